Context: an optimization exercise on an open-source flow, tuned for small area. The choices shown serve that exercise and are no tape-out recipe.
Function was checked by simulation only, so behaviour that the tests miss may differ from the original.
Runs are listed by start time; runs that overlapped did not see each other's results, and the first one shown may already differ from the original design.
Not every run is shown, and edits may drop behaviour that the tests do not exercise.
No activity file was given, so power comes from the tool's default toggle rates.

## run.sh

```bash
#!/bin/bash
# synth_recipe.tcl (not shown) runs the flow's synth.tcl, then flattens the netlist and writes it again
# the make line also repeats each setting of config.mk as NAME=value (left out here)
make -C /OpenROAD-flow-scripts/flow DESIGN_CONFIG=/design/flow/config.mk WORK_HOME=/design/flow/orfs CLKGATE_MAP_FILE= SYNTH_SCRIPT=/design/flow/synth_recipe.tcl finish
```

## config.mk

```make
export PLATFORM = sky130hd
export DESIGN_NAME = alu_operand_issue
export DESIGN_NICKNAME = alu_operand_issue
export VERILOG_FILES = /design/flow/design.v
export SDC_FILE = /design/flow/constraint.sdc
export NUM_CORES = 4
export LEC_CHECK = 0
export CAP_MARGIN = 20
export CORE_MARGIN = 2
export CORE_UTILIZATION = 30
export SLEW_MARGIN = 20
```

## constraint.sdc

```tcl
create_clock -name core_clock -period 5.5 [get_ports {clk}]
set_input_delay 1.1000 -clock core_clock [delete_from_list [all_inputs] [get_ports {clk}]]
set_output_delay 1.1000 -clock core_clock [all_outputs]
set_load 0.01 [all_outputs]
```

## design.v

```verilog
package alu_pkg;
    localparam int ALU_DATA_W = 32;
    localparam int ALU_REG_AW = 5;
    typedef enum logic [3:0] {
        OP_ADD   = 4'd0,
        OP_SUB   = 4'd1,
        OP_AND   = 4'd2,
        OP_OR    = 4'd3,
        OP_SLL   = 4'd4,
        OP_SRL   = 4'd5,
        OP_XNOR  = 4'd6,
        OP_EQ    = 4'd7,
        OP_LT    = 4'd8,
        OP_GT    = 4'd9,
        OP_XOR   = 4'd10,
        OP_SLLEQ = 4'd11,
        OP_BEQ8  = 4'd12,
        OP_RSB   = 4'd13,
        OP_NOT   = 4'd14
    } alu_op_e;
endpackage
module regfile_2r1w #(
    parameter int DATA_W = 32,
    parameter int AW     = 5
) (
    input  logic              clk,
    input  logic              rst_n,
    input  logic              we,
    input  logic [AW-1:0]     waddr,
    input  logic [DATA_W-1:0] wdata,
    input  logic [AW-1:0]     raddr_a,
    output logic [DATA_W-1:0] rdata_a,
    input  logic [AW-1:0]     raddr_b,
    output logic [DATA_W-1:0] rdata_b
);
    localparam int NREG = 1 << AW;
    logic [DATA_W-1:0] mem [NREG];
    always_ff @(posedge clk or negedge rst_n) begin
        if (!rst_n) begin
            for (int i = 0; i < NREG; i++) mem[i] <= '0;
        end else if (we && (waddr != '0)) begin
            mem[waddr] <= wdata;
        end
    end
    always_comb begin
        rdata_a = (raddr_a == '0) ? '0 : mem[raddr_a];
        rdata_b = (raddr_b == '0) ? '0 : mem[raddr_b];
    end
endmodule
module alu_operand_issue #(
    parameter int DATA_W = alu_pkg::ALU_DATA_W,
    parameter int REG_AW = alu_pkg::ALU_REG_AW
) (
    input  logic              clk,
    input  logic              rst_n,
    input  logic              in_valid,
    output logic              in_ready,
    input  logic [3:0]        in_op,
    input  logic [REG_AW-1:0] in_rs1,
    input  logic [REG_AW-1:0] in_rs2,
    input  logic [REG_AW-1:0] in_rd,
    input  logic              in_use_imm,
    input  logic [DATA_W-1:0] in_imm,
    input  logic [4:0]        in_shift,
    output logic              out_valid,
    input  logic              out_ready,
    output logic [DATA_W-1:0] out_a,
    output logic [DATA_W-1:0] out_b,
    output logic [3:0]        out_op,
    output logic [4:0]        out_shift,
    output logic [REG_AW-1:0] out_rd,
    input  logic              wb_en,
    input  logic [REG_AW-1:0] wb_addr,
    input  logic [DATA_W-1:0] wb_data
);
    localparam int NREG = 1 << REG_AW;
    logic [NREG-1:0]   pend;
    logic [NREG-1:0]   pend_next;
    logic [DATA_W-1:0] rf_a;
    logic [DATA_W-1:0] rf_b;
    logic [DATA_W-1:0] opnd_a;
    logic [DATA_W-1:0] opnd_b;
    logic              busy_rs1;
    logic              busy_rs2;
    logic              hazard;
    logic              issue;
    regfile_2r1w #(
        .DATA_W (DATA_W),
        .AW     (REG_AW)
    ) u_rf (
        .clk     (clk),
        .rst_n   (rst_n),
        .we      (wb_en),
        .waddr   (wb_addr),
        .wdata   (wb_data),
        .raddr_a (in_rs1),
        .rdata_a (rf_a),
        .raddr_b (in_rs2),
        .rdata_b (rf_b)
    );
    logic wb_hit_rs1;
    logic wb_hit_rs2;
    always_comb begin
        wb_hit_rs1 = wb_en && (wb_addr == in_rs1) && (in_rs1 != '0);
        wb_hit_rs2 = wb_en && (wb_addr == in_rs2) && (in_rs2 != '0);
        busy_rs1   = pend[in_rs1] && !wb_hit_rs1;
        busy_rs2   = pend[in_rs2] && !wb_hit_rs2;
        opnd_a     = wb_hit_rs1 ? wb_data : rf_a;
        opnd_b     = wb_hit_rs2 ? wb_data : rf_b;
    end
    always_comb begin
        hazard   = busy_rs1 || (!in_use_imm && busy_rs2) || pend[in_rd];
        in_ready = rst_n && (!out_valid || out_ready) && !hazard;
        issue    = in_valid && in_ready;
    end
    always_comb begin
        pend_next = pend;
        if (wb_en) pend_next[wb_addr] = 1'b0;
        if (issue) pend_next[in_rd] = 1'b1;
        pend_next[0] = 1'b0;
    end
    always_ff @(posedge clk or negedge rst_n) begin
        if (!rst_n) pend <= '0;
        else        pend <= pend_next;
    end
    always_ff @(posedge clk or negedge rst_n) begin
        if (!rst_n) begin
            out_valid <= 1'b0;
            out_a     <= '0;
            out_b     <= '0;
            out_op    <= '0;
            out_shift <= '0;
            out_rd    <= '0;
        end else if (issue) begin
            out_valid <= 1'b1;
            out_a     <= opnd_a;
            out_b     <= in_use_imm ? in_imm : opnd_b;
            out_op    <= in_op;
            out_shift <= in_shift;
            out_rd    <= in_rd;
        end else if (out_ready) begin
            out_valid <= 1'b0;
        end
    end
endmodule
```

==> impl_results.md, run 1 <==
- Status: finished clean
- Max frequency: approximately 190 MHz
- Num CTS Buffers: 120
- DRC viols: 0
- # H-tree levels: 3
- RR Endpoint: out_a[27]
- Part of the power in the clock network: 36.0%
- Part of the power in registers: a little under half
- CP startpoint kind: input port
- Total GRT Usage: 31.6%
- Pint: ~17,000 µW
- CP startpoint: in_rs1[0]
- Routed wire length per instance: 41.0 µm
- Post-synthesis instance total: around 4.9k
- Worst r2r path cells: 10
- Net Sw Frac: 30.5%
- RSZ-0062 raised after global routing: no
- GP Congestion: between 1 and 1.5
- Switching power of the nets: between 7000 and 8000 µW
- First-pass GRT wire length: about 420,000 µm
- Largest net degree at the start of global routing: about 180
- Max FO, Critical Path: 14
- Reg-to-reg slack, setup: ~2000 ps
- Final period utilization: between 90% and 100%
- Final Critical Period: 5230 ps
- Critical path data arrival time: slightly above 4000 ps
- Area leader, netlist: dfrtp_1
- Count of final max-slew check failures: 0
- Hold Path Class: in -> async
- Routed vias/inst: 6.87
- TritonRoute pass-1 iters: 14
- Initial core utilization: between 30% and 40%
- Initial antenna violation count: 34
- Cts repair resizes: 0
- Yosys reg bits: about 1.1k
- Io pins: roughly 180
- Worst slew pin tran: roughly 1400 ps
- CTS max path bufs: 3
- WS Path Type: in -> out
- Reg2Reg Launch Point: pend[18]
- Leakage dissipation: approximately 0.030 µW
- NumNets Final: about 5.1k
- Final Power: approximately 25,000 µW
- CTS tree: built
- Initial DRC count: ~11k
- Setup bufs post-CTS: 0
- Syn avg cell area: ~12 µm²
- Final Skew: approximately 29 ps
- Slew headroom: under 10%
- Core ar.: roughly 0.19 mm²
- Fraction of registers with async set/reset: 100%
- Via count: 52.6k
- Area Overhead vs Synth: 19.2%
- Die area: around 0.19 mm²
- Synth cell count leaders: dfrtp_1 (1,102), mux2_2 (1,026), a22oi_1 (601), clkbuf_1 (344), and3_1 (240)
- Clock-pin slew on the worst setup and hold paths: 60 ps
- Endpoints failing hold: 0
- Sink Count: between 1k and 1.5k
- Netlist cell types: 82
- Cell Area, Synth: ~0.057 mm²
- I/O Buffers: 178
- Main flop type after synthesis: dfrtp_1
- Ys Warns: 3
- CP Capture Type: output port
- Synth top area share: around 50%
- Number of global-route vias before repair: just under 50k
- Clock latency at the later pin of the worst-skew pair: about 790 ps
- Setup_tns: 0 ps
- Remaining global-route overflow: 0
- Most frequent cell after synthesis: dfrtp_1
- Worst Path Required: 4400 ps
- Cts hold-fix bufs: 0
- Share of cells above drive strength 1: 34.2%
- Synth area leaders: dfrtp_1 (49%), mux2_2 (20%), a22oi_1 (8.0%)
- Final wirelength: roughly 310,000 µm
- Die width: between 400 and 500 µm
- Root Buffer: clkbuf_16
- Pwr Density: between 300 and 400 mW/mm²
- EDFF count, synth: 0
- Max VDD drop: around 0.24 mV
- Final setup fails: 0
- FP Rows: 159
- Die Span Y: 438 µm
- Combinational Power Share: 17.4%
- Seq/Total Area, Yosys: between 40 and 50%
- Final ANT Viol Nets: 0
- HPWL Detailed: slightly below 200,000 µm
- Max cap viols: 0
state kept, by name, indices dropped and copies added, names as in the netlist:
name / count
out_op: 4
out_a: 32
out_b: 32
u_rf.mem: 992
pend: 31
out_shift: 5
out_rd: 5
out_valid: 1
power by group through the flow:
stage	sequential, µW	clock, µW	combinational [µW]
after floorplan	10900	0	2320
after global placement	11400	0	4060
after detailed placement	11500	0	4160
after CTS	11300	8820	4180
after global routing	11500	9150	4480
final	11400	8830	4260
cell families (layout without fill, tap and decap cells):
kind of cell | Yosys count | in the layout | share of synthesized area, %
compound gates | 1140 | 1140 | 14.6
mux | 1140 | 1140 | 22.9
flops | 1102 | 1102 | 48.8
simple gates | 959 | 959 | 9.46
buf+inv | 516 | 774 | 3.77
xor+xnor | 16 | 16 | 0.248
fa+ha+maj | 10 | 10 | 0.221
other cells | 0 | 20 | 0
worst max-delay path by stage:
| stage | to | slack, ps | cells after the start |
|---|---|---|---|
| 2_1_floorplan | in_ready | 1470 | 7 |
| 3_5_place_dp | in_ready | 270 | 8 |
| 4_1_cts | in_ready | 250 | 8 |
| 5_1_grt | in_ready | 140 | 8 |
| 6_report | in_ready | 270 | 8 |
| 3_3_place_gp | in_ready | 210 | 8 |
stage by stage:
| stage | area [µm²] | util [%] | cells | setup slack (ps) | hold WS (ps) |
|---|---|---|---|---|---|
| finish | 67400 | 35.9 | 7656 | 266 | 204 |
| global route | 67400 | 35.9 | 7637 | 137 | 218 |
| CTS | 67300 | 35.9 | 7632 | 254 | 215 |
| detailed placement | 63100 | 33.6 | 7407 | 267 | 478 |
| global placement | 63100 | 33.6 | 7407 | 214 | 468 |
| floorplan | 56500 | - | 4883 | 1470 | 485 |
final cells by class:
type / instances / area, µm²
Tap cell: 2495 / 3120
Fill cell: 18403 / 120000
Timing Repair Buffer: 541 / 5130
Antenna cell: 20 / 50.0
Multi-Input combinational cell: 3265 / 27300
Sequential cell: 1102 / 27600
Inverter: 8 / 30.0
Clock buffer: 156 / 3370
Clock inverter: 69 / 847
worst max-delay path, stage by stage:
cell,delay [ps]
clkdlybuf4s50_1,680
buf_4,310
mux4_2,520
a211oi_1,310
a2111oi_2,90
a211oi_4,310
buf_12,200
clkdlybuf4s50_1,570
cells in the final DEF, fill, tap and decap left out, types with 13 or more instances in the layout:
cell,count
nand2b_1,15
and3_1,240
nand2_2,30
o21ai_0,111
a221oi_1,15
clkinv_2,34
clkdlybuf4s50_1,159
a22o_1,30
mux4_2,16
clkbuf_8,19
nor3_1,20
o31ai_1,39
and2_2,21
a22oi_1,601
a222oi_1,44
a2111oi_0,82
a31oi_1,15
mux2i_1,64
nand2_1,125
nor4_1,33
clkbuf_1,15
xnor2_1,13
buf_2,14
nor2_4,22
nand3_1,137
buf_4,312
nand4_1,141
bufinv_16,17
a21oi_1,137
dfrtp_1,1102
or4_1,17
mux2_1,34
diode_2,20
nor2_1,52
buf_12,51
clkbuf_16,122
mux2_2,1026
per-layer routing:
metal / share of wire (%) / vias to the layer above / GRT usage [%]
met3: 15 / 1582 / 13.8
met1: 36 / 26582 / 39.8
met2: 39 / 5233 / 43.0
met5: 0.077 / - / 0.199
met4: 8.8 / 34 / 22.3
li1: - / 19142 / -
==> inputs of run 2 (changes only) <==
==> design.v (replaced) <==
package alu_pkg;
    localparam int ALU_DATA_W = 32;
    localparam int ALU_REG_AW = 5;
    typedef enum logic [3:0] {
        OP_ADD   = 4'd0,
        OP_SUB   = 4'd1,
        OP_AND   = 4'd2,
        OP_OR    = 4'd3,
        OP_SLL   = 4'd4,
        OP_SRL   = 4'd5,
        OP_XNOR  = 4'd6,
        OP_EQ    = 4'd7,
        OP_LT    = 4'd8,
        OP_GT    = 4'd9,
        OP_XOR   = 4'd10,
        OP_SLLEQ = 4'd11,
        OP_BEQ8  = 4'd12,
        OP_RSB   = 4'd13,
        OP_NOT   = 4'd14
    } alu_op_e;
endpackage
module rf_ao22 (
    input  logic a1, a2, b1, b2,
    output logic y
);
    assign y = (a1 & a2) | (b1 & b2);
endmodule
module rf_aoi222 (
    input  logic a1, a2, b1, b2, c1, c2,
    output logic y
);
    assign y = ~((a1 & a2) | (b1 & b2) | (c1 & c2));
endmodule
module rf_aoi22 (
    input  logic a1, a2, b1, b2,
    output logic y
);
    assign y = ~((a1 & a2) | (b1 & b2));
endmodule
module rf_nand2 (
    input  logic a, b,
    output logic y
);
    assign y = ~(a & b);
endmodule
module rf_nand #(
    parameter int N = 4
) (
    input  logic [N-1:0] a,
    output logic         y
);
    assign y = ~&a;
endmodule
module rf_or #(
    parameter int N = 3
) (
    input  logic [N-1:0] a,
    output logic         y
);
    assign y = |a;
endmodule
module rf_sel_or #(
    parameter int NP = 33
) (
    input  logic [NP-1:0] s,
    input  logic [NP-1:0] d,
    output logic          y
);
    localparam int NG = (NP + 2) / 3;      
    localparam int NN = (NG + 3) / 4;      
    logic [NG-1:0] g;
    logic [NN-1:0] n;
    for (genvar k = 0; k < NG; k++) begin : g_l1
        if (3 * k + 2 < NP) begin : g_3
            rf_aoi222 u (.a1(s[3*k]), .a2(d[3*k]), .b1(s[3*k+1]), .b2(d[3*k+1]),
                         .c1(s[3*k+2]), .c2(d[3*k+2]), .y(g[k]));
        end else if (3 * k + 1 < NP) begin : g_2
            rf_aoi22 u (.a1(s[3*k]), .a2(d[3*k]), .b1(s[3*k+1]), .b2(d[3*k+1]), .y(g[k]));
        end else begin : g_1
            rf_nand2 u (.a(s[3*k]), .b(d[3*k]), .y(g[k]));
        end
    end
    for (genvar j = 0; j < NN; j++) begin : g_l2
        localparam int LO = 4 * j;
        localparam int HI = (4 * j + 3 < NG) ? 4 * j + 3 : NG - 1;
        rf_nand #(.N(HI - LO + 1)) u (.a(g[HI:LO]), .y(n[j]));
    end
    rf_or #(.N(NN)) u_or (.a(n), .y(y));
endmodule
module alu_operand_issue #(
    parameter int DATA_W = alu_pkg::ALU_DATA_W,
    parameter int REG_AW = alu_pkg::ALU_REG_AW
) (
    input  logic              clk,
    input  logic              rst_n,
    input  logic              in_valid,
    output logic              in_ready,
    input  logic [3:0]        in_op,
    input  logic [REG_AW-1:0] in_rs1,
    input  logic [REG_AW-1:0] in_rs2,
    input  logic [REG_AW-1:0] in_rd,
    input  logic              in_use_imm,
    input  logic [DATA_W-1:0] in_imm,
    input  logic [4:0]        in_shift,
    output logic              out_valid,
    input  logic              out_ready,
    output logic [DATA_W-1:0] out_a,
    output logic [DATA_W-1:0] out_b,
    output logic [3:0]        out_op,
    output logic [4:0]        out_shift,
    output logic [REG_AW-1:0] out_rd,
    input  logic              wb_en,
    input  logic [REG_AW-1:0] wb_addr,
    input  logic [DATA_W-1:0] wb_data
);
    localparam int NREG = 1 << REG_AW;
    localparam int NR   = NREG - 1;        
    logic [DATA_W-1:0] mem [1:NREG-1];
    logic [DATA_W-1:0] mem_d [1:NREG-1];
    logic [NREG-1:1]   vld;
    logic [NREG-1:1]   pend;
    logic [NREG-1:1]   wsel, wsel_n;
    logic [NREG-1:1]   dec1, dec2, decd;
    logic [NREG-1:1]   sel_a, sel_b;
    logic              hit1, hit2;
    logic              busy_rs1, busy_rs2, pend_rd;
    logic              hazard, load, hold, issue;
    logic              fwd_a, fwd_b, imm_b;
    logic [DATA_W-1:0] a_d, b_d;
    always_comb begin
        for (int i = 1; i < NREG; i++) begin
            wsel[i] = wb_en && (wb_addr == REG_AW'(i));
            dec1[i] = (in_rs1 == REG_AW'(i));
            dec2[i] = (in_rs2 == REG_AW'(i));
            decd[i] = (in_rd  == REG_AW'(i));
        end
        wsel_n = ~wsel;
    end
    always_comb begin
        hit1     = |(dec1 & wsel);
        hit2     = |(dec2 & wsel);
        busy_rs1 = |(dec1 & pend) && !hit1;
        busy_rs2 = |(dec2 & pend) && !hit2;
        pend_rd  = |(decd & pend);
        load     = !out_valid || out_ready;
        hold     = !load;
        hazard   = busy_rs1 || (!in_use_imm && busy_rs2) || pend_rd;
        in_ready = rst_n && load && !hazard;
        issue    = in_valid && in_ready;
    end
    always_comb begin
        sel_a = (load && !hit1) ? (dec1 & vld) : '0;
        sel_b = (load && !hit2 && !in_use_imm) ? (dec2 & vld) : '0;
        fwd_a = load && hit1;
        fwd_b = load && hit2 && !in_use_imm;
        imm_b = load && in_use_imm;
    end
    for (genvar b = 0; b < DATA_W; b++) begin : g_bit
        logic [NR-1:0] col;
        for (genvar i = 1; i < NREG; i++) begin : g_col
            assign col[i-1] = mem[i][b];
            rf_ao22 u_w (.a1(mem[i][b]), .a2(wsel_n[i]), .b1(wsel[i]), .b2(wb_data[b]),
                         .y(mem_d[i][b]));
        end
        rf_sel_or #(.NP(NR + 2)) u_ra (
            .s ({hold, fwd_a, sel_a}),
            .d ({out_a[b], wb_data[b], col}),
            .y (a_d[b])
        );
        rf_sel_or #(.NP(NR + 3)) u_rb (
            .s ({hold, imm_b, fwd_b, sel_b}),
            .d ({out_b[b], in_imm[b], wb_data[b], col}),
            .y (b_d[b])
        );
    end
    for (genvar i = 1; i < NREG; i++) begin : g_row
        always_ff @(posedge clk) mem[i] <= mem_d[i];
    end
    always_ff @(posedge clk or negedge rst_n) begin
        if (!rst_n) vld <= '0;
        else        vld <= vld | wsel;
    end
    always_ff @(posedge clk or negedge rst_n) begin
        if (!rst_n) pend <= '0;
        else        pend <= (pend & wsel_n) | ({NR{issue}} & decd);
    end
    always_ff @(posedge clk or negedge rst_n) begin
        if (!rst_n)    out_valid <= 1'b0;
        else if (load) out_valid <= issue;
    end
    always_ff @(posedge clk) begin
        out_a <= a_d;
        out_b <= b_d;
        if (load) begin
            out_op    <= in_op;
            out_shift <= in_shift;
            out_rd    <= in_rd;
        end
    end
endmodule
--- a/config.mk
+++ b/config.mk
@@ -9,3 +9,5 @@
 export CORE_MARGIN = 2
 export CORE_UTILIZATION = 30
 export SLEW_MARGIN = 20
+export SYNTH_HIERARCHICAL = 1
+export SYNTH_MINIMUM_KEEP_SIZE = 0
==> impl_results.md, run 2 <==
- Status: finished clean
- GP Congestion: about 0.99
- Die area: 0.152 mm²
- Max VDD drop: about 0.27 mV
- Simple-gate portion of the synthesized area: about 8.9%
- NumNets Final: approximately 4.4k
- Main flop type after synthesis: dfxtp_1
- CP startpoint kind: input port
- Share of cells above drive strength 1: ~14%
- Registers with the most flip-flops: mem (992), out_a (32), out_b (32)
- Post-synthesis instance total: ~3.8k
- Die Span Y: 390 µm
- Number of global-route vias before repair: about 42k
- Remaining global-route overflow: 0
- Most frequent cell after synthesis: dfxtp_1
- First-pass GRT wire length: ~310,000 µm
- Adder-cell share of the synthesized area: 0%
- Endpoints failing hold: 0
- Synth top area share: between 40% and 50%
- Worst slew pin tran: 1210 ps
- Area Overhead vs Synth: 24.6%
- Core ar.: around 0.15 mm²
- Top reg by flops: mem
- CP Capture Type: output port
- Final Critical Period: 5360 ps
- Final setup fails: 0
- TritonRoute pass-1 iters: 14
- Pwr Density: approximately 400 mW/mm²
- EDFF count, synth: 14
- Netlist cell types: 83
- Most frequent cells in the layout: dfxtp_1 (1,056), a22o_1 (993), a222oi_1 (704)
- HPWL Detailed: ~140,000 µm
- Max cap viols: 0
- Commonest non-fill, non-tap cell in the layout: dfxtp_1
- Worst Path Required: about 4400 ps
- Max FO, Critical Path: 7
- Critical path data arrival time: approximately 4300 ps
- Max frequency: ~190 MHz
- Seq/Total Area, Yosys: between 50% and 60%
- Area leader, netlist: dfxtp_1
- Routed wire length per instance: 35.2 µm
- Cell Area, Synth: 0.0447 mm²
- Cts hold-fix bufs: 0
- Initial DRC count: about 11k
- Final period utilization: a little over nine tenths
- Root Buffer: clkbuf_16
- Sink Count: 1,133
- RSZ-0062 raised after global routing: no
- Reg2Reg Launch Point: out_valid
- Pre-CTS setup slack: -133 ps
- Clock latency at the later pin of the worst-skew pair: 740 ps
- Ys Warns: 10
- DRC viols: 0
- Hold Path Class: reg -> reg
- Largest family of logic cells by synthesized area: compound AO/OA/AOI/OAI gates
- CTS max path bufs: 3
- Io pins: roughly 180
- Post-synthesis mux area share: less than 1%
- WS Path Type: in -> out
- Total GRT Usage: roughly 28%
- I/O Buffers: between 150 and 200
- Yosys reg bits: around 1.1k
- Worst Hold Launch: vld[9]
- Fillers: between 10k and 15k
- Max reg flops: just under 1k
- Routed vias/inst: just over 7
- Compound-Gate Fraction of Synth Area: between 30% and 40%
- Slew headroom: a little under a fifth
- Fraction of registers with async set/reset: 5.56%
- FP Rows: approximately 140
- Via count: about 46k
- Largest net degree at the start of global routing: 64
- Count of final max-slew check failures: 0
- Synth cell count leaders: dfxtp_1 (1,056), a22o_1 (993), a222oi_1 (704), nand4_1 (170), nand2_1 (110)
- # H-tree levels: 3
- Final ANT Viol Nets: 0
- Final wirelength: around 220,000 µm
- Syn avg cell area: approximately 12 µm²
- Synth area leaders: dfxtp_1 (47%), a22o_1 (19%), a222oi_1 (16%)
- Initial core utilization: between 30% and 40%
- Clock-pin slew on the worst setup and hold paths: approximately 60 ps
- Die width: roughly 400 µm
- CP startpoint: wb_addr[2]
- Initial antenna violation count: 9
- Leakage dissipation: between 0.02 and 0.025 µW
- CTS tree: built
- Hold Slack: roughly 480 ps
- Reg-to-reg slack, setup: around 1700 ps
- Num CTS Buffers: ~110
- XOR/XNOR Fraction of Synth Area: less than 1%
- Setup ws final: between 100 and 150 ps
- Final Skew: around 32 ps
-- run 2: cell count changes after synthesis, moves of 61 or more --
cell	change
mux2_2	-1024
a2111oi_0	-81
dfxtp_1	+1056
a222oi_1	+660
o21ai_0	-98
a22oi_1	-595
nand3_1	-89
a21oi_1	-131
or3_1	+61
buf_1	-93
and3_1	-164
clkbuf_1	-327
dfrtp_1	-1039
a22o_1	+963
-- run 2: worst paths after layout --
kind / endpoint / cells after the start
max: in_ready / 10
min: vld[9] / 1
max reg2reg: out_b[17] / 11
min reg2reg: vld[9] / 1
max in group asynchronous: vld[27] / 2
min in group asynchronous: out_valid / 2
-- run 2: what timing repair did --
item / CTS / global route
setup buffers: 0 / 0
setup endpoints to repair: 0 / 1
gates resized for setup: 0 / 3
-- run 2: power breakdown --
| group | internal (µW) | switching, µW |
|---|---|---|
| clock network | 4550 | 3450 |
| registers | 9840 | 1390 |
| logic | 1680 | 1140 |
-- run 2: logic make-up (layout without fill, tap and decap cells) --
logic type             count (synthesis)  in the layout
flip-flops                          1133           1133
AND/OR/NAND/NOR                      673            673
buffers and inverters                107            741
multiplexers                          21             21
other                                  0              8
XOR/XNOR                               7              7
AO/OA/AOI/OAI                       1831           1831
-- run 2: layout make-up --
| class | instances | area (µm²) | area share, % |
|---|---|---|---|
| clock buffers | 167 | 3450 | 6.19 |
| well taps | 1930 | 2410 | 4.34 |
| diodes | 8 | 20.0 | 0.0360 |
| repair buffers | 493 | 4920 | 8.84 |
| inverters | 42 | 159 | 0.285 |
| clock inverters | 39 | 353 | 0.634 |
| multi-input cells | 2532 | 21200 | 38.1 |
| flip-flops and latches | 1133 | 23100 | 41.6 |
-- run 2: modules after synthesis, one instance, submodules excluded, excerpt --
module	copies in the design	cell area, µm²	cells inside	flops+latches
alu_operand_issue	1	27300	1788	1133
rf_nand2	32	3.75	1	0
rf_ao22	992	8.76	1	0
rf_aoi222	704	10.0	1	0
-- run 2: layer usage --
metal | global-route usage (%) | part of all wire [%] | wire (µm)
met5 | 0 | 0.060 | 134
met4 | 14.5 | 6.3 | 14200
met3 | 9.20 | 15 | 34300
met2 | 39.3 | 40 | 89800
met1 | 37.2 | 38 | 84600
-- run 2: worst max-delay path, stage by stage --
cell	delay (ps)
clkdlybuf4s50_1	550
buf_4	220
nand4bb_1	360
nor4_1	610
a2111oi_2	130
nand4_2	160
buf_4	150
or2_1	150
and3_1	240
clkdlybuf4s50_1	570
-- run 2: stage by stage --
| step | setup TNS (ps) | instances | utilization (%) | instance area (µm²) | total power (µW) |
|---|---|---|---|---|---|
| finish | 0 | 6344 | 37.7 | 55700 | 22000 |
| global route | 0 | 6336 | 37.6 | 55700 | 22700 |
| CTS | 0 | 6336 | 37.6 | 55600 | 21900 |
| detailed placement | -1140 | 6130 | 35.1 | 51800 | 14000 |
| global placement | -681 | 6130 | 35.1 | 51800 | 13900 |
| floorplan | 0 | 3772 | - | 44700 | 12700 |
==> inputs of run 3 (changes only) <==
--- a/config.mk
+++ b/config.mk
@@ -7,7 +7,7 @@
 export LEC_CHECK = 0
 export CAP_MARGIN = 20
 export CORE_MARGIN = 2
-export CORE_UTILIZATION = 30
+export CORE_UTILIZATION = 60
 export SLEW_MARGIN = 20
 export SYNTH_HIERARCHICAL = 1
 export SYNTH_MINIMUM_KEEP_SIZE = 0
==> impl_results.md, run 3 <==
- HPWL Detailed: roughly 120,000 µm
- Initial core utilization: about 60%
- Share of cells above drive strength 1: between 10 and 15%
- Sink Count: 1,133
- Final period utilization: between 90% and 100%
- Critical path data arrival time: about 4200 ps
- CTS tree: built
- Worst slew pin tran: about 1300 ps
- Num CTS Buffers: about 110
- Final Skew: approximately 55 ps
- Critical path depth: 9
- Core ar.: 0.0741 mm²
- Endpoints failing hold: 0
- Largest net degree at the start of global routing: 66
- Synth area leaders: dfxtp_1 (47%), a22o_1 (19%), a222oi_1 (16%)
- Placed cell count: ~5.1k
- Io pins: roughly 180
- Yosys reg bits: 1,133
- EDFF count, synth: 14
- RSZ-0062 raised after global routing: no
- Final Cell Area: approximately 0.054 mm²
- Ys Warns: 10
- Final setup fails: 0
- Synth cell count leaders: dfxtp_1 (1,056), a22o_1 (993), a222oi_1 (704), nand4_1 (170), nand2_1 (110)
- Hold Path Stages: 1
- Global routing's busiest layer: met2
- Max frequency: 187 MHz
- Pre-CTS setup slack: -48.0 ps
- Setup bufs post-CTS: 0
- Status: finished clean
- Worst Path Required: 4400 ps
- Commonest non-fill, non-tap cell in the layout: dfxtp_1
- CP top delay family: buffers and inverters
- Setup_tns: 0 ps
- Critical Path, Cell by Cell: clkdlybuf4s50_1, nand4b_1, or3_1, a2111oi_0, o31a_1, a211o_2, or2_1, and3_1, clkdlybuf4s50_1
- Total GRT Usage: around 54%
- DP Area: around 0.05 mm²
- NumNets Final: roughly 4.4k
- Fraction of registers with async set/reset: under 10%
- Pwr Density: between 400 and 500 mW/mm²
- Initial antenna violation count: 22
- CP Capture Type: output port
- Routed vias/inst: about 8.9
- Net Sw Frac: about 28%
- WS Path Type: in -> out
- First-pass GRT wire length: 308,000 µm
- Area Overhead vs Synth: 20.2%
- Top reg by flops: mem
- Via count: between 40k and 50k
- Switching power of the nets: around 6000 µW
- Cell Area, Synth: approximately 0.045 mm²
- Clock-pin slew on the worst setup and hold paths: approximately 60 ps
- TritonRoute pass-1 iters: 17
- Clock latency at the later pin of the worst-skew pair: approximately 730 ps
- Slew headroom: 14.8%
- Pint: ~16,000 µW
- Max reg flops: ~990
- Critical path's largest stage delay: between 600 and 700 ps
- Slowest cell on the critical path: clkdlybuf4s50_1
- Hold Path Class: reg -> reg
- Worst path buffer plus inverter count: 2
- Max FO, Critical Path: 13
- Layout Cells excl Fill: roughly 5.3k
- CTS max path bufs: 3
- Met1 GRT Util: a little under two thirds
- Routed wire length per instance: ~40 µm
- Post-synthesis instance total: 3,772
- Part of the power in the clock network: a little over a third
- Worst r2r path cells: 11
- Cell mode on critical path: clkdlybuf4s50_1
- # H-tree levels: 3
- Max VDD drop: 0.283 mV
- Final ANT Viol Nets: 0
- Met2 usage: 73.1%
- Met3 usage: 26.6%
- Cts repair resizes: 0
- Number of global-route vias before repair: about 46k
- Registers with the most flip-flops: mem (992), out_a (32), out_b (32)
- Netlist cell types: 83
- Die Span Y: about 280 µm
- Cts hold-fix bufs: 0
- Part of the power in registers: 51.4%
- Area leader, netlist: dfxtp_1
- Synth top area share: a little under half
- Remaining global-route overflow: 0
- Leakage dissipation: 0.0207 µW
- Most frequent cells in the layout: dfxtp_1 (1,056), a22o_1 (993), a222oi_1 (704)
- Main flop type after synthesis: dfxtp_1
- Root Buffer: clkbuf_16
- Initial DRC count: 12.2k
- Most frequent cell after synthesis: dfxtp_1
- Syn avg cell area: between 10 and 15 µm²
- Max cap viols: 0
- Setup ws final: between 150 and 200 ps
- Die area: roughly 0.077 mm²
- Seq/Total Area, Yosys: between 50% and 60%
- Final wirelength: 215,000 µm
- I/O Buffers: ~180
- Count of final max-slew check failures: 0
- FP Rows: 100
- DRC viols: 0
- CP startpoint kind: input port
- Combinational Power Share: roughly an eighth
- Die width: approximately 280 µm
- GP Congestion: 0.966
- Final Critical Period: ~5300 ps
[run 3: cell counts after synthesis]
No cell type changed its count.
[run 3: worst register-to-register path, cell delays in order (launching register included)]
cell and delay, ps:
dfrtp_1 370, nand2b_1 150, buf_4 320, clkinv_2 300, nor2_1 200, nand2_1 90, nor3_1 620, and3_1 590
buf_4 290, a222oi_1 140, nand4_1 430, or3_1 200
[run 3: power by group through the flow]
stage	Clock (µW)	Combinational (µW)	Sequential (µW)
floorplan	0	1830	10900
global placement	0	2640	11100
detailed placement	0	2770	11300
CTS	7670	2790	11100
global route	7990	3010	11400
finish	7730	2890	11200
[run 3: Yosys stat by module, one instance, submodules excluded, excerpt]
module,times used,flip-flops and latches,cells inside,area [µm²]
rf_ao22,992,0,1,8.76
alu_operand_issue,1,1133,1788,27300
rf_nand2,32,0,1,3.75
rf_aoi222,704,0,1,10.0
[run 3: cell type report]
type | count | area (µm²)
multi-input combinational | 2532 | 21100
sequential | 1133 | 23100
clock inverter | 30 | 388
inverter | 42 | 159
antenna | 5 | 12.5
clock buffer | 173 | 3310
fill | 5162 | 20400
tap | 969 | 1210
timing repair buffer | 431 | 4390
[run 3: cells by family (layout without fill, tap and decap cells)]
family	Yosys count	after routing	synth area share (%)
compound gates	1831	1831	37.5
flops	1133	1133	51.8
simple gates	673	673	8.94
buf+inv	107	676	1.14
mux	21	21	0.504
xor+xnor	7	7	0.137
other cells	0	5	0
[run 3: worst paths after layout]
check | startpoint | to | slack [ps]
setup / recovery | wb_addr[3] | in_ready | 170
hold / removal | vld[17] | vld[17] | 480
setup reg to reg | out_valid | out_b[16] | 1760
hold reg to reg | vld[17] | vld[17] | 480
max in group asynchronous | rst_n | vld[29] | 4210
min in group asynchronous | rst_n | pend[12] | 660
[run 3: routing by layer]
metal | vias to the layer above | wire length, µm
li1 | 18198 | -
met1 | 22266 | 68500
met2 | 5204 | 83500
met3 | 1591 | 40800
met4 | 32 | 22000
met5 | - | 477
[run 3: metrics by stage]
step	total power, µW	utilization, %	hold slack, ps
3_3_place_gp	13800	67.5	456
5_1_grt	22400	72.5	497
2_1_floorplan	12700	-	440
4_1_cts	21600	72.5	480
6_report	21900	72.5	482
3_5_place_dp	14000	67.5	463
==> inputs of run 4 (changes only) <==
--- a/design.v
+++ b/design.v
@@ -87,6 +87,24 @@
     end
     rf_or #(.N(NN)) u_or (.a(n), .y(y));
 endmodule
+module rf_and3 (
+    input  logic a, b, c,
+    output logic y
+);
+    assign y = a & b & c;
+endmodule
+module rf_or2 (
+    input  logic a, b,
+    output logic y
+);
+    assign y = a | b;
+endmodule
+module rf_inv (
+    input  logic a,
+    output logic y
+);
+    assign y = ~a;
+endmodule
 module alu_operand_issue #(
     parameter int DATA_W = alu_pkg::ALU_DATA_W,
     parameter int REG_AW = alu_pkg::ALU_REG_AW
@@ -120,40 +138,75 @@
     logic [NREG-1:1]   vld;
     logic [NREG-1:1]   pend;
     logic [NREG-1:1]   wsel, wsel_n;
-    logic [NREG-1:1]   dec1, dec2, decd;
     logic [NREG-1:1]   sel_a, sel_b;
+    logic [3:0]        lo1, lo2, lod, low;
+    logic [7:0]        hi1, hi2, hid, hiw;
+    logic [7:0]        pm1, pm2, pmd;
     logic              hit1, hit2;
     logic              busy_rs1, busy_rs2, pend_rd;
-    logic              hazard, load, hold, issue;
+    logic              hazard, load, hold, issue, ga, gb;
     logic              fwd_a, fwd_b, imm_b;
     logic [DATA_W-1:0] a_d, b_d;
     always_comb begin
-        for (int i = 1; i < NREG; i++) begin
-            wsel[i] = wb_en && (wb_addr == REG_AW'(i));
-            dec1[i] = (in_rs1 == REG_AW'(i));
-            dec2[i] = (in_rs2 == REG_AW'(i));
-            decd[i] = (in_rd  == REG_AW'(i));
-        end
-        wsel_n = ~wsel;
-    end
-    always_comb begin
-        hit1     = |(dec1 & wsel);
-        hit2     = |(dec2 & wsel);
-        busy_rs1 = |(dec1 & pend) && !hit1;
-        busy_rs2 = |(dec2 & pend) && !hit2;
-        pend_rd  = |(decd & pend);
+        for (int k = 0; k < 4; k++) begin
+            lo1[k] = (in_rs1[1:0] == 2'(k));
+            lo2[k] = (in_rs2[1:0] == 2'(k));
+            lod[k] = (in_rd[1:0] == 2'(k));
+            low[k] = (wb_addr[1:0] == 2'(k)) && wb_en;
+        end
+        for (int m = 0; m < 8; m++) begin
+            hi1[m] = (in_rs1[4:2] == 3'(m));
+            hi2[m] = (in_rs2[4:2] == 3'(m));
+            hid[m] = (in_rd[4:2] == 3'(m));
+            hiw[m] = (wb_addr[4:2] == 3'(m));
+        end
+    end
+    always_comb begin
+        for (int m = 0; m < 8; m++) begin
+            pm1[m] = 1'b0;
+            pm2[m] = 1'b0;
+            pmd[m] = 1'b0;
+            for (int k = 0; k < 4; k++) begin
+                if (4 * m + k != 0) begin
+                    pm1[m] = pm1[m] | (lo1[k] & pend[4*m+k]);
+                    pm2[m] = pm2[m] | (lo2[k] & pend[4*m+k]);
+                    pmd[m] = pmd[m] | (lod[k] & pend[4*m+k]);
+                end
+            end
+        end
+    end
+    always_comb begin
+        hit1     = wb_en && (wb_addr == in_rs1) && (in_rs1 != '0);
+        hit2     = wb_en && (wb_addr == in_rs2) && (in_rs2 != '0);
+        busy_rs1 = |(hi1 & pm1) && !hit1;
+        busy_rs2 = |(hi2 & pm2) && !hit2;
+        pend_rd  = |(hid & pmd);
         load     = !out_valid || out_ready;
         hold     = !load;
         hazard   = busy_rs1 || (!in_use_imm && busy_rs2) || pend_rd;
         in_ready = rst_n && load && !hazard;
         issue    = in_valid && in_ready;
     end
-    always_comb begin
-        sel_a = (load && !hit1) ? (dec1 & vld) : '0;
-        sel_b = (load && !hit2 && !in_use_imm) ? (dec2 & vld) : '0;
+    logic [3:0]      lo1g, lo2g, lodi;
+    logic [NREG-1:1] vld_d, pend_d;
+    always_comb begin
+        ga    = load && !hit1;
+        gb    = load && !hit2 && !in_use_imm;
+        lo1g  = lo1 & {4{ga}};
+        lo2g  = lo2 & {4{gb}};
+        lodi  = lod & {4{issue}};
         fwd_a = load && hit1;
         fwd_b = load && hit2 && !in_use_imm;
         imm_b = load && in_use_imm;
+    end
+    for (genvar i = 1; i < NREG; i++) begin : g_rowl
+        rf_nand2 u_wn (.a(low[i%4]), .b(hiw[i/4]), .y(wsel_n[i]));
+        rf_inv   u_w  (.a(wsel_n[i]), .y(wsel[i]));
+        rf_and3  u_sa (.a(lo1g[i%4]), .b(hi1[i/4]), .c(vld[i]), .y(sel_a[i]));
+        rf_and3  u_sb (.a(lo2g[i%4]), .b(hi2[i/4]), .c(vld[i]), .y(sel_b[i]));
+        rf_or2   u_v  (.a(vld[i]), .b(wsel[i]), .y(vld_d[i]));
+        rf_ao22  u_p  (.a1(pend[i]), .a2(wsel_n[i]), .b1(lodi[i%4]), .b2(hid[i/4]),
+                       .y(pend_d[i]));
     end
     for (genvar b = 0; b < DATA_W; b++) begin : g_bit
         logic [NR-1:0] col;
@@ -178,11 +231,11 @@
     end
     always_ff @(posedge clk or negedge rst_n) begin
         if (!rst_n) vld <= '0;
-        else        vld <= vld | wsel;
+        else        vld <= vld_d;
     end
     always_ff @(posedge clk or negedge rst_n) begin
         if (!rst_n) pend <= '0;
-        else        pend <= (pend & wsel_n) | ({NR{issue}} & decd);
+        else        pend <= pend_d;
     end
     always_ff @(posedge clk or negedge rst_n) begin
         if (!rst_n)    out_valid <= 1'b0;
--- a/config.mk
+++ b/config.mk
@@ -5,9 +5,12 @@
 export SDC_FILE = /design/flow/constraint.sdc
 export NUM_CORES = 4
 export LEC_CHECK = 0
-export CAP_MARGIN = 20
+export CAP_MARGIN = 0
 export CORE_MARGIN = 2
 export CORE_UTILIZATION = 60
-export SLEW_MARGIN = 20
+export CTS_BUF_LIST = sky130_fd_sc_hd__clkbuf_8
+export CTS_CLUSTER_DIAMETER = 60
+export CTS_CLUSTER_SIZE = 12
+export SLEW_MARGIN = 0
 export SYNTH_HIERARCHICAL = 1
 export SYNTH_MINIMUM_KEEP_SIZE = 0
==> impl_results.md, run 4 <==
- GP Congestion: between 0.9 and 1
- Worst slew pin tran: between 1500 and 2000 ps
- DP Area: about 0.048 mm²
- Synth top area share: 48.8%
- # H-tree levels: 3
- TritonRoute pass-1 iters: 23
- Part of the power in registers: about 60%
- Commonest non-fill, non-tap cell in the layout: dfxtp_1
- Area leader, netlist: dfxtp_1
- Die width: 273 µm
- Final Cell Area: about 0.049 mm²
- Io pins: 179
- Setup bufs post-CTS: 0
- Max cap viols: 1
- Critical Path Sink: in_ready
- CP startpoint: in_rs2[4]
- Seq/Total Area, Yosys: around 53%
- Netlist cell types: 63
- Leakage dissipation: 0.0191 µW
- Final period utilization: between 90% and 100%
- First-pass GRT wire length: about 290,000 µm
- Final wirelength: a little over 200,000 µm
- Failed Checks: max-capacitance violations, max-slew violations
- Slew headroom: -0.619%
- Number of global-route vias before repair: 43.6k
- Hold Path Class: reg -> reg
- Initial DRC count: 11.9k
- Core ar.: around 0.071 mm²
- Final setup fails: 0
- Final Critical Period: 5120 ps
- Die Span Y: 273 µm
- CTS max path bufs: 3
- Setup ws final: between 300 and 400 ps
- Fraction of registers with async set/reset: under 10%
- Synth area leaders: dfxtp_1 (49%), a22o_1 (21%), a222oi_1 (16%)
- Area Overhead vs Synth: 13.8%
- Initial antenna violation count: 24
- Count of final max-slew check failures: 24
- CP startpoint kind: input port
- Ys Warns: 10
- FP Rows: between 90 and 100
- CTS tree: built
- Synth cell count leaders: dfxtp_1 (1,056), a22o_1 (1,023), a222oi_1 (704), nand4_1 (160), nand2_1 (77)
- Share of cells above drive strength 1: under 10%
- EDFF count, synth: 14
- Pint: roughly 13,000 µW
- Cell Area, Synth: 0.0434 mm²
- Cts repair resizes: 0
- Reg-to-reg slack, setup: 1800 ps
- Status: complete, but fails checks
- NumNets Final: between 4k and 5k
- Syn avg cell area: 12.3 µm²
- I/O Buffers: 178
- Final ANT Viol Nets: 0
- Most frequent cell after synthesis: dfxtp_1
- Root Buffer: clkbuf_8
- Via count: ~45k
- Cts hold-fix bufs: 0
- WS Path Type: in -> out
- RR Endpoint: out_b[31]
- Critical path data arrival time: about 4000 ps
- Num CTS Buffers: 105
- RSZ-0062 raised after global routing: no
- Routed vias/inst: around 9
- Max FO, Critical Path: 16
- Registers with the most flip-flops: mem (992), out_a (32), out_b (32)
- Part of the power in the clock network: between 20 and 25%
- Pwr Density: around 380 mW/mm²
- Main flop type after synthesis: dfxtp_1
- Largest net degree at the start of global routing: 66
- Max reg flops: between 900 and 1k
- Worst Path Required: around 4400 ps
- Top reg by flops: mem
- Endpoints failing hold: 0
- Hold Slack: approximately 500 ps
- Clock latency at the later pin of the worst-skew pair: around 800 ps
- Setup_tns: 0 ps
- HPWL Detailed: approximately 120,000 µm
- Initial core utilization: 60.7%
- Combinational Power Share: ~15%
- Clock-pin slew on the worst setup and hold paths: roughly 90 ps
- Max VDD drop: about 0.27 mV
- Max frequency: between 150 and 200 MHz
- Net Sw Frac: around 29%
- CP Capture Type: output port
- Total GRT Usage: between 50% and 60%
- Yosys reg bits: ~1.1k
- Reg2Reg Launch Point: out_valid
- Most frequent cells in the layout: dfxtp_1 (1,056), a22o_1 (1,023), a222oi_1 (704)
- Switching power of the nets: approximately 5400 µW
- Final Skew: about 40 ps
- Die area: 0.0744 mm²
- DRC viols: 0
- Routed wire length per instance: 42.0 µm
- Remaining global-route overflow: 0
- Placed cell count: 4,815
- Worst r2r path cells: 9
- Pre-CTS setup slack: approximately 230 ps
- Post-synthesis instance total: between 3k and 4k
- Layout Cells excl Fill: 4,949
- Sink Count: roughly 1.1k
- Hold Path Stages: 1
==> run 4: changes by cell type in the layout (fill, tap and decap cells not counted), moves of 18 or more <==
cell,previous run,this run
clkbuf_16,112,0
clkbuf_8,28,108
buf_12,57,15
nand2b_1,39,5
clkbuf_1,33,0
a22o_1,993,1023
nand2_1,105,76
or2_1,3,31
buf_4,195,173
o2111ai_1,22,0
nor2_1,32,14
==> run 4: power by group through the flow <==
stage                     clock network [µW]  registers (µW)  logic [µW]
after floorplan                            0           10900        1790
after global placement                     0           11100        2590
after detailed placement                   0           11300        2710
after CTS                               4570           11100        2710
after global routing                    4890           11400        2930
final                                   4650           11200        2820
==> run 4: modules after synthesis, one instance, submodules excluded, excerpt <==
module	flip-flops and latches	cells inside
alu_operand_issue	1133	1355
rf_aoi222	0	1
rf_ao22	0	1
rf_and3	0	1
rf_or2	0	1
rf_inv	0	1
rf_nand2	0	1
==> run 4: metrics by stage <==
step	power, µW	util [%]
global placement	13700	66.8
global route	19200	69.0
detailed placement	14000	66.8
floorplan	12700	-
CTS	18400	69.0
finish	18700	69.0
==> run 4: worst max-delay path, stage by stage <==
cell,delay [ps]
clkdlybuf4s50_1,800
nor3b_1,640
a32o_2,340
a2111oi_4,40
a311o_2,380
o2111ai_4,140
inv_1,80
clkdlybuf4s50_1,500
==> run 4: kinds of logic after synthesis <==
logic type | Yosys count | share of synthesized area (%)
AND/OR/NAND/NOR | 516 | 7.01
XOR/XNOR | 8 | 0.162
multiplexers | 41 | 1.11
AO/OA/AOI/OAI | 1757 | 37.5
flip-flops | 1133 | 53.4
buffers and inverters | 70 | 0.843
==> run 4: how the worst min path moves through the flow <==
stage | end | start | slack, ps
2_1_floorplan | vld[10] | vld[10] | 440
3_3_place_gp | vld[31] | vld[31] | 460
3_5_place_dp | vld[31] | vld[31] | 460
4_1_cts | vld[31] | vld[31] | 480
5_1_grt | vld[21] | vld[21] | 500
6_report | vld[17] | vld[17] | 490
==> run 4: layout make-up <==
type	count	area (µm²)
tap	950	1190
antenna	12	30.0
sequential	1133	23100
clock buffer	108	1490
multi-input combinational	2322	19900
clock inverter	14	97.6
timing repair buffer	366	3380
fill	5261	22100
inverter	44	165
==> run 4: layer usage <==
| metal | global-route usage, % | routed length, µm |
|---|---|---|
| met1 | 63.5 | 66200 |
| met2 | 73.1 | 81000 |
| met3 | 25.8 | 39700 |
| met4 | 42.2 | 20600 |
| met5 | 1.41 | 342 |
==> inputs of run 5 (changes only) <==
--- a/config.mk
+++ b/config.mk
@@ -5,12 +5,12 @@
 export SDC_FILE = /design/flow/constraint.sdc
 export NUM_CORES = 4
 export LEC_CHECK = 0
-export CAP_MARGIN = 0
+export CAP_MARGIN = 20
 export CORE_MARGIN = 2
 export CORE_UTILIZATION = 60
 export CTS_BUF_LIST = sky130_fd_sc_hd__clkbuf_8
 export CTS_CLUSTER_DIAMETER = 60
 export CTS_CLUSTER_SIZE = 12
-export SLEW_MARGIN = 0
+export SLEW_MARGIN = 20
 export SYNTH_HIERARCHICAL = 1
 export SYNTH_MINIMUM_KEEP_SIZE = 0
==> impl_results.md, run 5 <==
- Status: finished clean
- Sink Count: around 1.1k
- Area Overhead vs Synth: 13.8%
- WS Path Type: in -> out
- # H-tree levels: 3
- CTS tree: built
- Final Critical Period: between 5000 and 6000 ps
- Max VDD drop: about 0.27 mV
- Endpoints failing hold: 0
- Root Buffer: clkbuf_8
- DRC viols: 0
- Final ANT Viol Nets: 0
- Syn avg cell area: 12.3 µm²
- Worst Hold Launch: vld[17]
- Final setup fails: 0
- Post-synthesis instance total: ~3.5k
- Final Cell Area: a little under 0.05 mm²
- TritonRoute pass-1 iters: 22
- Max cap viols: 0
- Total GRT Usage: a little over half
- RR Endpoint: out_b[31]
- Synth top area share: 48.8%
- Hold Path Class: reg -> reg
- Fraction of registers with async set/reset: under 10%
- Core ar.: a little over 0.07 mm²
- Max FO, Critical Path: 16
- Netlist cell types: 63
- HPWL Detailed: approximately 120,000 µm
- Setup_tns: 0 ps
- EDFF count, synth: 14
- Worst Path Required: ~4400 ps
- Cell Area, Synth: approximately 0.043 mm²
- Reg-to-reg slack, setup: 1780 ps
- Hold Path Stages: 1
- First-pass GRT wire length: 294,000 µm
- Area of the multi-input gates: ~0.02 mm²
- Worst Hold End: vld[17]
- Seq/Total Area, Yosys: 53.4%
- Share of cells above drive strength 1: 8.60%
- Initial antenna violation count: 24
- GP Congestion: 0.973
- DP Area: 0.0477 mm²
- Initial DRC count: roughly 12k
- Count of final max-slew check failures: 0
- Routed vias/inst: a little over 9
- Via count: approximately 45k
- NumNets Final: a little over 4k
- Critical path data arrival time: slightly above 4000 ps
- Worst r2r path cells: 9
- Initial core utilization: around 60%
- Most frequent cells in the layout: dfxtp_1 (1,056), a22o_1 (1,023), a222oi_1 (704)
- Max reg flops: slightly below 1k
- FP Rows: 98
- Die Span Y: ~270 µm
- Final Skew: about 41 ps
- Largest net degree at the start of global routing: 66
- Main flop type after synthesis: dfxtp_1
- Top reg by flops: mem
- Reg2Reg Launch Point: out_valid
- Cts hold-fix bufs: 0
- CP Capture Type: output port
- RSZ-0062 raised after global routing: no
- I/O Buffers: 178
- Registers with the most flip-flops: mem (992), out_a (32), out_b (32)
- Cts repair resizes: 0
- Io pins: 179
- Synth area leaders: dfxtp_1 (49%), a22o_1 (21%), a222oi_1 (16%)
- Ys Warns: 10
- Clock latency at the later pin of the worst-skew pair: just over 800 ps
- Num CTS Buffers: ~110
- Final wirelength: approximately 210,000 µm
- Commonest non-fill, non-tap cell in the layout: dfxtp_1
- Reg area: ~0.023 mm²
- Synth cell count leaders: dfxtp_1 (1,056), a22o_1 (1,023), a222oi_1 (704), nand4_1 (160), nand2_1 (77)
- Area leader, netlist: dfxtp_1
- Slew headroom: about 13%
- Die width: 273 µm
- Final Power: 18,700 µW
- Die area: 0.0744 mm²
- Yosys reg bits: around 1.1k
- Routed wire length per instance: around 42 µm
- Worst slew pin tran: ~1300 ps
- Number of global-route vias before repair: 43.6k
- CTS max path bufs: 3
- Most frequent cell after synthesis: dfxtp_1
- Clock-pin slew on the worst setup and hold paths: 90 ps
- Fillers: 5,264
- CP startpoint kind: input port
- Leakage dissipation: 0.0191 µW
- Max frequency: 194 MHz
- Setup bufs post-CTS: 0
- Pwr Density: approximately 380 mW/mm²
- Remaining global-route overflow: 0
- Final period utilization: a little over nine tenths
[run 5: cell count changes in the layout (fill, tap and decap cells not counted), sizes merged]
cell,before,now
buf,189,191
clkdlybuf4s50,177,175
diode,12,10
[run 5: cell families (layout without fill, tap and decap cells)]
group / count (synthesis) / count (layout) / share of synthesized area [%]
multiplexers: 41 / 41 / 1.11
XOR/XNOR: 8 / 8 / 0.162
flip-flops: 1133 / 1133 / 53.4
AND/OR/NAND/NOR: 516 / 516 / 7.01
buffers and inverters: 70 / 532 / 0.843
other: 0 / 10 / 0
AO/OA/AOI/OAI: 1757 / 1757 / 37.5
[run 5: area by class of cell]
type / count / area share, %
Clock inverter: 14 / 0.198
Timing Repair Buffer: 366 / 6.82
Tap cell: 950 / 2.41
Multi-Input combinational cell: 2322 / 40.3
Clock buffer: 108 / 3.01
Antenna cell: 10 / 0.0507
Sequential cell: 1133 / 46.9
Inverter: 44 / 0.335
[run 5: routing by layer]
| layer | wire [µm] | vias up | track usage, % |
|---|---|---|---|
| met5 | 297 | - | 1.41 |
| met3 | 40200 | 1552 | 25.8 |
| met1 | 65700 | 21332 | 63.5 |
| li1 | - | 17064 | - |
| met4 | 20700 | 26 | 42.2 |
| met2 | 80800 | 5133 | 73.1 |
[run 5: worst max path at each step]
stage / to / slack [ps] / cells past startpoint / startpoint
after floorplan: out_b[0] / 620 / 6 / out_ready
after global placement: out_a[25] / 210 / 12 / in_rs1[0]
after detailed placement: out_a[15] / 230 / 13 / in_rs1[0]
after CTS: in_ready / 430 / 8 / in_rs2[4]
after global routing: in_ready / 310 / 8 / in_rd[3]
final: in_ready / 330 / 8 / in_rs2[4]
[run 5: modules after synthesis (local to each module, per instance), a selection]
module / flip-flops and latches / copies in the design
rf_inv: 0 / 31
rf_or2: 0 / 31
rf_ao22: 0 / 1023
rf_aoi222: 0 / 704
alu_operand_issue: 1133 / 1
rf_and3: 0 / 62
rf_nand2: 0 / 63
[run 5: worst max-delay path, stage by stage]
cell and delay, ps:
clkdlybuf4s50_1 810, nor3b_1 670, a32o_2 340, a2111oi_4 40
a311o_2 380, o2111ai_4 140, inv_1 80, clkdlybuf4s50_1 500
[run 5: through the flow]
| stage | hold WS, ps | utilization, % | setup slack [ps] | instances |
|---|---|---|---|---|
| after global routing | 500 | 69.0 | 305 | 4939 |
| final | 486 | 69.0 | 334 | 4947 |
| after global placement | 456 | 66.8 | 214 | 4815 |
| after detailed placement | 458 | 66.8 | 235 | 4815 |
| after floorplan | 439 | - | 618 | 3525 |
| after CTS | 485 | 69.0 | 429 | 4937 |
[run 5: where the power goes]
group	internal, µW	switching, µW
clock network	1810	2840
logic	1670	1150
registers	9840	1380
==> inputs of run 6 (changes only) <==
==> flow/run.sh (new file) <==
#!/bin/bash
# Own layout flow: the standard flow (standard synthesis unchanged), with
# the port buffers made from sky130_fd_sc_hd__buf_1 instead of the delay cell
# buffer_ports picks by default. Every input and output port is still buffered.
set -euo pipefail
bash standard.sh \
    "BUFFER_PORTS_ARGS=-buffer_cell sky130_fd_sc_hd__buf_1" \
    finish > standard_flow.log 2>&1
==> standard.sh (new file) <==
#!/bin/bash
# synth_recipe.tcl (not shown) runs the flow's synth.tcl, then flattens the netlist and writes it again
# the make line also repeats each setting of config.mk as NAME=value (left out here)
make -C /OpenROAD-flow-scripts/flow DESIGN_CONFIG=/design/flow/config.mk WORK_HOME=/design/flow/orfs CLKGATE_MAP_FILE= SYNTH_SCRIPT=/design/flow/synth_recipe.tcl "${@:-finish}"
removed: run.sh
==> impl_results.md, run 6 <==
- Synth area leaders: dfxtp_1 (49%), a22o_1 (21%), a222oi_1 (16%)
- DRC viols: 0
- Final ANT Viol Nets: 0
- Die area: between 0.07 and 0.08 mm²
- Total GRT Usage: a little over half
- Die Span Y: between 200 and 300 µm
- Max VDD drop: roughly 0.29 mV
- Pre-CTS setup slack: approximately 700 ps
- Hold Slack: between 400 and 500 ps
- Worst slew pin tran: around 1300 ps
- Initial DRC count: between 10k and 15k
- Cts hold-fix bufs: 0
- CP startpoint kind: input port
- Setup_tns: 0 ps
- Slew headroom: 15.4%
- Io pins: about 180
- Cell Area, Synth: 0.0434 mm²
- Leakage dissipation: 0.0187 µW
- FP Rows: just under 100
- Share of cells above drive strength 1: approximately 9.2%
- Reg area: 0.0231 mm²
- Max frequency: approximately 220 MHz
- CP Capture Type: output port
- Layout Cells excl Fill: a little under 5k
- Placed cell count: 4,805
- Routed vias/inst: 9.10
- Endpoints failing hold: 0
- Clock latency at the later pin of the worst-skew pair: just over 800 ps
- Registers with the most flip-flops: mem (992), out_a (32), out_b (32)
- CTS tree: built
- HPWL Detailed: 123,000 µm
- First-pass GRT wire length: 298,000 µm
- Worst Path Required: approximately 4400 ps
- RSZ-0062 raised after global routing: no
- Main flop type after synthesis: dfxtp_1
- NumNets Final: 4,062
- Final Skew: between 50 and 60 ps
- Most frequent cells in the layout: dfxtp_1 (1,056), a22o_1 (1,023), a222oi_1 (704)
- I/O Buffers: around 180
- Area of the multi-input gates: about 0.020 mm²
- Max reg flops: roughly 990
- Sink Count: around 1.1k
- Largest net degree at the start of global routing: 66
- Max cap viols: 0
- WS Path Type: in -> out
- Setup ws final: between 1000 and 1500 ps
- Status: finished clean
- Die width: 273 µm
- Ys Warns: 10
- Final wirelength: roughly 210,000 µm
- Root Buffer: clkbuf_8
- Clock-pin slew on the worst setup and hold paths: ~80 ps
- Final period utilization: 81.5%
- Remaining global-route overflow: 0
- Critical path data arrival time: around 3400 ps
- Core ar.: 0.0715 mm²
- Commonest non-fill, non-tap cell in the layout: dfxtp_1
- Cts repair resizes: 0
- Max FO, Critical Path: 10
- Final Critical Period: ~4500 ps
- Count of final max-slew check failures: 0
- Area leader, netlist: dfxtp_1
- Hold Path Class: reg -> reg
- Setup bufs post-CTS: 0
- Number of global-route vias before repair: between 40k and 50k
- EDFF count, synth: 14
- Top reg by flops: mem
- Via count: 45.2k
- Post-synthesis instance total: 3,525
- Fillers: between 5k and 6k
- Routed wire length per instance: ~42 µm
- Yosys reg bits: about 1.1k
- Pwr Density: about 390 mW/mm²
- Final setup fails: 0
- Netlist cell types: between 60 and 70
- CTS max path bufs: 3
- TritonRoute pass-1 iters: 22
- # H-tree levels: 3
- Synth top area share: between 40% and 50%
- Syn avg cell area: roughly 12 µm²
- Initial antenna violation count: 33
- GP Congestion: roughly 1.0
- Seq/Total Area, Yosys: between 50 and 60%
- Num CTS Buffers: roughly 110
- Synth cell count leaders: dfxtp_1 (1,056), a22o_1 (1,023), a222oi_1 (704), nand4_1 (160), nand2_1 (77)
- Most frequent cell after synthesis: dfxtp_1
- Fraction of registers with async set/reset: about 5.6%
- Area Overhead vs Synth: 11.2%
- Initial core utilization: about three fifths
==> run 6: critical path, cell delays in order <==
cell,delay [ps]
buf_1,280
nor3b_1,910
o2bb2ai_1,260
o21ai_0,120
o221a_2,180
o2111ai_4,320
inv_1,70
buf_1,130
==> run 6: final timing paths <==
check,slack (ps),start,depth (start not counted),to
setup / recovery,1020,in_rs1[4],8,in_ready
hold / removal,480,vld[25],1,vld[25]
setup reg to reg,1850,out_valid,10,out_b[23]
hold reg to reg,480,vld[25],1,vld[25]
max in group asynchronous,4360,rst_n,2,vld[4]
min in group asynchronous,510,rst_n,2,pend[23]
==> run 6: through the flow <==
step / util [%] / area [µm²] / total power (µW)
global route: 67.4 / 48200 / 19100
floorplan: - / 43400 / 12700
CTS: 67.4 / 48100 / 18300
finish: 67.5 / 48200 / 18700
global placement: 65.1 / 46500 / 13700
detailed placement: 65.1 / 46500 / 13900
==> run 6: where the power goes <==
part	internal [µW]	switching, µW	total (µW)
clock network	1800	2880	4680
registers	9840	1460	11300
logic	1510	1180	2680
total	13100	5510	18700
==> run 6: cell families after synthesis <==
logic type,count (synthesis),synth area share [%]
buffers and inverters,70,0.843
xor gates and xnor gates,8,0.162
DFF,1133,53.4
and+or+nand+nor,516,7.01
muxes,41,1.11
AOI/OAI and AO/OA,1757,37.5
==> run 6: cell type report <==
class | count | area share (%)
antenna | 26 | 0.135
multi-input combinational | 2322 | 41.3
tap | 950 | 2.47
sequential | 1133 | 48.0
timing repair buffer | 356 | 4.43
clock inverter | 21 | 0.254
inverter | 44 | 0.343
clock buffer | 110 | 3.14
==> run 6: routing by layer <==
| metal | up-vias | GRT usage, % | part of all wire (%) |
|---|---|---|---|
| met5 | - | 3.72 | 0.049 |
| met4 | 16 | 44.9 | 10 |
| met3 | 1589 | 25.8 | 18 |
| met2 | 5098 | 76.1 | 40 |
| met1 | 21398 | 63.0 | 32 |
| li1 | 17073 | - | - |
==> run 6: modules after synthesis, one instance, submodules excluded, a selection <==
| module | cell area, µm² | cells inside |
|---|---|---|
| rf_inv | 3.75 | 1 |
| rf_ao22 | 8.76 | 1 |
| rf_aoi222 | 10.0 | 1 |
| alu_operand_issue | 24900 | 1355 |
| rf_nand2 | 3.75 | 1 |
| rf_and3 | 6.26 | 1 |
| rf_or2 | 6.26 | 1 |
==> inputs of run 7 (changes only) <==
==> flow/run.sh (replaced) <==
#!/bin/bash
# Own layout flow: the standard flow (standard synthesis unchanged), with
#  - the port buffers made from sky130_fd_sc_hd__buf_1 instead of the delay-cell
#    buffer that buffer_ports picks by default (every port is still buffered);
#  - a clock tree of sky130_fd_sc_hd__clkbuf_4 leaf clusters of at most 8 sinks,
#    without dummy loads.
# All tool output goes to standard_flow.log and ORFS's per-step logs under orfs/logs.
set -euo pipefail
bash standard.sh \
    "BUFFER_PORTS_ARGS=-buffer_cell sky130_fd_sc_hd__buf_1" \
    "CTS_ARGS=-sink_clustering_enable -repair_clock_nets -buf_list sky130_fd_sc_hd__clkbuf_4 -sink_clustering_size 8 -sink_clustering_max_diameter 50 -dont_use_dummy_load" \
    finish > standard_flow.log 2>&1
==> impl_results.md, run 7 <==
- Status: finished clean
- Final Skew: between 80 and 90 ps
- First-pass GRT wire length: between 200,000 and 300,000 µm
- Yosys reg bits: 1,133
- Core Util, Final: between 60% and 70%
- NumNets Final: a little over 4k
- DRC viols: 0
- Initial core utilization: between 60 and 70%
- Registers with the most flip-flops: mem (992), out_a (32), out_b (32)
- Num CTS Buffers: approximately 160
- I/O Buffers: 178
- FP Rows: slightly below 100
- Number of global-route vias before repair: 43.2k
- Cts repair resizes: 0
- Final Cell Area: 0.0478 mm²
- Max FO, Critical Path: 10
- Seq/Total Area, Yosys: around 53%
- Post-synthesis instance total: 3,525
- Final wirelength: 211,000 µm
- Worst r2r path cells: 10
- EDFF count, synth: 14
- Share of cells above drive strength 1: between 10% and 20%
- Top reg by flops: mem
- Die Span Y: between 200 and 300 µm
- Max reg flops: 992
- Routed vias/inst: 9.11
- Setup bufs post-CTS: 0
- Critical Path Sink: in_ready
- GP Congestion: 1.03
- # H-tree levels: 4
- Hold Path Class: in -> reg
- Setup ws final: between 1000 and 1500 ps
- Pwr Density: between 300 and 400 mW/mm²
- Ys Warns: 10
- Initial DRC count: approximately 12k
- Commonest non-fill, non-tap cell in the layout: dfxtp_1
- Remaining global-route overflow: 0
- Count of final max-slew check failures: 0
- HPWL Detailed: between 100,000 and 150,000 µm
- Fraction of registers with async set/reset: 5.56%
- Most frequent cell after synthesis: dfxtp_1
- Main flop type after synthesis: dfxtp_1
- Final setup fails: 0
- Met2 usage: roughly three quarters
- Reg-to-reg slack, setup: 1930 ps
- Worst slew pin tran: approximately 1300 ps
- Synth area leaders: dfxtp_1 (49%), a22o_1 (21%), a222oi_1 (16%)
- Routed wire length per instance: between 40 and 50 µm
- Setup_tns: 0 ps
- Io pins: between 150 and 200
- Met3 usage: between 20% and 30%
- Cts hold-fix bufs: 0
- Net Sw Frac: approximately 30%
- Synth top area share: approximately half
- Worst Path Required: about 4400 ps
- Final ANT Viol Nets: 0
- CP startpoint: in_rs1[4]
- RSZ-0062 raised after global routing: no
- Clock-pin slew on the worst setup and hold paths: approximately 90 ps
- Max VDD drop: ~0.23 mV
- Final period utilization: between 80% and 90%
- Met1 GRT Util: 62.3%
- Part of the power in the clock network: 22.9%
- RR Endpoint: out_b[18]
- WS Path Type: in -> out
- Initial antenna violation count: 35
- CTS tree: built
- Endpoints failing hold: 0
- Area Overhead vs Synth: 10.2%
- Largest net degree at the start of global routing: 66
- TritonRoute pass-1 iters: 17
- Max frequency: ~220 MHz
- Total GRT Usage: between 50% and 60%
- DP Area: ~0.047 mm²
- Netlist cell types: 63
- Core ar.: 0.0715 mm²
- Cell Area, Synth: between 0.04 and 0.05 mm²
- Combinational Power Share: around 15%
- Die area: roughly 0.074 mm²
- Area leader, netlist: dfxtp_1
- Die width: roughly 270 µm
- Max cap viols: 0
- Switching power of the nets: roughly 5400 µW
- CTS max path bufs: 3
- CP startpoint kind: input port
- CP Capture Type: output port
- Critical path data arrival time: 3360 ps
- Pint: approximately 13,000 µW
- Sink Count: 1,133
- Final Critical Period: 4460 ps
- Via count: roughly 45k
- Clock latency at the later pin of the worst-skew pair: between 1000 and 1500 ps
- Leakage dissipation: ~0.019 µW
- Part of the power in registers: approximately 62%
- Synth cell count leaders: dfxtp_1 (1,056), a22o_1 (1,023), a222oi_1 (704), nand4_1 (160), nand2_1 (77)
- Reg2Reg Launch Point: out_valid
- Pre-CTS setup slack: between 700 and 800 ps
- Final Power: between 15,000 and 20,000 µW
- Root Buffer: clkbuf_4
- Syn avg cell area: 12.3 µm²
- Most frequent cells in the layout: dfxtp_1 (1,056), a22o_1 (1,023), a222oi_1 (704)
- Global routing's busiest layer: met2
- Slew headroom: roughly 16%
==> run 7: cell counts after synthesis <==
Identical to the previous run, type by type.
==> run 7: stage by stage <==
stage | instances | hold slack (ps)
floorplan | 3525 | 439
global placement | 4805 | 454
detailed placement | 4805 | 457
CTS | 4966 | 169
global route | 4974 | 221
finish | 4989 | 232
==> run 7: metal layers <==
metal	part of all wire (%)	routed length, µm
met5	0.16	336
met3	18	37800
met2	40	83900
met4	11	22200
met1	32	66800
==> run 7: logic make-up after synthesis <==
family	synth area share, %
flops	53.4
compound gates	37.5
xor+xnor	0.162
simple gates	7.01
buf+inv	0.843
mux	1.11
==> run 7: layout make-up <==
| class | count | area [µm²] |
|---|---|---|
| fillers | 5498 | 23700 |
| flip-flops and latches | 1133 | 23100 |
| multi-input cells | 2322 | 19900 |
| inverters | 44 | 165 |
| diodes | 23 | 57.6 |
| well taps | 950 | 1190 |
| clock buffers | 161 | 1210 |
| repair buffers | 356 | 2130 |
==> run 7: worst min path at each step <==
stage	end	depth (start not counted)	start
after global routing	out_shift[0]	1	in_shift[0]
after detailed placement	vld[7]	1	vld[7]
final	out_op[2]	1	in_op[2]
after CTS	out_op[2]	1	in_op[2]
after floorplan	vld[10]	1	vld[10]
after global placement	vld[14]	1	vld[14]
==> run 7: worst max-delay path, stage by stage <==
cell and delay (ps):
buf_1 290, nor3b_1 880, o2bb2ai_1 260, o21ai_0 120
o221a_2 180, o2111ai_4 330, inv_1 70, buf_1 130
==> run 7: power groups by stage <==
stage	Clock [µW]	Combinational (µW)	Sequential, µW
6_report	4150	2680	11300
3_5_place_dp	0	2560	11300
3_3_place_gp	0	2460	11200
5_1_grt	4440	2780	11400
4_1_cts	4100	2570	11200
2_1_floorplan	0	1790	10900
==> run 7: per-module statistics from Yosys, one instance, submodules excluded, a selection <==
| module | cells inside | area [µm²] |
|---|---|---|
| rf_and3 | 1 | 6.26 |
| alu_operand_issue | 1355 | 24900 |
| rf_inv | 1 | 3.75 |
| rf_or2 | 1 | 6.26 |
| rf_aoi222 | 1 | 10.0 |
| rf_nand2 | 1 | 3.75 |
| rf_ao22 | 1 | 8.76 |
==> inputs of run 8 (changes only) <==
--- a/design.v
+++ b/design.v
@@ -105,6 +105,19 @@
 );
     assign y = ~a;
 endmodule
+module rf_sel_or2 #(
+    parameter int NP = 4
+) (
+    input  logic [NP-1:0] s,
+    input  logic [NP-1:0] d,
+    output logic          y
+);
+    logic [NP/2-1:0] g;
+    for (genvar k = 0; k < NP / 2; k++) begin : g_l1
+        rf_aoi22 u (.a1(s[2*k]), .a2(d[2*k]), .b1(s[2*k+1]), .b2(d[2*k+1]), .y(g[k]));
+    end
+    rf_nand #(.N(NP / 2)) u_n (.a(g), .y(y));
+endmodule
 module alu_operand_issue #(
     parameter int DATA_W = alu_pkg::ALU_DATA_W,
     parameter int REG_AW = alu_pkg::ALU_REG_AW
@@ -161,26 +174,27 @@
             hiw[m] = (wb_addr[4:2] == 3'(m));
         end
     end
-    always_comb begin
-        for (int m = 0; m < 8; m++) begin
-            pm1[m] = 1'b0;
-            pm2[m] = 1'b0;
-            pmd[m] = 1'b0;
-            for (int k = 0; k < 4; k++) begin
-                if (4 * m + k != 0) begin
-                    pm1[m] = pm1[m] | (lo1[k] & pend[4*m+k]);
-                    pm2[m] = pm2[m] | (lo2[k] & pend[4*m+k]);
-                    pmd[m] = pmd[m] | (lod[k] & pend[4*m+k]);
-                end
-            end
-        end
-    end
+    logic [3:0] pl [8];
+    always_comb begin
+        for (int m = 0; m < 8; m++)
+            for (int k = 0; k < 4; k++)
+                pl[m][k] = (4 * m + k == 0) ? 1'b0 : pend[(4*m+k == 0) ? 1 : 4*m+k];
+    end
+    for (genvar m = 0; m < 8; m++) begin : g_pm
+        rf_sel_or2 #(.NP(4)) u_p1 (.s(lo1), .d(pl[m]), .y(pm1[m]));
+        rf_sel_or2 #(.NP(4)) u_p2 (.s(lo2), .d(pl[m]), .y(pm2[m]));
+        rf_sel_or2 #(.NP(4)) u_pd (.s(lod), .d(pl[m]), .y(pmd[m]));
+    end
+    logic pb1, pb2, pbd;
+    rf_sel_or2 #(.NP(8)) u_pb1 (.s(hi1), .d(pm1), .y(pb1));
+    rf_sel_or2 #(.NP(8)) u_pb2 (.s(hi2), .d(pm2), .y(pb2));
+    rf_sel_or2 #(.NP(8)) u_pbd (.s(hid), .d(pmd), .y(pbd));
     always_comb begin
         hit1     = wb_en && (wb_addr == in_rs1) && (in_rs1 != '0);
         hit2     = wb_en && (wb_addr == in_rs2) && (in_rs2 != '0);
-        busy_rs1 = |(hi1 & pm1) && !hit1;
-        busy_rs2 = |(hi2 & pm2) && !hit2;
-        pend_rd  = |(hid & pmd);
+        busy_rs1 = pb1 && !hit1;
+        busy_rs2 = pb2 && !hit2;
+        pend_rd  = pbd;
         load     = !out_valid || out_ready;
         hold     = !load;
         hazard   = busy_rs1 || (!in_use_imm && busy_rs2) || pend_rd;
@@ -226,6 +240,12 @@
             .y (b_d[b])
         );
     end
+    logic [13:0] side_q, side_in, side_d;
+    assign side_q  = {out_rd, out_shift, out_op};
+    assign side_in = {in_rd, in_shift, in_op};
+    for (genvar j = 0; j < 14; j++) begin : g_side
+        rf_ao22 u_s (.a1(side_q[j]), .a2(hold), .b1(load), .b2(side_in[j]), .y(side_d[j]));
+    end
     for (genvar i = 1; i < NREG; i++) begin : g_row
         always_ff @(posedge clk) mem[i] <= mem_d[i];
     end
@@ -244,10 +264,8 @@
     always_ff @(posedge clk) begin
         out_a <= a_d;
         out_b <= b_d;
-        if (load) begin
-            out_op    <= in_op;
-            out_shift <= in_shift;
-            out_rd    <= in_rd;
-        end
-    end
-endmodule
+        out_op    <= side_d[3:0];
+        out_shift <= side_d[8:4];
+        out_rd    <= side_d[13:9];
+    end
+endmodule
==> impl_results.md, run 8 <==
- Adder-cell share of the synthesized area: 0%
- WS Path Type: in -> reg
- Ys Warns: 12
- Pint: between 10,000 and 15,000 µW
- Initial antenna violation count: 18
- Final ANT Viol Nets: 0
- Cell mode on critical path: nand4_1
- I/O Buffers: between 150 and 200
- Hold Path Stages: 2
- Synth cell count leaders: dfxtp_1 (1,070), a22o_1 (1,037), a222oi_1 (704), nand4_1 (165), nand2_1 (95)
- Routed wire length per instance: 39.9 µm
- Switching power of the nets: roughly 5400 µW
- Worst Path Required: roughly 6500 ps
- Max VDD drop: ~0.21 mV
- Pwr Density: 378 mW/mm²
- Most frequent cell after synthesis: dfxtp_1
- Count of final max-slew check failures: 0
- Number of global-route vias before repair: 42.9k
- DRC viols: 0
- CTS tree: built
- Remaining global-route overflow: 0
- FP Rows: 98
- RR Endpoint: out_a[23]
- Die Span Y: ~270 µm
- Total GRT Usage: between 50% and 60%
- Slowest cell on the critical path: nand4_1
- Reg-to-reg slack, setup: ~1900 ps
- Core ar.: just over 0.07 mm²
- Combinational Power Share: ~15%
- Fraction of registers with async set/reset: between 5 and 6%
- Leakage dissipation: about 0.019 µW
- Main flop type after synthesis: dfxtp_1
- Cell Area, Synth: 0.0432 mm²
- Largest net degree at the start of global routing: between 60 and 70
- Syn avg cell area: 12.3 µm²
- TritonRoute pass-1 iters: 16
- Largest family of logic cells by synthesized area: compound AO/OA/AOI/OAI gates
- Initial DRC count: 11.9k
- Area leader, netlist: dfxtp_1
- Part of the power in the clock network: between 20% and 30%
- Max cap viols: 0
- XOR/XNOR Fraction of Synth Area: 0.220%
- Root Buffer: clkbuf_4
- Clock-pin slew on the worst setup and hold paths: about 90 ps
- Final setup fails: 0
- HPWL Detailed: between 100,000 and 150,000 µm
- Worst path buffer plus inverter count: 2
- Net Sw Frac: 29.7%
- Setup_tns: 0 ps
- Final Power: around 18,000 µW
- Seq/Total Area, Yosys: 53.2%
- Worst slew pin tran: ~1200 ps
- NumNets Final: between 4k and 5k
- Worst Hold End: out_op[3]
- Final period utilization: 81.4%
- Most frequent cells in the layout: dfxtp_1 (1,070), a22o_1 (1,037), a222oi_1 (704)
- Worst r2r path cells: 8
- Final Skew: ~130 ps
- First-pass GRT wire length: 284,000 µm
- Critical path's largest stage delay: 730 ps
- Post-synthesis mux area share: 0%
- Hold Slack: about 220 ps
- Routed vias/inst: between 8 and 9
- Share of cells above drive strength 1: between 10% and 20%
- Clock latency at the later pin of the worst-skew pair: approximately 1100 ps
- Slew headroom: 17.3%
- EDFF count, synth: 0
- Reg2Reg Launch Point: out_valid
- CP startpoint kind: input port
- Critical path data arrival time: 5450 ps
- Area Overhead vs Synth: 11.1%
- Synth area leaders: dfxtp_1 (50%), a22o_1 (21%), a222oi_1 (16%)
- Final Critical Period: 4480 ps
- Worst Hold Launch: in_op[3]
- Cts repair resizes: 0
- Critical Path, Cell by Cell: buf_1, xnor2_1, nand4_1, o31ai_1, nor2b_1, and3_1, buf_4, a222oi_1, nand4_1, or3_1
- Commonest non-fill, non-tap cell in the layout: dfxtp_1
- Max reg flops: around 990
- Top reg by flops: mem
- # H-tree levels: 4
- Initial core utilization: approximately 60%
- CP startpoint: wb_addr[3]
- Yosys reg bits: 1,133
- Registers with the most flip-flops: mem (992), out_a (32), out_b (32)
- CP Capture Type: flop
- Die width: around 270 µm
- Netlist cell types: 36
- Final wirelength: ~200,000 µm
- Hold Path Class: in -> reg
- Cts hold-fix bufs: 1
- Status: finished clean
- CP top delay family: simple AND/OR/NAND/NOR gates
- Simple-gate portion of the synthesized area: 6.96%
- Endpoints failing hold: 0
- Via count: around 45k
- Io pins: 179
- GP Congestion: approximately 1.0
- Die area: 0.0742 mm²
- Sink Count: around 1.1k
- Num CTS Buffers: 163
- Max frequency: 223 MHz
- Final Cell Area: between 0.04 and 0.05 mm²
- Max FO, Critical Path: 32
- DP Area: 0.0467 mm²
- Post-synthesis instance total: between 3k and 4k
- Part of the power in registers: approximately 62%
- RSZ-0062 raised after global routing: no
- Synth top area share: 49.6%
- CTS max path bufs: 3
- Compound-Gate Fraction of Synth Area: ~39%
- Critical path depth: 10
- Setup bufs post-CTS: 0
-- run 8: per-layer routing --
metal  vias up  wire [µm]  track usage (%)
met5         -         75            0.257
met4        14      20400             41.1
met3      1303      35600             20.7
met2      5050      78500             71.3
met1     21103      64800             62.9
li1      17253          -                -
-- run 8: logic make-up after synthesis --
kind of cell	Yosys count
flip-flops	1133
XOR/XNOR	10
other	1
AO/OA/AOI/OAI	1806
AND/OR/NAND/NOR	520
buffers and inverters	42
-- run 8: worst register-to-register path: stages, from the launching register on --
cell	delay (ps)
dfrtp_1	360
nand2b_1	130
o31ai_1	200
nor2b_1	390
and3_1	280
buf_4	310
a222oi_1	540
nand4_1	730
or3_1	600
-- run 8: final cells by class --
type                       count  area, µm²
multi-input combinational   2339      20100
fill                        5520      23300
sequential                  1133      23000
inverter                      32        124
tap                          950       1190
clock buffer                 163       1220
timing repair buffer         372       2370
antenna                       12       30.0
-- run 8: per-stage QoR --
stage	std cells	worst slack [ps]	util, %
after global routing	4997	1110	67.3
final	5001	1020	67.3
after detailed placement	4824	524	65.5
after global placement	4824	486	65.5
after CTS	4988	1200	67.2
after floorplan	3514	759	-
-- run 8: per-module statistics from Yosys (local to each module, per instance), a selection --
module	flip-flops and latches	cells	area [µm²]	times used
rf_inv	0	1	3.75	31
rf_ao22	0	1	8.76	1037
rf_or2	0	1	6.26	31
rf_nand2	0	1	3.75	63
rf_aoi22	0	1	12.5	60
rf_and3	0	1	6.26	62
alu_operand_issue	1133	1241	23700	1
rf_aoi222	0	1	10.0	704
-- run 8: power by group through the flow --
stage / clock (µW) / combinational (µW) / sequential, µW
finish: 4180 / 2710 / 11300
global route: 4470 / 2840 / 11400
CTS: 4120 / 2630 / 11100
detailed placement: 0 / 2620 / 11300
global placement: 0 / 2510 / 11200
floorplan: 0 / 1840 / 11000
-- run 8: worst max path at each step --
stage / endpoint / slack [ps]
floorplan: out_a[0] / 760
global route: in_ready / 1110
finish: out_a[23] / 1020
global placement: out_a[23] / 490
CTS: in_ready / 1200
detailed placement: out_a[5] / 520
==> inputs of run 9 (changes only) <==
--- a/config.mk
+++ b/config.mk
@@ -7,7 +7,7 @@
 export LEC_CHECK = 0
 export CAP_MARGIN = 20
 export CORE_MARGIN = 2
-export CORE_UTILIZATION = 60
+export CORE_UTILIZATION = 70
 export CTS_BUF_LIST = sky130_fd_sc_hd__clkbuf_8
 export CTS_CLUSTER_DIAMETER = 60
 export CTS_CLUSTER_SIZE = 12
==> impl_results.md, run 9 <==
- Status: finished clean
- Fraction of registers with async set/reset: roughly 5.6%
- DP Area: about 0.047 mm²
- Main flop type after synthesis: dfxtp_1
- Initial core utilization: between 70 and 80%
- Pint: ~13,000 µW
- Yosys reg bits: approximately 1.1k
- Die area: around 0.064 mm²
- Net Sw Frac: between 20% and 30%
- Clock latency at the later pin of the worst-skew pair: between 1000 and 1500 ps
- Routed wire length per instance: slightly above 40 µm
- Endpoints failing hold: 0
- Final Cell Area: about 0.048 mm²
- Critical Path, Cell by Cell: buf_1, nor3b_1, a22oi_2, nand4_1, o31a_1, nor3_1, buf_1
- Num CTS Buffers: 160
- Cell mode on critical path: buf_1
- Largest net degree at the start of global routing: 64
- Count of final max-slew check failures: 0
- Final Critical Period: around 4500 ps
- Share of cells above drive strength 1: a little over a tenth
- Synth area leaders: dfxtp_1 (50%), a22o_1 (21%), a222oi_1 (16%)
- Sink Count: around 1.1k
- Slew headroom: about an eighth
- Clock-pin slew on the worst setup and hold paths: 90 ps
- Io pins: 179
- Post-synthesis instance total: approximately 3.5k
- Layout Cells excl Fill: between 4k and 5k
- Most frequent cell after synthesis: dfxtp_1
- Remaining global-route overflow: 0
- CP startpoint: in_rs1[2]
- Area Overhead vs Synth: 10.9%
- Combinational Power Share: between 10% and 20%
- Number of global-route vias before repair: around 45k
- TritonRoute pass-1 iters: 22
- I/O Buffers: approximately 180
- Cell Area, Synth: ~0.043 mm²
- Final setup fails: 0
- Reg-to-reg slack, setup: about 1600 ps
- HPWL Detailed: between 100,000 and 150,000 µm
- Final ANT Viol Nets: 0
- Synth cell count leaders: dfxtp_1 (1,070), a22o_1 (1,037), a222oi_1 (704), nand4_1 (165), nand2_1 (95)
- GP Congestion: 1.06
- Via count: 45.9k
- CTS max path bufs: 3
- Core ar.: 0.0614 mm²
- CP Capture Type: output port
- Commonest non-fill, non-tap cell in the layout: dfxtp_1
- Setup bufs post-CTS: 0
- Worst slew pin tran: roughly 1300 ps
- Netlist cell types: 36
- Leakage dissipation: 0.0186 µW
- FP Rows: approximately 90
- Part of the power in registers: 62.4%
- First-pass GRT wire length: 281,000 µm
- Ys Warns: 12
- CP top delay family: simple AND/OR/NAND/NOR gates
- Reg2Reg Launch Point: out_valid
- Die width: 252 µm
- Max reg flops: 992
- Critical Path Sink: in_ready
- Max frequency: approximately 220 MHz
- Die Span Y: 252 µm
- Max VDD drop: ~0.25 mV
- WS Path Type: in -> out
- Syn avg cell area: approximately 12 µm²
- Initial DRC count: between 10k and 15k
- Top reg by flops: mem
- RSZ-0062 raised after global routing: no
- Critical path's largest stage delay: ~1100 ps
- DRC viols: 0
- Part of the power in the clock network: approximately 23%
- Area leader, netlist: dfxtp_1
- CTS tree: built
- Most frequent cells in the layout: dfxtp_1 (1,070), a22o_1 (1,037), a222oi_1 (704)
- Critical path depth: 7
- Final Skew: around 85 ps
- Initial antenna violation count: 16
- Cts repair resizes: 0
- NumNets Final: approximately 4.2k
- Synth top area share: roughly 50%
- EDFF count, synth: 0
- Placed cell count: around 4.7k
- Max cap viols: 0
- Seq/Total Area, Yosys: 53.2%
- Worst path buffer plus inverter count: 2
- Critical path data arrival time: 3420 ps
- Total GRT Usage: 58.8%
- Slowest cell on the critical path: nor3b_1
- Final wirelength: just under 200,000 µm
- Pwr Density: ~380 mW/mm²
- Final period utilization: 82.2%
- Hold Path Class: in -> reg
- # H-tree levels: 4
- Root Buffer: clkbuf_4
- Worst r2r path cells: 9
- Routed vias/inst: 9.47
- Setup_tns: 0 ps
- Max FO, Critical Path: 9
- RR Endpoint: out_b[25]
- Registers with the most flip-flops: mem (992), out_a (32), out_b (32)
- Worst Path Required: roughly 4400 ps
- CP startpoint kind: input port
- Switching power of the nets: roughly 5400 µW
run 9: cell count changes in the layout (fill, tap and decap cells not counted), sizes merged:
cell / change
buf: +18
inv: +1
clkinv: -1
diode: -2
clkbuf: -7
run 9: timing repair:
action,4_1_cts,5_1_grt
hold buffers,1,0
setup endpoints to repair,0,0
hold endpoints to repair,9,0
run 9: how the worst min path moves through the flow:
stage          slack, ps        start  depth (start not counted)            to
3_5_place_dp         460      vld[18]                          1       vld[18]
5_1_grt              210  in_shift[2]                          2  out_shift[2]
6_report             230  in_shift[3]                          2  out_shift[3]
4_1_cts              220  in_shift[3]                          2  out_shift[3]
3_3_place_gp         450      vld[30]                          1       vld[30]
2_1_floorplan        440      vld[10]                          1       vld[10]
run 9: modules after synthesis (local to each module, per instance), excerpt:
module,area [µm²],times used
rf_or2,6.26,31
rf_ao22,8.76,1037
rf_inv,3.75,31
rf_nand2,3.75,63
alu_operand_issue,23700,1
rf_aoi222,10.0,704
rf_aoi22,12.5,60
rf_and3,6.26,62
run 9: layer usage:
| metal | up-vias | share of wire (%) | global-route usage, % |
|---|---|---|---|
| met4 | 16 | 12 | 50.9 |
| met5 | - | 0.052 | 0.618 |
| met2 | 5754 | 37 | 78.2 |
| met1 | 21056 | 30 | 70.6 |
| met3 | 1841 | 20 | 27.8 |
| li1 | 17261 | - | - |
run 9: layout make-up:
class,instances,area [µm²]
sequential,1133,23000
multi-input combinational,2339,20100
fill,3975,13400
timing repair buffer,386,2500
clock buffer,160,1200
tap,790,988
inverter,32,124
antenna,10,25.0
run 9: per-stage QoR:
stage | util [%] | total power, µW | setup WS [ps] | hold slack [ps]
global route | 78.1 | 18600 | 963 | 207
CTS | 78.0 | 17800 | 1080 | 221
global placement | 76.0 | 13700 | 412 | 454
finish | 78.1 | 18100 | 977 | 225
floorplan | - | 12800 | 759 | 439
detailed placement | 76.1 | 14000 | 339 | 464
run 9: cell families after synthesis:
family / Yosys count / share of synthesized area (%)
compound gates: 1806 / 39.2
xor+xnor: 10 / 0.220
buf+inv: 42 / 0.411
flops: 1133 / 53.2
other cells: 1 / 0.00868
simple gates: 520 / 6.96
run 9: worst register-to-register path: cells and delay by family, from the launching register on:
kind	cells	cell delay, ps
buffers and inverters	1	400
AND/OR/NAND/NOR	6	2520
AO/OA/AOI/OAI	2	580
flip-flops	1	380
run 9: power groups by stage:
stage	Clock (µW)	Sequential [µW]	Combinational (µW)
2_1_floorplan	0	11000	1840
3_3_place_gp	0	11200	2490
3_5_place_dp	0	11400	2620
4_1_cts	4020	11200	2620
5_1_grt	4350	11400	2840
6_report	4100	11300	2730

## re-timing with driven ports
How much do the figures lean on ideal ports? The routed layouts below were timed once more, with nothing changed but the port constraints.
Step 1 (the two cells are an assumption about what drives the block):
set clk [get_ports {clk}]
set_driving_cell -lib_cell sky130_fd_sc_hd__clkbuf_16 $clk
set_driving_cell -lib_cell sky130_fd_sc_hd__buf_2 [delete_from_list [all_inputs] $clk]
Step 2, shift: input delay + t, output delay - t, t = (earliest + latest rising clock arrival at the registers) / 2. This alone moves slack from input paths to output paths.
Three values: ideal, step 1, step 2; two values: the first two.
| run | t (ns) | slack for setup (ns) | worst hold slack (ns) | worst register clock-pin slew, ns |
|---|---|---|---|---|
| run 1 | 0.861 | 0.266 / 0.238 / 0.238 | 0.204 / 0.170 / 0.487 | 0.07 / 0.07 |
| run 2 | 0.807 | 0.143 / 0.120 / -0.186 | 0.476 / 0.476 / 0.476 | 0.07 / 0.07 |
| run 3 | 0.781 | 0.166 / 0.146 / -0.531 | 0.482 / 0.482 / 0.482 | 0.07 / 0.07 |
| run 4 | 0.837 | 0.377 / 0.343 / -0.082 | 0.490 / 0.482 / 0.490 | 0.10 / 0.10 |
| run 5 | 0.848 | 0.334 / 0.300 / -0.097 | 0.486 / 0.481 / 0.486 | 0.10 / 0.10 |
| run 6 | 0.857 | 1.018 / 0.982 / 0.350 | 0.482 / 0.448 / 0.482 | 0.10 / 0.10 |
| run 7 | 1.095 | 1.042 / 1.007 / 0.355 | 0.232 / 0.191 / 0.483 | 0.10 / 0.10 |
| run 8 | 1.096 | 1.023 / 1.065 / -0.031 | 0.219 / 0.172 / 0.487 | 0.11 / 0.11 |
| run 9 | 1.110 | 0.977 / 0.952 / -0.053 | 0.225 / 0.182 / 0.492 | 0.11 / 0.11 |
The setup slack of run 8, which loses most, moves by +0.042 ns with the drivers and by -1.054 ns with both steps.
